What follows belongs to an exercise in optimizing a design on an open flow for small area, a short achievable clock period and few clock cycles per item; a production flow would make more cautious choices. Only simulation tests tie the RTL to the original design; equivalence was not proved. Runs are listed by start time; runs that overlapped did not see each other's results, and the first one shown may already differ from the original design. Some runs may be left out. An edit can pass the tests and still lose a function that they never use. Power is estimated from default activity; no workload was simulated.

**flow/run.sh**
```bash
#!/bin/bash
# synth_recipe.tcl (not shown) runs the flow's synth.tcl, then flattens the netlist and writes it again
# the make line also repeats each setting of config.mk as NAME=value (left out here)
make -C /OpenROAD-flow-scripts/flow DESIGN_CONFIG=/design/flow/config.mk WORK_HOME=/design/flow/orfs CLKGATE_MAP_FILE= SYNTH_SCRIPT=/design/flow/synth_recipe.tcl finish
```
**flow/config.mk**
```make
export PLATFORM = sky130hd
export DESIGN_NAME = ring_history_peak_tracker_top
export DESIGN_NICKNAME = ring_history_peak_tracker_top
export VERILOG_FILES = /design/flow/design.v
export SDC_FILE = /design/flow/constraint.sdc
export NUM_CORES = 4
export LEC_CHECK = 0
export CAP_MARGIN = 20
export CORE_MARGIN = 2
export CORE_UTILIZATION = 45
export SETUP_SLACK_MARGIN = 5
export SLEW_MARGIN = 20
export SYNTH_MEMORY_MAX_BITS = 8192
```
**flow/constraint.sdc**
```tcl
create_clock -name core_clock -period 10.0 [get_ports {clk}]
set_input_delay 2.0000 -clock core_clock [delete_from_list [all_inputs] [get_ports {clk}]]
set_output_delay 2.0000 -clock core_clock [all_outputs]
set_load 0.01 [all_outputs]
```
**flow/design.v**
```verilog
package rhpt_pkg;
  localparam int unsigned VAL_W    = 16;
  localparam int unsigned TIME_W   = 32;
  localparam int unsigned PEAK_W   = 15;
  localparam int unsigned HOURS_W  = 29;
  localparam int unsigned HELD_W   = 8;
  localparam int unsigned            RECIP_HI_W  = 5;
  localparam logic [TIME_W-1:0]      RECIP_LO    = 32'd878082203;
  localparam logic [RECIP_HI_W-1:0]  RECIP_HI    = 5'd18;
  localparam int unsigned            RECIP_SHIFT = 40;
endpackage
module ring_history_peak_tracker_top #(
  parameter int unsigned DEPTH = 128
) (
  input  logic                                clk,
  input  logic                                rst_n,
  input  logic                                in_valid,
  output logic                                in_ready,
  input  logic signed [rhpt_pkg::VAL_W-1:0]   in_sample_value,
  input  logic        [rhpt_pkg::TIME_W-1:0]  in_sample_time,
  output logic                                out_valid,
  input  logic                                out_ready,
  output logic signed [rhpt_pkg::VAL_W-1:0]   out_current_value,
  output logic                                out_peak_found,
  output logic        [rhpt_pkg::PEAK_W-1:0]  out_peak_value,
  output logic        [rhpt_pkg::TIME_W-1:0]  out_peak_age_seconds,
  output logic        [rhpt_pkg::HOURS_W-1:0] out_peak_age_hours_q8,
  output logic        [rhpt_pkg::HELD_W-1:0]  out_entries_held,
  output logic                                out_ring_full
);
  localparam int unsigned BL = 16;              
  localparam int unsigned NB = DEPTH / BL;      
  localparam int unsigned MW = $clog2(BL);
  localparam int unsigned CW = $clog2(DEPTH + 1);
  localparam int unsigned VW = rhpt_pkg::VAL_W;
  localparam int unsigned PW = rhpt_pkg::PEAK_W;
  localparam int unsigned TW = rhpt_pkg::TIME_W;
  localparam int unsigned QW = rhpt_pkg::HOURS_W;
  localparam int unsigned HW = rhpt_pkg::HELD_W;
  localparam int unsigned TB = DEPTH - BL + 1;  
  localparam int unsigned NT = BL - 1;          
  localparam int unsigned RW = 1 + PW + TW + 1 + TW;
  localparam int unsigned SW = 1 + PW + TW + VW;
  function automatic logic gt32(input logic [31:0] a, input logic [31:0] b);
    logic [31:0] g, p;
    g = a & ~b;
    p = a | ~b;
    for (int s = 1; s < 32; s = s * 2) begin
      for (int k = 0; k + s < 32; k = k + 2 * s) begin
        g[k] = g[k+s] | (p[k+s] & g[k]);
        p[k] = p[k+s] & p[k];
      end
    end
    gt32 = g[0];
  endfunction
  function automatic logic [RW-1:0] comb(input logic [RW-1:0] o, input logic [RW-1:0] n);
    logic          of, nf, otv, ntv, take_v, take_t;
    logic [PW-1:0] opv, npv;
    logic [TW-1:0] opt, npt, ot, nt;
    {of, opv, opt, otv, ot} = o;
    {nf, npv, npt, ntv, nt} = n;
    take_v = nf & (~of | gt32({17'd0, npv}, {17'd0, opv}));
    take_t = ntv & (~otv | gt32(nt, ot));
    comb = {of | nf, take_v ? {npv, npt} : {opv, opt},
            otv | ntv, take_t ? nt : ot};
  endfunction
  logic          in_v_r;
  logic [VW-1:0] in_val_r;
  logic [TW-1:0] in_time_r;
  logic          skid_full_r;
  logic          go;
  logic          acc;
  assign go       = in_v_r & ~skid_full_r;
  assign in_ready = ~in_v_r | ~skid_full_r;
  assign acc      = in_valid & in_ready;
  always_ff @(posedge clk) begin
    if (!rst_n) in_v_r <= 1'b0;
    else        in_v_r <= acc | (in_v_r & ~go);
    if (acc) begin
      in_val_r  <= in_sample_value;
      in_time_r <= in_sample_time;
    end
  end
  logic [DEPTH*PW-1:0] wv;      
  logic [DEPTH*TW-1:0] wt;      
  logic [DEPTH-1:0]    wd;      
  logic [DEPTH-1:0]    wtd;     
  logic [CW-1:0]       fill_r;
  logic [MW-1:0]       m_r;     
  logic                cur_s_r;  
  logic [BL-2:0]       cmp_v, cmp_t;
  logic                new_pos;
  logic [RW-1:0]       new_rec, run_r;
  logic [RW-1:0]       q_r [NB-1];
  logic                push;
  assign new_pos = ~in_val_r[VW-1] & (|in_val_r[VW-2:0]);
  assign new_rec = {new_pos, in_val_r[PW-1:0], in_time_r, 1'b1, in_time_r};
  assign push    = (m_r == MW'(BL - 1));
  for (genvar i = 0; i < BL - 1; i++) begin : g_cmp
    assign cmp_v[i] = new_pos & gt32({17'd0, in_val_r[PW-1:0]}, {17'd0, wv[i*PW +: PW]});
    assign cmp_t[i] = ~gt32(wt[i*TW +: TW], in_time_r);
  end
  always_ff @(posedge clk) begin
    if (!rst_n) begin
      fill_r <= '0;
      m_r    <= MW'(BL - 1);
      run_r[RW-1]    <= 1'b0;
      run_r[TW]      <= 1'b0;
      for (int k = 0; k < NB - 1; k++) begin
        q_r[k][RW-1] <= 1'b0;
        q_r[k][TW]   <= 1'b0;
      end
    end else if (go) begin
      if (fill_r != CW'(DEPTH)) fill_r <= fill_r + CW'(1);
      m_r <= m_r + MW'(1);
      if (push) begin
        run_r <= new_rec;
        q_r[0] <= run_r;
        for (int k = 1; k < NB - 1; k++) q_r[k] <= comb(q_r[k-1], run_r);
      end else begin
        run_r <= comb(run_r, new_rec);
      end
    end
    if (go) begin
      wv    <= {wv[(DEPTH-1)*PW-1:0], in_val_r[PW-1:0]};
      wt    <= {wt[(DEPTH-1)*TW-1:0], in_time_r};
      wd    <= {wd[DEPTH-2:BL-1], wd[BL-2:0] | cmp_v, ~new_pos};
      wtd   <= {wtd[DEPTH-2:BL-1], wtd[BL-2:0] | cmp_t, 1'b0};
      cur_s_r <= in_val_r[VW-1];
    end
  end
  logic [NT-1:0] cand_p, cand_t, above_p, above_t, oh_p, oh_t;
  logic [PW-1:0] sel_pv;
  logic [TW-1:0] sel_pt, sel_nt;
  logic [RW-1:0] tail_r;
  for (genvar j = 0; j < NT; j++) begin : g_tail
    logic in_win;
    assign in_win    = (fill_r >= CW'(TB + j)) & (push | (m_r < MW'(j)));
    assign cand_p[j] = in_win & ~wd[TB - 1 + j];
    assign cand_t[j] = in_win & ~wtd[TB - 1 + j];
  end
  always_comb begin
    above_p[NT-1] = 1'b0;
    above_t[NT-1] = 1'b0;
    for (int j = NT - 2; j >= 0; j--) begin
      above_p[j] = above_p[j+1] | cand_p[j+1];
      above_t[j] = above_t[j+1] | cand_t[j+1];
    end
  end
  assign oh_p = cand_p & ~above_p;
  assign oh_t = cand_t & ~above_t;
  always_comb begin
    sel_pv = '0;
    sel_pt = '0;
    sel_nt = '0;
    for (int j = 0; j < NT; j++) begin
      sel_pv = sel_pv | (wv[(TB-1+j)*PW +: PW] & {PW{oh_p[j]}});
      sel_pt = sel_pt | (wt[(TB-1+j)*TW +: TW] & {TW{oh_p[j]}});
      sel_nt = sel_nt | (wt[(TB-1+j)*TW +: TW] & {TW{oh_t[j]}});
    end
  end
  always_ff @(posedge clk) begin
    if (go) tail_r <= {|cand_p, sel_pv, sel_pt, |cand_t, sel_nt};
  end
  logic          ef, qf, rf, etv, qtv, rtv;
  logic [PW-1:0] epv, qpv, rpv;
  logic [TW-1:0] ept, qpt, rpt, et, qt, rt;
  logic          g_qe, g_re, g_rq, t_qe, t_re, t_rq;
  logic          w_found;
  logic [PW-1:0] w_pv;
  logic [TW-1:0] w_pt, w_nt, w_age;
  logic [SW-1:0] live;
  assign {ef, epv, ept, etv, et} = tail_r;
  assign {qf, qpv, qpt, qtv, qt} = q_r[NB-2];
  assign {rf, rpv, rpt, rtv, rt} = run_r;
  assign g_qe = qf & (~ef | gt32({17'd0, qpv}, {17'd0, epv}));
  assign g_re = rf & (~ef | gt32({17'd0, rpv}, {17'd0, epv}));
  assign g_rq = rf & (~qf | gt32({17'd0, rpv}, {17'd0, qpv}));
  assign t_qe = qtv & (~etv | gt32(qt, et));
  assign t_re = rtv & (~etv | gt32(rt, et));
  assign t_rq = rtv & (~qtv | gt32(rt, qt));
  always_comb begin
    if (g_qe) {w_pv, w_pt} = g_rq ? {rpv, rpt} : {qpv, qpt};
    else      {w_pv, w_pt} = g_re ? {rpv, rpt} : {epv, ept};
    if (t_qe) w_nt = t_rq ? rt : qt;
    else      w_nt = t_re ? rt : et;
  end
  assign w_found = ef | qf | rf;
  assign w_age   = (w_nt & {TW{w_found}}) - w_pt;
  assign live    = {w_found, w_pv, w_age, cur_s_r, wv[PW-1:0]};
  logic          adv;
  logic          lp_r;         
  logic [SW-1:0] skid_r;
  logic          p1_v, ov_r;
  logic [SW-1:0] p1;
  assign adv = ~ov_r | out_ready;
  always_ff @(posedge clk) begin
    if (!rst_n) begin
      lp_r        <= 1'b0;
      skid_full_r <= 1'b0;
      p1_v        <= 1'b0;
      ov_r        <= 1'b0;
    end else begin
      lp_r <= go | (lp_r & skid_full_r);
      if (skid_full_r) begin
        if (adv) skid_full_r <= 1'b0;
      end else if (lp_r && !adv) begin
        skid_full_r <= 1'b1;
      end
      if (adv) begin
        p1_v <= skid_full_r | lp_r;
        ov_r <= p1_v;
      end
    end
    if (!skid_full_r && lp_r && !adv) skid_r <= live;
    if (adv) p1 <= skid_full_r ? skid_r : live;
  end
  logic          p1_found;
  logic [PW-1:0] p1_pv;
  logic [TW-1:0] p1_age;
  logic [VW-1:0] p1_cur;
  assign {p1_found, p1_pv, p1_age, p1_cur} = p1;
  logic [40:0] hsum;
  logic [40:0] a41;
  assign a41  = {9'd0, p1_age};
  assign hsum = 41'd5 + (a41 << 8) + (a41 << 5) + (a41 << 2) - a41
              + (a41 >> 2) + (a41 >> 5) - (a41 >> 7) - (a41 >> 9)
              - (a41 >> 11) + (a41 >> 13) - (a41 >> 17) + (a41 >> 21)
              + (a41 >> 23) - (a41 >> 26) - (a41 >> 28);
  always_ff @(posedge clk) begin
    if (!rst_n) begin
      out_entries_held <= '0;
      out_ring_full    <= 1'b0;
    end else if (adv && p1_v) begin
      if (out_entries_held != HW'(DEPTH)) out_entries_held <= out_entries_held + HW'(1);
      out_ring_full <= (out_entries_held >= HW'(DEPTH - 1));
    end
    if (adv) begin
      out_peak_found        <= p1_found;
      out_peak_value        <= p1_pv;
      out_peak_age_seconds  <= p1_age;
      out_peak_age_hours_q8 <= hsum[12 +: QW];
      out_current_value     <= p1_cur;
    end
  end
  assign out_valid = ov_r;
endmodule
```
==> results of run 1 <==
==> worst min-delay path by stage <==
stage / from / cells after the start / endpoint
final: wtd[106]$_DFFE_PP_ / 0 / wtd[107]$_DFFE_PP_
after global routing: wv[1637]$_DFFE_PP_ / 0 / wv[1652]$_DFFE_PP_
after CTS: wtd[106]$_DFFE_PP_ / 0 / wtd[107]$_DFFE_PP_
after detailed placement: p1[12]$_DFFE_PN_ / 0 / out_current_value[12]$_DFFE_PN_
after global placement: wv[1011]$_DFFE_PP_ / 0 / wv[1026]$_DFFE_PP_
after floorplan: p1[0]$_DFFE_PN_ / 0 / out_current_value[0]$_DFFE_PN_
==> logic make-up after synthesis <==
group                    count (synthesis)  share of synthesized area
adder cells (fa/ha/maj)                855                    0.04399
XOR/XNOR                                66                   0.002204
multiplexers                           498                    0.02099
AO/OA/AOI/OAI                         2118                    0.05930
flip-flops                            7247                     0.8281
buffers and inverters                 1067                    0.01586
AND/OR/NAND/NOR                       1562                    0.02961
==> synth_stat cells, types with 24 or more instances <==
| master | count | area share |
|---|---|---|
| nand2_1 | 367 | 0.0053 |
| a31oi_1 | 72 | 0.0017 |
| edfxtp_1 | 7205 | 0.82 |
| xnor2_1 | 51 | 0.0017 |
| a221o_1 | 278 | 0.011 |
| mux2_1 | 29 | 0.0012 |
| mux2_2 | 387 | 0.017 |
| a22o_1 | 44 | 0.0015 |
| a21o_1 | 38 | 0.0011 |
| a222oi_1 | 101 | 0.0039 |
| nand4_1 | 42 | 0.0010 |
| a211oi_1 | 54 | 0.0015 |
| buf_1 | 32 | 0.00046 |
| a21oi_1 | 314 | 0.0060 |
| a22oi_1 | 105 | 0.0030 |
| nor2_1 | 373 | 0.0053 |
| nand3_1 | 143 | 0.0027 |
| o22ai_1 | 150 | 0.0036 |
| o31ai_1 | 30 | 0.00086 |
| clkinv_1 | 25 | 0.00036 |
| o21ai_0 | 358 | 0.0068 |
| o211ai_1 | 54 | 0.0015 |
| a221oi_1 | 137 | 0.0046 |
| nand2b_1 | 181 | 0.0043 |
| nor3b_1 | 24 | 0.00069 |
| nor3_1 | 102 | 0.0019 |
| o221ai_1 | 83 | 0.0028 |
| nor2b_1 | 184 | 0.0044 |
| buf_2 | 33 | 0.00063 |
| o21bai_1 | 31 | 0.00089 |
| fa_1 | 240 | 0.018 |
| a2111oi_0 | 29 | 0.00097 |
| dfxtp_1 | 42 | 0.0032 |
| o22a_1 | 37 | 0.0012 |
| maj3_1 | 377 | 0.014 |
| ha_1 | 223 | 0.011 |
| mux2i_1 | 82 | 0.0031 |
| o2111ai_1 | 37 | 0.0012 |
| inv_1 | 581 | 0.0083 |
| clkbuf_1 | 367 | 0.0053 |
==> registers in the layout, indices dropped and copies added, names as in the netlist, 32 cells and up, named ones only <==
register	count
tail_r	81
run_r	81
wtd	126
p1	64
in_time_r	32
wt	4064
out_peak_age_seconds	32
q_r	567
skid_r	64
wd	127
wv	1905
==> repair_timing <==
item,4_1_cts,5_1_grt
hold endpoints to repair,0,0
cloned,10,2
setup endpoints to repair,282,308
resized for setup,413,178
pin swaps,141,120
setup buffers,188,85
==> through the flow <==
step / instances / worst slack (ps) / util
finish: 22680 / 3727 / 0.5185
CTS: 22580 / 3753 / 0.5158
global route: 22670 / 3559 / 0.5185
detailed placement: 21100 / 2228 / 0.4715
global placement: 21100 / 2207 / 0.4715
floorplan: 13410 / -16930 / -
==> cell type report <==
type | count | area, um2 | area share
Antenna cell | 11 | 27.53 | 0.00009134
Clock buffer | 885 | 18570 | 0.06161
Clock inverter | 399 | 3675 | 0.01219
Inverter | 614 | 2475 | 0.008212
Multi-Input combinational cell | 5102 | 43230 | 0.1434
Sequential cell | 7247 | 217200 | 0.7208
Tap cell | 7755 | 9703 | 0.03220
Timing Repair Buffer | 663 | 6475 | 0.02149
==> per-layer routing <==
layer  part of all wire  vias up  GRT usage
li1                   -    55280          -
met1               0.46    63540     0.2535
met4              0.029       14    0.05213
met2               0.45     3952     0.2556
met5            0.00016        -          0
met3              0.061      877    0.02728
==> results.sh, run 1 <==
export IMPL_outcome="finished clean"
export IMPL_synth_edff_count=7205
export IMPL_synthArstFlopShare=0
export IMPL_crit_type="register to register"
export IMPL_drive_gt1_frac=0.1518
export IMPL_final_nets=14850
export IMPL_grt_ovfl_total=0
export IMPL_crit_path_start_kind="register"
export IMPL_die_width_um=767.5
export IMPL_crit_cells=21
export IMPL_routed_via_count=123700
export IMPL_rsz0062_at_grt="true"
export IMPL_num_rows=280
export IMPL_slew_viol_final=0
export IMPL_fin_crit_ps=6273
export IMPL_grt_total_usage=0.1690
export IMPL_worst_path_buf_inv=4
export IMPL_cts_hold_buf=0
export IMPL_worstReg2RegEnd="out_peak_age_hours_q8[10]$_DFFE_PN_"
export IMPL_layout_commonest_cell="edfxtp_1"
export IMPL_cp_required_ps=10800
export IMPL_cts_max_path_buffers=4
export IMPL_ant_nets=0
export IMPL_min_path_type="register to register"
export IMPL_dieArea_um2=589000
export IMPL_htree_levels=6
export IMPL_cts_root_buf="clkbuf_16"
export IMPL_ys_warnings_count=2
export IMPL_syn_inst=13410
export IMPL_vias_per_cell=5.454
export IMPL_synth_nets=13930
export IMPL_crit_start="p1[37]$_DFFE_PN_"
export IMPL_fill_cells=45620
export IMPL_clkSlewWorstSetupHoldPaths_ps=60
export IMPL_drtIter0Drc=13740
export IMPL_cp_endpoint="out_peak_age_hours_q8[10]$_DFFE_PN_"
export IMPL_placed_cell_area_um2=274000
export IMPL_start_util=0.4513
export IMPL_cp_arrival_ps=7070
export IMPL_grt_pass1_vias=120600
export IMPL_port_buffers=155
export IMPL_syn_area_um2=262300
export IMPL_period_share=0.6273
export IMPL_slew_headroom=0.2036
export IMPL_path_max_fanout=5
export IMPL_tns_ps=0
export IMPL_numCtsBuffers=706
export IMPL_crit_chain="clkinvlp_4 -> buf_4 -> buf_6 -> buf_4 -> fa_1 -> fa_1 -> fa_1 -> fa_1 -> fa_1 -> ha_1 -> ha_4 -> a21o_1 -> a21o_1 -> a21oi_2 -> nand2_1 -> a211o_4 -> a31oi_4 -> o21ai_2 -> or2_4 -> a21o_1 -> xor2_1"
export IMPL_final_area_um2=301400
export IMPL_drv_cap=0
export IMPL_core_area_um2=581200
export IMPL_drc=0
export IMPL_fin_skew_ps=85.74
export IMPL_grt_pass1_wl_um=763500
export IMPL_hold_viol=0
export IMPL_grt_start_max_net_pins=201
export IMPL_timing_critical_path_mode_cell="fa_1"
export IMPL_clock_latency_ps=1100
export IMPL_io_pins=156
export IMPL_synth_seq_cells=7247
export IMPL_synth_flop_cell="edfxtp_1"
export IMPL_clock_sinks=7247
export IMPL_setup_violations=0
export IMPL_yosysSeqAreaShare=0.8281
export IMPL_wirelength_um=518100
export IMPL_crit_family="adder cells"
export IMPL_drtPass1Iterations=10
export IMPL_antenna_found_initial=51
export IMPL_ff2ff_path_depth=21
export IMPL_cp_end_kind="register"
export IMPL_mostFrequentLayoutCells="edfxtp_1, clkbuf_16, inv_1"
export IMPL_avgSynthCellArea_um2=19.56
export IMPL_tightest_slew_ps=1195
export IMPL_area_delta_synth_final_pct=14.89
export IMPL_wl_per_cell_um=22.85
export IMPL_die_h_um=767.5
export IMPL_place_congestion=0.8545
export IMPL_synthDistinctLibCells=95
export IMPL_r2r_slack_ps=3730
export IMPL_timing_fmax_mhz=159.4
export IMPL_crit_slowest_cell="fa_1"
export IMPL_timing_hold_ws_ps=369.8
export IMPL_post_dp_hpwl_um=299500
export IMPL_reg2reg_from="p1[37]$_DFFE_PN_"
export IMPL_cts_tree="built"
export IMPL_critPathMaxStageDelay_ps=570
Testbench counts, summed over its fixed seeds: cycles 2,592, items 2,560.
Power of run 1 is left out: the tool's default activity adds up to more than one toggle a clock period on the data nets, which glitch-free logic cannot reach.
==> run 2: changes to the inputs <==
--- a/flow/design.v
+++ b/flow/design.v
@@ -42,3 +42,3 @@
   localparam int unsigned RW = 1 + PW + TW + 1 + TW;
-  localparam int unsigned SW = 1 + PW + TW + VW;
+  localparam int unsigned SW = 1 + PW + TW + TW + VW;
   function automatic logic gt32(input logic [31:0] a, input logic [31:0] b);
@@ -94,6 +94,5 @@
   logic [RW-1:0]       q_r [NB-1];
-  logic                push;
+  logic                push;      
   assign new_pos = ~in_val_r[VW-1] & (|in_val_r[VW-2:0]);
   assign new_rec = {new_pos, in_val_r[PW-1:0], in_time_r, 1'b1, in_time_r};
-  assign push    = (m_r == MW'(BL - 1));
   for (genvar i = 0; i < BL - 1; i++) begin : g_cmp
@@ -106,2 +105,3 @@
       m_r    <= MW'(BL - 1);
+      push   <= 1'b1;
       run_r[RW-1]    <= 1'b0;
@@ -115,2 +115,3 @@
       m_r <= m_r + MW'(1);
+      push <= (m_r == MW'(BL - 2));
       if (push) begin
@@ -170,3 +171,3 @@
   logic [PW-1:0] w_pv;
-  logic [TW-1:0] w_pt, w_nt, w_age;
+  logic [TW-1:0] w_pt, w_nt;
   logic [SW-1:0] live;
@@ -188,4 +189,3 @@
   assign w_found = ef | qf | rf;
-  assign w_age   = (w_nt & {TW{w_found}}) - w_pt;
-  assign live    = {w_found, w_pv, w_age, cur_s_r, wv[PW-1:0]};
+  assign live    = {w_found, w_pv, w_pt, w_nt, cur_s_r, wv[PW-1:0]};
   logic          adv;
@@ -193,3 +193,3 @@
   logic [SW-1:0] skid_r;
-  logic          p1_v, ov_r;
+  logic          p1_v, p2_v, p3_v, ov_r;
   logic [SW-1:0] p1;
@@ -201,2 +201,4 @@
       p1_v        <= 1'b0;
+      p2_v        <= 1'b0;
+      p3_v        <= 1'b0;
       ov_r        <= 1'b0;
@@ -211,3 +213,5 @@
         p1_v <= skid_full_r | lp_r;
-        ov_r <= p1_v;
+        p2_v <= p1_v;
+        p3_v <= p2_v;
+        ov_r <= p3_v;
       end
@@ -219,12 +223,85 @@
   logic [PW-1:0] p1_pv;
-  logic [TW-1:0] p1_age;
+  logic [TW-1:0] p1_pt, p1_nt;
   logic [VW-1:0] p1_cur;
-  assign {p1_found, p1_pv, p1_age, p1_cur} = p1;
-  logic [40:0] hsum;
+  assign {p1_found, p1_pv, p1_pt, p1_nt, p1_cur} = p1;
+  logic          p2_found;
+  logic [PW-1:0] p2_pv;
+  logic [TW-1:0] p2_age;
+  logic [VW-1:0] p2_cur;
+  always_ff @(posedge clk) begin
+    if (adv) begin
+      p2_found <= p1_found;
+      p2_pv    <= p1_pv;
+      p2_age   <= (p1_nt & {TW{p1_found}}) - p1_pt;
+      p2_cur   <= p1_cur;
+    end
+  end
+  localparam int unsigned NR = 16;
+  logic [40:0] rows [NR];
   logic [40:0] a41;
-  assign a41  = {9'd0, p1_age};
-  assign hsum = 41'd5 + (a41 << 8) + (a41 << 5) + (a41 << 2) - a41
-              + (a41 >> 2) + (a41 >> 5) - (a41 >> 7) - (a41 >> 9)
-              - (a41 >> 11) + (a41 >> 13) - (a41 >> 17) + (a41 >> 21)
-              + (a41 >> 23) - (a41 >> 26) - (a41 >> 28);
+  assign a41 = {9'd0, p2_age};
+  always_comb begin
+    rows[0]  = a41 << 8;
+    rows[1]  = a41 << 5;
+    rows[2]  = a41 << 2;
+    rows[3]  = ~a41;
+    rows[4]  = a41 >> 2;
+    rows[5]  = a41 >> 5;
+    rows[6]  = ~(a41 >> 7);
+    rows[7]  = ~(a41 >> 9);
+    rows[8]  = ~(a41 >> 11);
+    rows[9]  = a41 >> 13;
+    rows[10] = ~(a41 >> 17);
+    rows[11] = a41 >> 21;
+    rows[12] = a41 >> 23;
+    rows[13] = ~(a41 >> 26);
+    rows[14] = ~(a41 >> 28);
+    rows[15] = 41'd13;
+  end
+  logic [40:0] cs0, cc0, cs1, cc1, cs2, cc2, cs3, cc3, cs4, cc4, cs5, cc5, cs6, cc6, cs7, cc7, cs8, cc8, cs9, cc9, cs10, cc10, cs11, cc11, cs12, cc12, cs13, cc13;
+  assign cs0 = rows[0] ^ rows[1] ^ rows[2];
+  assign cc0 = ((rows[0] & rows[1]) | (rows[0] & rows[2]) | (rows[1] & rows[2])) << 1;
+  assign cs1 = rows[3] ^ rows[4] ^ rows[5];
+  assign cc1 = ((rows[3] & rows[4]) | (rows[3] & rows[5]) | (rows[4] & rows[5])) << 1;
+  assign cs2 = rows[6] ^ rows[7] ^ rows[8];
+  assign cc2 = ((rows[6] & rows[7]) | (rows[6] & rows[8]) | (rows[7] & rows[8])) << 1;
+  assign cs3 = rows[9] ^ rows[10] ^ rows[11];
+  assign cc3 = ((rows[9] & rows[10]) | (rows[9] & rows[11]) | (rows[10] & rows[11])) << 1;
+  assign cs4 = rows[12] ^ rows[13] ^ rows[14];
+  assign cc4 = ((rows[12] & rows[13]) | (rows[12] & rows[14]) | (rows[13] & rows[14])) << 1;
+  assign cs5 = cs0 ^ cc0 ^ cs1;
+  assign cc5 = ((cs0 & cc0) | (cs0 & cs1) | (cc0 & cs1)) << 1;
+  assign cs6 = cc1 ^ cs2 ^ cc2;
+  assign cc6 = ((cc1 & cs2) | (cc1 & cc2) | (cs2 & cc2)) << 1;
+  assign cs7 = cs3 ^ cc3 ^ cs4;
+  assign cc7 = ((cs3 & cc3) | (cs3 & cs4) | (cc3 & cs4)) << 1;
+  assign cs8 = cs5 ^ cc5 ^ cs6;
+  assign cc8 = ((cs5 & cc5) | (cs5 & cs6) | (cc5 & cs6)) << 1;
+  assign cs9 = cc6 ^ cs7 ^ cc7;
+  assign cc9 = ((cc6 & cs7) | (cc6 & cc7) | (cs7 & cc7)) << 1;
+  assign cs10 = cs8 ^ cc8 ^ cs9;
+  assign cc10 = ((cs8 & cc8) | (cs8 & cs9) | (cc8 & cs9)) << 1;
+  assign cs11 = cc9 ^ cc4 ^ rows[15];
+  assign cc11 = ((cc9 & cc4) | (cc9 & rows[15]) | (cc4 & rows[15])) << 1;
+  assign cs12 = cs10 ^ cc10 ^ cs11;
+  assign cc12 = ((cs10 & cc10) | (cs10 & cs11) | (cc10 & cs11)) << 1;
+  assign cs13 = cs12 ^ cc12 ^ cc11;
+  assign cc13 = ((cs12 & cc12) | (cs12 & cc11) | (cc12 & cc11)) << 1;
+  logic          p3_found;
+  logic [PW-1:0] p3_pv;
+  logic [TW-1:0] p3_age;
+  logic [VW-1:0] p3_cur;
+  logic [40:0]   p3_hs, p3_hc;
+  logic [40:0]   p3_hsum;
+  always_ff @(posedge clk) begin
+    if (adv) begin
+      p3_found <= p2_found;
+      p3_pv    <= p2_pv;
+      p3_age   <= p2_age;
+      p3_cur   <= p2_cur;
+      p3_hs    <= cs13;
+      p3_hc    <= cc13;
+    end
+  end
+  assign p3_hsum = p3_hs + p3_hc;
   always_ff @(posedge clk) begin
@@ -233,3 +310,3 @@
       out_ring_full    <= 1'b0;
-    end else if (adv && p1_v) begin
+    end else if (adv && p3_v) begin
       if (out_entries_held != HW'(DEPTH)) out_entries_held <= out_entries_held + HW'(1);
@@ -238,7 +315,7 @@
     if (adv) begin
-      out_peak_found        <= p1_found;
-      out_peak_value        <= p1_pv;
-      out_peak_age_seconds  <= p1_age;
-      out_peak_age_hours_q8 <= hsum[12 +: QW];
-      out_current_value     <= p1_cur;
+      out_peak_found        <= p3_found;
+      out_peak_value        <= p3_pv;
+      out_peak_age_seconds  <= p3_age;
+      out_peak_age_hours_q8 <= p3_hsum[12 +: QW];
+      out_current_value     <= p3_cur;
     end
==> run 2 against run 1 <==
Compared with the run above: global-route usage down 0.98 points; sequential cell count grew 273; maximum frequency grew 30%; first-iteration DRC count fell by 1.7%; clock skew decreased by 1.4 ps; critical path depth shrank 11; sequential share of layout area rose by 1.4 points; non-clock buffer count decreased by 221; highest routed layer unchanged.
==> results.sh, run 2 <==
export IMPL_drc=0
export IMPL_antenna_found_initial=22
export IMPL_layout_commonest_cell="edfxtp_1"
export IMPL_yosysSeqAreaShare=0.8323
export IMPL_vias_per_cell=5.364
export IMPL_drv_cap=0
export IMPL_reg_largest_list="wt: 4064 flops, wv: 1905 flops, q_r: 567 flops"
export IMPL_clkSlewWorstSetupHoldPaths_ps=60
export IMPL_r2r_slack_ps=5180
export IMPL_timing_critical_path_mode_cell="fa_1"
export IMPL_synth_simple_area_share=0.02643
export IMPL_fin_crit_ps=4821
export IMPL_timing_fmax_mhz=207.4
export IMPL_cp_arrival_ps=5640
export IMPL_synth_xor_area_frac=0.001941
export IMPL_post_dp_hpwl_um=288400
export IMPL_synth_comb_area_leader="compound AO/OA/AOI/OAI gates"
export IMPL_place_congestion=0.8543
export IMPL_synth_edff_count=7475
export IMPL_numCtsBuffers=736
export IMPL_clock_latency_ps=1120
export IMPL_p_leak_uw=0.1027
export IMPL_io_pins=156
export IMPL_outcome="finished clean"
export IMPL_worstReg2RegEnd="p3_hs[24]$_DFFE_PN_"
export IMPL_crit_path_start_kind="register"
export IMPL_tightest_slew_ps=1163
export IMPL_synth_flop_cell="edfxtp_1"
export IMPL_slew_viol_final=0
export IMPL_hold_viol=0
export IMPL_avgSynthCellArea_um2=19.67
export IMPL_ys_warnings_count=3
export IMPL_tns_ps=0
export IMPL_slew_headroom=0.2245
export IMPL_htree_levels=6
export IMPL_core_area_um2=598700
export IMPL_crit_type="register to register"
export IMPL_synth_commonest_cells="edfxtp_1, inv_1, maj3_1, nand2_1, a221o_1"
export IMPL_min_path_type="register to register"
export IMPL_p_per_area_nw_per_um2=284.0
export IMPL_drtPass1Iterations=7
export IMPL_hp_start="wt[3125]$_DFFE_PP_"
export IMPL_yosysMostFrequentCell="edfxtp_1"
export IMPL_grt_total_usage=0.1591
export IMPL_port_buffers=155
export IMPL_largest_register="wt"
export IMPL_grt_start_max_net_pins=216
export IMPL_vdd_drop_max_v=0.0005926
export IMPL_fin_cells=23090
export IMPL_largest_reg_flops=4064
export IMPL_drive_gt1_frac=0.1157
export IMPL_wl_per_cell_um=21.61
export IMPL_period_share=0.4821
export IMPL_num_rows=284
export IMPL_cts_tree="built"
export IMPL_hold_path_end="wt[3157]$_DFFE_PP_"
export IMPL_ff2ff_path_depth=10
export IMPL_synth_largest_area_cell="edfxtp_1"
export IMPL_dp_cells=21700
export IMPL_synth_compound_area_frac=0.05403
export IMPL_setup_violations=0
export IMPL_routed_via_count=123800
export IMPL_rsz0062_at_grt="false"
export IMPL_critPathMaxStageDelay_ps=770
export IMPL_final_nets=14990
export IMPL_synthDistinctLibCells=88
export IMPL_dieArea_um2=607900
export IMPL_cts_max_path_buffers=4
export IMPL_synth_area_leaders="edfxtp_1, fa_1, maj3_1"
export IMPL_path_max_fanout=7
export IMPL_grt_ovfl_total=0
export IMPL_start_util=0.4522
export IMPL_grt_pass1_wl_um=747900
export IMPL_synthArstFlopShare=0
export IMPL_wirelength_um=498900
export IMPL_die_h_um=779.7
export IMPL_die_width_um=779.7
export IMPL_cp_end_kind="register"
export IMPL_cp_required_ps=10820
export IMPL_fin_skew_ps=84.32
export IMPL_synthAdderAreaFrac=0.04732
export IMPL_crit_slowest_cell="edfxtp_1"
export IMPL_syn_inst=13760
export IMPL_synth_seq_cells=7520
export IMPL_hold_depth=0
export IMPL_synth_mux_area_frac=0.01903
export IMPL_reg2reg_from="p2_age[16]$_DFFE_PN_"
export IMPL_synth_nets=14270
export IMPL_crit_chain="inv_1 -> fa_1 -> fa_1 -> fa_1 -> inv_1 -> fa_1 -> inv_1 -> fa_1 -> inv_1 -> fa_1"
export IMPL_clock_sinks=7520
export IMPL_grt_pass1_vias=120400
export IMPL_syn_area_um2=270800
export IMPL_netlist_area_leader_share=0.8290
export IMPL_area_delta_synth_final_pct=13.27
export IMPL_ant_nets=0
export IMPL_mostFrequentLayoutCells="edfxtp_1, inv_1, clkbuf_16"
export IMPL_cts_root_buf="clkbuf_16"
export IMPL_drtIter0Drc=13500
-- run 2: changes by cell type after synthesis, sizes merged, moves of 53 or more --
cell,before,now
edfxtp,7205,7475
a221oi,137,69
mux2,416,351
a22oi,105,52
a222oi,101,37
o21ai,366,225
a221o,278,452
nand2b,181,115
nand2,367,481
o22ai,150,226
maj3,392,511
inv,589,848
-- run 2: what timing repair did --
| action | in CTS | in global routing |
|---|---|---|
| resized for setup | 5 | 18 |
| hold buffers | 0 | 0 |
| gates cloned | 1 | 0 |
| endpoints found under the setup margin | 135 | 237 |
| setup buffers | 12 | 39 |
| pin swaps | 1 | 0 |
-- run 2: critical path, delay by kind of cell (launching register included) --
family	cells	cell delay (ps)
adder cells (fa/ha/maj)	6	3200
buffers and inverters	4	600
flip-flops	1	770
-- run 2: layout make-up --
class | count | area (um2)
fillers | 47200 | 292100
flip-flops and latches | 7520 | 225400
multi-input cells | 4907 | 40610
clock buffers | 934 | 19260
well taps | 8008 | 10020
repair buffers | 442 | 4090
clock inverters | 389 | 3975
inverters | 878 | 3328
diodes | 9 | 22.52
-- run 2: report_power, final --
| part | internal, uW | total [uW] | switching (uW) |
|---|---|---|---|
| clock | 14800 | 26400 | 11600 |
| sequential | 38700 | 39600 | 878 |
| combinational | 8590 | 21100 | 12500 |
-- run 2: worst max path at each step --
stage | start | end
final | p2_age[16]$_DFFE_PN_ | p3_hs[24]$_DFFE_PN_
after global routing | fill_r[1]$_SDFFE_PN0P_ | tail_r[26]$_DFFE_PP_
after CTS | p2_age[28]$_DFFE_PN_ | p3_hs[7]$_DFFE_PN_
after detailed placement | fill_r[1]$_SDFFE_PN0P_ | tail_r[73]$_DFFE_PP_
after global placement | fill_r[1]$_SDFFE_PN0P_ | tail_r[40]$_DFFE_PP_
after floorplan | skid_full_r$_SDFF_PN0_ | q_r[0][0]$_DFFE_PP_
-- run 2: metal layers --
metal,vias to the layer above,part of all wire,global-route usage
met5,-,0.00011,0.0004700
met4,4,0.032,0.05305
met3,958,0.071,0.03168
met2,4280,0.42,0.2267
met1,62990,0.47,0.2459
li1,55620,-,-
-- run 2: logic make-up after synthesis --
group | Yosys count
buffers and inverters | 1337
muxes | 465
and+or+nand+nor | 1516
xor gates and xnor gates | 60
adders and majority gates | 964
AOI/OAI and AO/OA | 1901
DFF | 7520
-- run 2: stage by stage --
step / utilization / setup slack [ps] / cell area [um2] / total power, uW / hold slack [ps]
6_report: 0.5122 / 5179 / 306700 / 87100 / 357.3
3_5_place_dp: 0.4723 / 4600 / 282800 / 61650 / 404.5
5_1_grt: 0.5122 / 5011 / 306700 / 93990 / 348.7
3_3_place_gp: 0.4723 / 4674 / 282800 / 60940 / 400.1
4_1_cts: 0.5113 / 5013 / 306100 / 88480 / 343.2
2_1_floorplan: - / -12730 / 270800 / 55990 / 400.3
Testbench counts for the RTL of run 2, summed over its fixed seeds: cycles 2,608, items 2,560.
==> run 3: changes to the inputs <==
--- a/flow/design.v
+++ b/flow/design.v
@@ -73,7 +73,15 @@
   assign go       = in_v_r & ~skid_full_r;
-  assign in_ready = ~in_v_r | ~skid_full_r;
-  assign acc      = in_valid & in_ready;
+  logic          in_v_nxt, skid_nxt;
+  logic          in_ready_r;    
+  assign in_ready = in_ready_r;
+  assign acc      = in_valid & in_ready_r;
+  assign in_v_nxt = acc | (in_v_r & ~go);
   always_ff @(posedge clk) begin
-    if (!rst_n) in_v_r <= 1'b0;
-    else        in_v_r <= acc | (in_v_r & ~go);
+    if (!rst_n) begin
+      in_v_r     <= 1'b0;
+      in_ready_r <= 1'b1;
+    end else begin
+      in_v_r     <= in_v_nxt;
+      in_ready_r <= ~in_v_nxt | ~skid_nxt;
+    end
     if (acc) begin
@@ -195,3 +203,4 @@
   logic [SW-1:0] p1;
-  assign adv = ~ov_r | out_ready;
+  assign adv      = ~ov_r | out_ready;
+  assign skid_nxt = skid_full_r ? ~adv : (lp_r & ~adv);
   always_ff @(posedge clk) begin
@@ -205,8 +214,4 @@
     end else begin
-      lp_r <= go | (lp_r & skid_full_r);
-      if (skid_full_r) begin
-        if (adv) skid_full_r <= 1'b0;
-      end else if (lp_r && !adv) begin
-        skid_full_r <= 1'b1;
-      end
+      lp_r        <= go | (lp_r & skid_full_r);
+      skid_full_r <= skid_nxt;
       if (adv) begin
==> flow/flow/run.sh (new file) <==
#!/bin/bash
set -euo pipefail
bash standard.sh SETUP_SLACK_MARGIN=6.5 finish > flow_make.log 2>&1
==> flow/standard.sh (new file) <==
#!/bin/bash
# synth_recipe.tcl (not shown) runs the flow's synth.tcl, then flattens the netlist and writes it again
# the make line also repeats each setting of config.mk as NAME=value (left out here)
make -C /OpenROAD-flow-scripts/flow DESIGN_CONFIG=/design/flow/config.mk WORK_HOME=/design/flow/orfs CLKGATE_MAP_FILE= SYNTH_SCRIPT=/design/flow/synth_recipe.tcl "${@:-finish}"
--- a/flow/config.mk
+++ b/flow/config.mk
@@ -10,3 +10,4 @@
 export CORE_UTILIZATION = 45
-export SETUP_SLACK_MARGIN = 5
+export CTS_CLUSTER_DIAMETER = 60
+export CTS_CLUSTER_SIZE = 30
 export SLEW_MARGIN = 20
removed: flow/run.sh
==> run 3 against run 2 <==
Compared with the run above: still clean on timing, DRC and antenna; critical path depth up 2; sequential cell count is 1 higher; maximum frequency increased by 11%; clock skew up 8.4 ps; global-route usage up 1.6 points; utilization up 1.7 points; power down 0.24%; die area grew 0.70%; register-to-register slack better by 490 ps; via count grew 7.5%; highest routed layer unchanged.
==> results.sh, run 3 <==
export IMPL_ant_nets=0
export IMPL_tns_ps=0
export IMPL_drive_gt1_frac=0.2135
export IMPL_crit_start="p2_age[10]$_DFFE_PN_"
export IMPL_rsz0062_at_grt="true"
export IMPL_vdd_drop_max_v=0.0007389
export IMPL_final_seq_area_um2=225400
export IMPL_path_max_fanout=3
export IMPL_setup_violations=0
export IMPL_synth_seq_cells=7521
export IMPL_layout_commonest_cell="edfxtp_1"
export IMPL_fill_cells=46460
export IMPL_vias_per_cell=5.549
export IMPL_grt_start_max_net_pins=201
export IMPL_hold_depth=0
export IMPL_fin_crit_ps=4330
export IMPL_place_congestion=0.8298
export IMPL_die_width_um=782.4
export IMPL_grt_total_usage=0.1755
export IMPL_port_buffers=155
export IMPL_p_per_area_nw_per_um2=272.1
export IMPL_netlist_area_leader_share=0.8232
export IMPL_yosysSeqAreaShare=0.8266
export IMPL_syn_area_um2=272700
export IMPL_grt_pass1_vias=125900
export IMPL_grt_pass1_wl_um=820500
export IMPL_crit_type="register to register"
export IMPL_ys_warnings_count=3
export IMPL_drv_cap=0
export IMPL_htree_levels=5
export IMPL_power_uw=86880
export IMPL_largest_register="wt"
export IMPL_routed_via_count=133100
export IMPL_die_h_um=782.4
export IMPL_numCtsBuffers=459
export IMPL_clock_latency_ps=1060
export IMPL_synth_nets=14880
export IMPL_slew_headroom=0.2326
export IMPL_fin_util=0.5294
export IMPL_drtPass1Iterations=6
export IMPL_area_delta_synth_final_pct=17.09
export IMPL_timing_fmax_mhz=231.0
export IMPL_io_pins=156
export IMPL_cts_root_buf="clkbuf_16"
export IMPL_cts_max_path_buffers=4
export IMPL_synth_area_leaders="edfxtp_1, fa_1, a221o_1"
export IMPL_period_share=0.4330
export IMPL_hold_path_end="wt[717]$_DFFE_PP_"
export IMPL_r2r_slack_ps=5670
export IMPL_synth_largest_area_cell="edfxtp_1"
export IMPL_outcome="finished clean"
export IMPL_hold_viol=0
export IMPL_largest_reg_flops=4064
export IMPL_slew_viol_final=0
export IMPL_synth_edff_count=7475
export IMPL_reg2reg_from="p2_age[10]$_DFFE_PN_"
export IMPL_antenna_found_initial=25
export IMPL_crit_path_start_kind="register"
export IMPL_start_util=0.4522
export IMPL_synth_commonest_cells="edfxtp_1, inv_1, nand2_1, a221o_1, nor2_1"
export IMPL_synthArstFlopShare=0
export IMPL_hp_start="wt[685]$_DFFE_PP_"
export IMPL_final_area_um2=319300
export IMPL_wirelength_um=573700
export IMPL_num_rows=285
export IMPL_avgSynthCellArea_um2=18.97
export IMPL_syn_inst=14380
export IMPL_post_dp_hpwl_um=308600
export IMPL_final_nets=16050
export IMPL_worstReg2RegEnd="p3_hs[18]$_DFFE_PN_"
export IMPL_placed_cell_area_um2=284700
export IMPL_clkSlewWorstSetupHoldPaths_ps=100
export IMPL_core_area_um2=603000
export IMPL_synth_flop_cell="edfxtp_1"
export IMPL_reg_largest_list="wt: 4064 flops, wv: 1905 flops, q_r: 567 flops"
export IMPL_min_path_type="register to register"
export IMPL_cp_required_ps=10720
export IMPL_mostFrequentLayoutCells="edfxtp_1, inv_1, nand2_1"
export IMPL_drc=0
export IMPL_cp_end_kind="register"
export IMPL_yosysMostFrequentCell="edfxtp_1"
export IMPL_fin_skew_ps=92.72
export IMPL_dieArea_um2=612200
export IMPL_grt_ovfl_total=0
export IMPL_multi_input_area_um2=48460
export IMPL_synthDistinctLibCells=103
export IMPL_wl_per_cell_um=23.91
export IMPL_cts_tree="built"
export IMPL_drtIter0Drc=15780
export IMPL_pre_cts_ws_ps=4840
export IMPL_cp_arrival_ps=5050
export IMPL_layout_setup_ws_ps=5670
export IMPL_p_leak_uw=0.09509
export IMPL_ff2ff_path_depth=12
export IMPL_clock_sinks=7521
export IMPL_tightest_slew_ps=1151
-- run 3: logic make-up (layout without fill, tap and decap cells) --
kind of cell,Yosys count,count (layout),synth area share
DFF,7521,7521,0.8266
xor gates and xnor gates,61,61,0.001959
other,0,11,0
buffers and inverters,1361,2909,0.01966
AOI/OAI and AO/OA,2327,2335,0.06272
and+or+nand+nor,1984,2001,0.03481
adders and majority gates,883,883,0.04437
muxes,239,239,0.009848
-- run 3: per-layer routing --
layer | vias to the layer above | track usage | wire [um]
met1 | 68260 | 0.2584 | 250200
met4 | 8 | 0.05772 | 22000
li1 | 58820 | - | -
met3 | 1129 | 0.03000 | 43470
met5 | - | 0 | 49
met2 | 4921 | 0.2680 | 258000
-- run 3: how the worst max path moves through the flow --
| stage | endpoint | cells past startpoint |
|---|---|---|
| floorplan | q_r[0][0]$_DFFE_PP_ | 4 |
| global placement | p1[14]$_DFFE_PN_ | 4 |
| detailed placement | tail_r[33]$_DFFE_PP_ | 14 |
| CTS | p3_hs[18]$_DFFE_PN_ | 12 |
| global route | p3_hs[21]$_DFFE_PN_ | 11 |
| finish | p3_hs[18]$_DFFE_PN_ | 12 |
-- run 3: cell type report --
cell class,instances,share of cell area
multi-input cells,5519,0.1518
clock buffers,475,0.03637
well taps,8036,0.03149
clock inverters,387,0.01765
flip-flops and latches,7521,0.7061
diodes,11,0.00008622
repair buffers,1181,0.04534
repair inverters,2,0.00003135
inverters,864,0.01113
-- run 3: critical path: stages (launching register included) --
cell and delay, ps:
edfxtp_1 560, clkinvlp_4 190, buf_6 160, buf_12 120, fa_1 520, fa_1 440
fa_1 500, inv_1 50, fa_1 490, inv_2 40, fa_1 490, inv_1 50
fa_2 390
-- run 3: power by group --
part	leakage [uW]	switching [uW]	internal, uW
Clock	0.00825	11700	10100
Sequential	0.0588	619	38100
Combinational	0.0280	15000	11400
Total	0.0951	27400	59500
-- run 3: through the flow --
stage,std cells,hold WS [ps]
6_report,24000,359.5
5_1_grt,23990,361.0
4_1_cts,23710,350.0
3_5_place_dp,22320,404.5
3_3_place_gp,22320,400.2
2_1_floorplan,14380,400.3
-- run 3: what timing repair did --
action,CTS,global route
setup buffers,436,215
hold buffers,0,0
endpoints found under the setup margin,4662,2452
gates cloned,96,59
endpoints found under the hold margin,0,0
pin swaps,439,470
gates resized for setup,1585,1121
Testbench counts for the RTL of run 3, summed over its fixed seeds: cycles 2,608, items 2,560.
==> run 4: changes to the inputs <==
--- a/flow/design.v
+++ b/flow/design.v
@@ -140,3 +140,5 @@
   end
-  logic [NT-1:0] cand_p, cand_t, above_p, above_t, oh_p, oh_t;
+  logic [NT-1:0] cand_p, cand_t, above_p, above_t;
+  logic [NT-1:0] oh_p_r, oh_t_r;
+  logic          any_p_r, any_t_r;
   logic [PW-1:0] sel_pv;
@@ -146,5 +148,6 @@
     logic in_win;
-    assign in_win    = (fill_r >= CW'(TB + j)) & (push | (m_r < MW'(j)));
-    assign cand_p[j] = in_win & ~wd[TB - 1 + j];
-    assign cand_t[j] = in_win & ~wtd[TB - 1 + j];
+    assign in_win    = (fill_r >= CW'(TB + j - 1)) &
+                       ((m_r == MW'(BL - 2)) | (push & (j >= 1)) | ({1'b0, m_r} + 1 < j));
+    assign cand_p[j] = in_win & ~wd[TB - 2 + j];
+    assign cand_t[j] = in_win & ~wtd[TB - 2 + j];
   end
@@ -158,4 +161,15 @@
   end
-  assign oh_p = cand_p & ~above_p;
-  assign oh_t = cand_t & ~above_t;
+  always_ff @(posedge clk) begin
+    if (!rst_n) begin
+      oh_p_r  <= '0;
+      oh_t_r  <= '0;
+      any_p_r <= 1'b0;
+      any_t_r <= 1'b0;
+    end else if (go) begin
+      oh_p_r  <= cand_p & ~above_p;
+      oh_t_r  <= cand_t & ~above_t;
+      any_p_r <= |cand_p;
+      any_t_r <= |cand_t;
+    end
+  end
   always_comb begin
@@ -165,5 +179,5 @@
     for (int j = 0; j < NT; j++) begin
-      sel_pv = sel_pv | (wv[(TB-1+j)*PW +: PW] & {PW{oh_p[j]}});
-      sel_pt = sel_pt | (wt[(TB-1+j)*TW +: TW] & {TW{oh_p[j]}});
-      sel_nt = sel_nt | (wt[(TB-1+j)*TW +: TW] & {TW{oh_t[j]}});
+      sel_pv = sel_pv | (wv[(TB-1+j)*PW +: PW] & {PW{oh_p_r[j]}});
+      sel_pt = sel_pt | (wt[(TB-1+j)*TW +: TW] & {TW{oh_p_r[j]}});
+      sel_nt = sel_nt | (wt[(TB-1+j)*TW +: TW] & {TW{oh_t_r[j]}});
     end
@@ -171,3 +185,3 @@
   always_ff @(posedge clk) begin
-    if (go) tail_r <= {|cand_p, sel_pv, sel_pt, |cand_t, sel_nt};
+    if (go) tail_r <= {any_p_r, sel_pv, sel_pt, any_t_r, sel_nt};
   end
@@ -265,3 +279,3 @@
   end
-  logic [40:0] cs0, cc0, cs1, cc1, cs2, cc2, cs3, cc3, cs4, cc4, cs5, cc5, cs6, cc6, cs7, cc7, cs8, cc8, cs9, cc9, cs10, cc10, cs11, cc11, cs12, cc12, cs13, cc13;
+  logic [40:0] cs0, cc0, cs1, cc1, cs2, cc2, cs3, cc3, cs4, cc4, cs5, cc5, cs6, cc6, cs7, cc7, cs8, cc8, cs9, cc9, cs10, cc10, cs11, cc11, cs12, cc12;
   assign cs0 = rows[0] ^ rows[1] ^ rows[2];
@@ -292,4 +306,2 @@
   assign cc12 = ((cs10 & cc10) | (cs10 & cs11) | (cc10 & cs11)) << 1;
-  assign cs13 = cs12 ^ cc12 ^ cc11;
-  assign cc13 = ((cs12 & cc12) | (cs12 & cc11) | (cc12 & cc11)) << 1;
   logic          p3_found;
@@ -298,4 +310,4 @@
   logic [VW-1:0] p3_cur;
-  logic [40:0]   p3_hs, p3_hc;
-  logic [40:0]   p3_hsum;
+  logic [40:0]   p3_h0, p3_h1, p3_h2;
+  logic [40:0]   p3_hs, p3_hc, p3_hsum;
   always_ff @(posedge clk) begin
@@ -306,6 +318,9 @@
       p3_cur   <= p2_cur;
-      p3_hs    <= cs13;
-      p3_hc    <= cc13;
+      p3_h0    <= cs12;
+      p3_h1    <= cc12;
+      p3_h2    <= cc11;
     end
   end
+  assign p3_hs   = p3_h0 ^ p3_h1 ^ p3_h2;
+  assign p3_hc   = ((p3_h0 & p3_h1) | (p3_h0 & p3_h2) | (p3_h1 & p3_h2)) << 1;
   assign p3_hsum = p3_hs + p3_hc;
==> run 4 against run 3 <==
Compared with the run above: die area grew 0.25%; first-iteration DRC count shrank 4.8%; largest power group unchanged; via count shrank 2.6%; worst setup slack lost 150 ps; routed wire length shrank 5.2%.
==> results.sh, run 4 <==
export IMPL_outcome="finished clean"
export IMPL_core_area_um2=605800
export IMPL_port_buffers=155
export IMPL_netlist_area_leader_share=0.8240
export IMPL_pre_cts_ws_ps=4441
export IMPL_die_width_um=783.4
export IMPL_yosysSeqAreaShare=0.8297
export IMPL_p_per_area_nw_per_um2=245.4
export IMPL_avgSynthCellArea_um2=19.31
export IMPL_post_dp_hpwl_um=306200
export IMPL_setup_violations=0
export IMPL_synth_edff_count=7500
export IMPL_cp_required_ps=10780
export IMPL_rsz0062_at_grt="true"
export IMPL_synthArstFlopShare=0
export IMPL_vias_per_cell=5.505
export IMPL_syn_area_um2=273300
export IMPL_path_max_fanout=9
export IMPL_syn_inst=14150
export IMPL_largest_reg_flops=4064
export IMPL_multi_input_area_um2=45290
export IMPL_drtIter0Drc=15010
export IMPL_grt_pass1_wl_um=793400
export IMPL_final_nets=15590
export IMPL_slew_headroom=0.2124
export IMPL_vdd_drop_max_v=0.0005170
export IMPL_cp_end_kind="register"
export IMPL_drc=0
export IMPL_antenna_found_initial=18
export IMPL_hp_start="wt[3535]$_DFFE_PP_"
export IMPL_r2r_slack_ps=5520
export IMPL_hold_viol=0
export IMPL_layout_setup_ws_ps=5522
export IMPL_crit_path_start_kind="register"
export IMPL_timing_fmax_mhz=223.3
export IMPL_fin_crit_ps=4478
export IMPL_area_delta_synth_final_pct=14.99
export IMPL_synth_seq_cells=7578
export IMPL_layout_commonest_cell="edfxtp_1"
export IMPL_period_share=0.4478
export IMPL_cp_arrival_ps=5260
export IMPL_reg_largest_list="wt: 4064 flops, wv: 1905 flops, q_r: 567 flops"
export IMPL_clock_latency_ps=1060
export IMPL_ys_warnings_count=3
export IMPL_clock_sinks=7578
export IMPL_cts_hold_buf=0
export IMPL_hold_depth=0
export IMPL_wirelength_um=544000
export IMPL_timing_hold_ws_ps=373.9
export IMPL_synthDistinctLibCells=83
export IMPL_crit_type="register to register"
export IMPL_cts_tree="built"
export IMPL_num_rows=286
export IMPL_start_util=0.4512
export IMPL_place_congestion=0.8421
export IMPL_htree_levels=5
export IMPL_p_leak_uw=0.09252
export IMPL_yosysMostFrequentCell="edfxtp_1"
export IMPL_dieArea_um2=613700
export IMPL_fin_skew_ps=92.04
export IMPL_synth_area_leaders="edfxtp_1, fa_1, maj3_1"
export IMPL_tightest_slew_ps=1180
export IMPL_fin_cells=23560
export IMPL_drtPass1Iterations=10
export IMPL_reg2reg_from="run_r[66]$_DFFE_PP_"
export IMPL_hold_path_end="wt[3567]$_DFFE_PP_"
export IMPL_synth_largest_area_cell="edfxtp_1"
export IMPL_numCtsBuffers=449
export IMPL_die_h_um=783.4
export IMPL_grt_ovfl_total=0
export IMPL_ant_nets=0
export IMPL_grt_pass1_vias=123600
export IMPL_fill_cells=47310
export IMPL_dp_cells=22120
export IMPL_drv_cap=0
export IMPL_wl_per_cell_um=23.09
export IMPL_synth_nets=14660
export IMPL_slew_viol_final=0
export IMPL_cts_max_path_buffers=4
export IMPL_io_pins=156
export IMPL_largest_register="wt"
export IMPL_tns_ps=0
export IMPL_synth_flop_cell="edfxtp_1"
export IMPL_min_path_type="register to register"
export IMPL_cts_root_buf="clkbuf_16"
export IMPL_synth_commonest_cells="edfxtp_1, inv_1, nor2_1, clkbuf_1, maj3_1"
export IMPL_grt_start_max_net_pins=190
export IMPL_clkSlewWorstSetupHoldPaths_ps=90
export IMPL_drive_gt1_frac=0.1830
export IMPL_mostFrequentLayoutCells="edfxtp_1, inv_1, nor2_1"
export IMPL_routed_via_count=129700
export IMPL_ff2ff_path_depth=14
export IMPL_worstReg2RegEnd="run_r[55]$_DFFE_PP_"
export IMPL_final_seq_area_um2=226800
export IMPL_grt_total_usage=0.1684
run 4: kinds of logic (layout without fill, tap and decap cells):
logic type / after synthesis / in the layout / share of synthesized area
multiplexers: 205 / 205 / 0.008111
AND/OR/NAND/NOR: 1844 / 1846 / 0.03261
flip-flops: 7578 / 7578 / 0.8297
other: 0 / 17 / 0
XOR/XNOR: 59 / 59 / 0.001891
adder cells (fa/ha/maj): 997 / 997 / 0.04852
buffers and inverters: 1313 / 2630 / 0.01877
AO/OA/AOI/OAI: 2157 / 2159 / 0.06042
run 4: layer usage:
layer | global-route usage | part of all wire | vias to the layer above
met2 | 0.2543 | 0.45 | 4734
met1 | 0.2500 | 0.44 | 66290
li1 | - | - | 57610
met5 | 0 | 0.000064 | -
met3 | 0.02736 | 0.069 | 1038
met4 | 0.05918 | 0.040 | 6
run 4: layout make-up:
class | instances | area share
flip-flops and latches | 7578 | 0.7217
clock buffers | 465 | 0.03614
multi-input cells | 5266 | 0.1441
inverters | 783 | 0.01016
repair buffers | 1001 | 0.03897
repair inverters | 7 | 0.0001433
clock inverters | 374 | 0.01652
diodes | 17 | 0.0001354
well taps | 8064 | 0.03210
run 4: worst max path at each step:
| stage | startpoint | slack, ps | to | cells past startpoint |
|---|---|---|---|---|
| finish | run_r[66]$_DFFE_PP_ | 5520 | run_r[55]$_DFFE_PP_ | 14 |
| floorplan | skid_full_r$_SDFF_PN0_ | -12770 | q_r[0][0]$_DFFE_PP_ | 6 |
| global placement | in_val_r[0]$_DFFE_PP_ | 4430 | run_r[55]$_DFFE_PP_ | 13 |
| global route | run_r[65]$_DFFE_PP_ | 5440 | q_r[6][59]$_DFFE_PP_ | 17 |
| CTS | run_r[65]$_DFFE_PP_ | 5600 | run_r[67]$_DFFE_PP_ | 14 |
| detailed placement | in_val_r[0]$_DFFE_PP_ | 4440 | run_r[60]$_DFFE_PP_ | 13 |
run 4: critical path, cell delays in order (launching register included):
cell and delay, ps:
edfxtp_1 420, buf_4 160, maj3_2 320, maj3_2 310, maj3_2 300, maj3_2 310, maj3_2 310, maj3_2 310
maj3_2 290, maj3_2 300, o21a_1 190, maj3_2 330, a211oi_4 330, buf_6 180, buf_12 130
run 4: timing repair:
| item | CTS | global route |
|---|---|---|
| endpoints found under the setup margin | 6900 | 4244 |
| resized for setup | 1442 | 602 |
| pin swaps | 570 | 343 |
| cloned | 98 | 23 |
| setup buffers | 351 | 112 |
run 4: through the flow:
| stage | utilization | power [uW] | area [um2] |
|---|---|---|---|
| after global routing | 0.5187 | 81740 | 314300 |
| final | 0.5188 | 77120 | 314300 |
| after floorplan | - | 49830 | 273400 |
| after detailed placement | 0.4709 | 54010 | 285300 |
| after CTS | 0.5122 | 76990 | 310300 |
| after global placement | 0.4709 | 53730 | 285300 |
run 4: where the power goes:
| part | internal [uW] | switching (uW) |
|---|---|---|
| clock network | 9660 | 11600 |
| registers | 37500 | 573 |
| logic | 7870 | 9960 |
Testbench counts for the RTL of run 4, summed over its fixed seeds: cycles 2,608, items 2,560.
==> run 5: changes to the inputs <==
--- a/flow/design.v
+++ b/flow/design.v
@@ -140,5 +140,3 @@
   end
-  logic [NT-1:0] cand_p, cand_t, above_p, above_t;
-  logic [NT-1:0] oh_p_r, oh_t_r;
-  logic          any_p_r, any_t_r;
+  logic [NT-1:0] cand_p, cand_t, above_p, above_t, oh_p, oh_t;
   logic [PW-1:0] sel_pv;
@@ -148,6 +146,5 @@
     logic in_win;
-    assign in_win    = (fill_r >= CW'(TB + j - 1)) &
-                       ((m_r == MW'(BL - 2)) | (push & (j >= 1)) | ({1'b0, m_r} + 1 < j));
-    assign cand_p[j] = in_win & ~wd[TB - 2 + j];
-    assign cand_t[j] = in_win & ~wtd[TB - 2 + j];
+    assign in_win    = (fill_r >= CW'(TB + j)) & (push | (m_r < MW'(j)));
+    assign cand_p[j] = in_win & ~wd[TB - 1 + j];
+    assign cand_t[j] = in_win & ~wtd[TB - 1 + j];
   end
@@ -161,15 +158,4 @@
   end
-  always_ff @(posedge clk) begin
-    if (!rst_n) begin
-      oh_p_r  <= '0;
-      oh_t_r  <= '0;
-      any_p_r <= 1'b0;
-      any_t_r <= 1'b0;
-    end else if (go) begin
-      oh_p_r  <= cand_p & ~above_p;
-      oh_t_r  <= cand_t & ~above_t;
-      any_p_r <= |cand_p;
-      any_t_r <= |cand_t;
-    end
-  end
+  assign oh_p = cand_p & ~above_p;
+  assign oh_t = cand_t & ~above_t;
   always_comb begin
@@ -179,5 +165,5 @@
     for (int j = 0; j < NT; j++) begin
-      sel_pv = sel_pv | (wv[(TB-1+j)*PW +: PW] & {PW{oh_p_r[j]}});
-      sel_pt = sel_pt | (wt[(TB-1+j)*TW +: TW] & {TW{oh_p_r[j]}});
-      sel_nt = sel_nt | (wt[(TB-1+j)*TW +: TW] & {TW{oh_t_r[j]}});
+      sel_pv = sel_pv | (wv[(TB-1+j)*PW +: PW] & {PW{oh_p[j]}});
+      sel_pt = sel_pt | (wt[(TB-1+j)*TW +: TW] & {TW{oh_p[j]}});
+      sel_nt = sel_nt | (wt[(TB-1+j)*TW +: TW] & {TW{oh_t[j]}});
     end
@@ -185,3 +171,3 @@
   always_ff @(posedge clk) begin
-    if (go) tail_r <= {any_p_r, sel_pv, sel_pt, any_t_r, sel_nt};
+    if (go) tail_r <= {|cand_p, sel_pv, sel_pt, |cand_t, sel_nt};
   end
==> flow/flow/run.sh (replaced) <==
#!/bin/bash
set -euo pipefail
bash standard.sh SETUP_SLACK_MARGIN=6.1 finish > flow_make.log 2>&1
--- a/flow/config.mk
+++ b/flow/config.mk
@@ -9,3 +9,3 @@
 export CORE_MARGIN = 2
-export CORE_UTILIZATION = 45
+export CORE_UTILIZATION = 55
 export CTS_CLUSTER_DIAMETER = 60
==> run 5 against run 4 <==
Compared with the run above: final area is 0.74% lower; synthesized cell count rose by 0.45%; via count is 0.49% higher; final cell count shrank 5.6%; non-clock buffer count fell by 127; worst setup slack improved by 290 ps; largest power group unchanged.
==> results.sh, run 5 <==
export IMPL_outcome="finished clean"
export IMPL_die_width_um=708.7
export IMPL_layout_commonest_cell="edfxtp_1"
export IMPL_routed_via_count=130300
export IMPL_clock_sinks=7548
export IMPL_drtPass1Iterations=9
export IMPL_synthArstFlopShare=0
export IMPL_slew_headroom=0.2841
export IMPL_avgSynthCellArea_um2=19.21
export IMPL_drv_cap=0
export IMPL_synth_flop_cell="edfxtp_1"
export IMPL_synth_nets=14720
export IMPL_synthAdderAreaFrac=0.04619
export IMPL_crit_type="register to register"
export IMPL_wirelength_um=569100
export IMPL_drc=0
export IMPL_hold_depth=0
export IMPL_pre_cts_ws_ps=4602
export IMPL_crit_path_start_kind="register"
export IMPL_synth_largest_area_cell="edfxtp_1"
export IMPL_grt_pass1_wl_um=825200
export IMPL_cts_hold_buf=0
export IMPL_clkSlewWorstSetupHoldPaths_ps=90
export IMPL_p_leak_uw=0.09404
export IMPL_synth_compound_area_frac=0.04965
export IMPL_num_rows=258
export IMPL_synthDistinctLibCells=93
export IMPL_synth_edff_count=7502
export IMPL_grt_ovfl_total=0
export IMPL_wl_per_cell_um=25.60
export IMPL_reg_largest_list="wt: 4064 flops, wv: 1905 flops, q_r: 567 flops"
export IMPL_synth_commonest_cells="edfxtp_1, inv_1, nand2_1, nor2_1, maj3_1"
export IMPL_fin_crit_ps=4185
export IMPL_synth_seq_cells=7548
export IMPL_p_per_area_nw_per_um2=252.7
export IMPL_grt_total_usage=0.2192
export IMPL_die_h_um=708.7
export IMPL_cp_arrival_ps=4990
export IMPL_min_path_type="register to register"
export IMPL_drive_gt1_frac=0.1625
export IMPL_hp_start="wt[3175]$_DFFE_PP_"
export IMPL_start_util=0.5526
export IMPL_netlist_area_leader_share=0.8248
export IMPL_vdd_drop_max_v=0.0006782
export IMPL_numCtsBuffers=523
export IMPL_path_max_fanout=5
export IMPL_yosysMostFrequentCell="edfxtp_1"
export IMPL_grt_pass1_vias=128100
export IMPL_synth_simple_area_share=0.03559
export IMPL_post_dp_hpwl_um=328000
export IMPL_dieArea_um2=502200
export IMPL_io_pins=156
export IMPL_hold_viol=0
export IMPL_grt_start_max_net_pins=211
export IMPL_worstReg2RegEnd="q_r[3][41]$_DFFE_PP_"
export IMPL_area_delta_synth_final_pct=14.22
export IMPL_layout_setup_ws_ps=5815
export IMPL_period_share=0.4185
export IMPL_synth_comb_area_leader="compound AO/OA/AOI/OAI gates"
export IMPL_synth_mux_area_frac=0.01915
export IMPL_mostFrequentLayoutCells="edfxtp_1, inv_1, nand2_1"
export IMPL_fill_cells=33860
export IMPL_port_buffers=155
export IMPL_clock_latency_ps=1110
export IMPL_yosysSeqAreaShare=0.8282
export IMPL_vias_per_cell=5.862
export IMPL_cts_max_path_buffers=4
export IMPL_hold_path_end="wt[3207]$_DFFE_PP_"
export IMPL_setup_violations=0
export IMPL_slew_viol_final=0
export IMPL_cp_end_kind="register"
export IMPL_place_congestion=0.8792
export IMPL_htree_levels=6
export IMPL_ant_nets=0
export IMPL_synth_xor_area_frac=0.002116
export IMPL_synth_area_leaders="edfxtp_1, fa_1, maj3_1"
export IMPL_drtIter0Drc=15550
export IMPL_timing_fmax_mhz=239.0
export IMPL_antenna_found_initial=34
export IMPL_r2r_slack_ps=5820
export IMPL_tns_ps=0
export IMPL_fin_skew_ps=100.1
export IMPL_ys_warnings_count=3
export IMPL_core_area_um2=494200
export IMPL_reg2reg_from="run_r[65]$_DFFE_PP_"
export IMPL_largest_register="wt"
export IMPL_largest_reg_flops=4064
export IMPL_cp_required_ps=10800
export IMPL_cts_root_buf="clkbuf_16"
export IMPL_cts_tree="built"
export IMPL_final_nets=15660
export IMPL_syn_inst=14220
export IMPL_syn_area_um2=273100
export IMPL_tightest_slew_ps=1066
export IMPL_rsz0062_at_grt="true"
export IMPL_ff2ff_path_depth=16
run 5: cell count changes in the layout (fill, tap and decap cells not counted), moves of 80 or more:
| cell | change |
|---|---|
| a22oi_1 | -323 |
| nand2_1 | +304 |
| nor2_1 | -183 |
| inv_1 | +148 |
| nand3_1 | +144 |
| maj3_2 | -132 |
| mux2_2 | +107 |
| clkbuf_16 | +97 |
| a22o_1 | -88 |
| mux2i_1 | +81 |
| mux2_4 | +80 |
run 5: power by group:
group | internal [uW] | switching [uW]
clock | 11300 | 11400
combinational | 7680 | 10300
sequential | 37500 | 599
run 5: worst max-delay path, cell delays in order, from the launching register on:
cell and delay [ps]:
edfxtp_1 400, buf_6 150, nor2b_4 120, maj3_2 300, maj3_2 310, maj3_2 300
maj3_2 300, maj3_2 300, maj3_2 300, maj3_2 330, a21oi_4 170, a2bb2oi_4 170
buf_12 120, buf_12 100, buf_12 130, buf_16 140, mux2_4 290
run 5: cell type report:
type,count,area (um2),share of cell area
repair buffers,874,10490,0.03361
well taps,6630,8295,0.02659
clock buffers,558,13480,0.04322
clock inverters,396,4785,0.01534
multi-input cells,5331,45140,0.1447
diodes,19,47.55,0.0001524
repair inverters,2,21.27,0.00006818
inverters,874,3490,0.01119
flip-flops and latches,7548,226200,0.7251
run 5: per-layer routing:
metal | vias to the layer above | GRT usage | share of wire
met1 | 66690 | 0.3151 | 0.42
li1 | 57330 | - | -
met3 | 1186 | 0.03263 | 0.071
met4 | 12 | 0.07605 | 0.042
met5 | - | 0 | 0.00011
met2 | 5095 | 0.3476 | 0.47
run 5: through the flow:
step	hold slack, ps	power [uW]	cell area, um2	util	cells
after global routing	395.0	83790	311900	0.6312	22220
final	373.6	78830	312000	0.6312	22230
after detailed placement	404.5	55700	283600	0.5738	20790
after floorplan	400.3	50890	273200	-	14220
after CTS	379.9	79260	307400	0.6219	22030
after global placement	400.0	55460	283600	0.5738	20790
run 5: timing repair:
item                                    4_1_cts  5_1_grt
endpoints found under the setup margin     4117     3076
resized for setup                           744      611
setup buffers                               211      154
pin swaps                                   129      299
gates cloned                                 66       33
run 5: kinds of logic (layout without fill, tap and decap cells):
family                     after synthesis  count (layout)
AOI/OAI and AO/OA                     1797            1806
DFF                                   7548            7548
other                                    0              19
xor gates and xnor gates                66              66
adders and majority gates              941             941
buffers and inverters                 1347            2704
and+or+nand+nor                       2036            2037
muxes                                  481             481
run 5: how the worst max path moves through the flow:
stage / from / end / slack (ps)
6_report: run_r[65]$_DFFE_PP_ / q_r[3][41]$_DFFE_PP_ / 5820
5_1_grt: run_r[65]$_DFFE_PP_ / q_r[3][41]$_DFFE_PP_ / 5760
4_1_cts: run_r[65]$_DFFE_PP_ / q_r[3][41]$_DFFE_PP_ / 5830
3_5_place_dp: rst_n / q_r[0][11]$_DFFE_PP_ / 4600
3_3_place_gp: rst_n / q_r[0][10]$_DFFE_PP_ / 4690
2_1_floorplan: skid_full_r$_SDFF_PN0_ / run_r[0]$_DFFE_PP_ / -8440
Testbench counts for the RTL of run 5, summed over its fixed seeds: cycles 2,608, items 2,560.
==> run 6: changes to the inputs <==
--- a/flow/design.v
+++ b/flow/design.v
@@ -265,3 +265,3 @@
   end
-  logic [40:0] cs0, cc0, cs1, cc1, cs2, cc2, cs3, cc3, cs4, cc4, cs5, cc5, cs6, cc6, cs7, cc7, cs8, cc8, cs9, cc9, cs10, cc10, cs11, cc11, cs12, cc12;
+  logic [40:0] cs0, cc0, cs1, cc1, cs2, cc2, cs3, cc3, cs4, cc4, cs5, cc5, cs6, cc6, cs7, cc7, cs8, cc8, cs9, cc9, cs10, cc10, cs11, cc11, cs12, cc12, cs13, cc13;
   assign cs0 = rows[0] ^ rows[1] ^ rows[2];
@@ -292,2 +292,4 @@
   assign cc12 = ((cs10 & cc10) | (cs10 & cs11) | (cc10 & cs11)) << 1;
+  assign cs13 = cs12 ^ cc12 ^ cc11;
+  assign cc13 = ((cs12 & cc12) | (cs12 & cc11) | (cc12 & cc11)) << 1;
   logic          p3_found;
@@ -296,4 +298,4 @@
   logic [VW-1:0] p3_cur;
-  logic [40:0]   p3_h0, p3_h1, p3_h2;
-  logic [40:0]   p3_hs, p3_hc, p3_hsum;
+  logic [40:0]   p3_hs, p3_hc;
+  logic [40:0]   p3_hsum;
   always_ff @(posedge clk) begin
@@ -304,9 +306,6 @@
       p3_cur   <= p2_cur;
-      p3_h0    <= cs12;
-      p3_h1    <= cc12;
-      p3_h2    <= cc11;
+      p3_hs    <= cs13;
+      p3_hc    <= cc13;
     end
   end
-  assign p3_hs   = p3_h0 ^ p3_h1 ^ p3_h2;
-  assign p3_hc   = ((p3_h0 & p3_h1) | (p3_h0 & p3_h2) | (p3_h1 & p3_h2)) << 1;
   assign p3_hsum = p3_hs + p3_hc;
==> run 6 against run 5 <==
Compared with the run above: clock power is essentially flat; register-to-register slack worse by 80 ps; final cell count fell by 0.65%.
==> results.sh, run 6 <==
export IMPL_synth_largest_area_cell="edfxtp_1"
export IMPL_cp_end_kind="register"
export IMPL_synth_commonest_cells="edfxtp_1, inv_1, nand2_1, a221o_1, nor2_1"
export IMPL_hold_viol=0
export IMPL_clock_sinks=7521
export IMPL_power_frac_seq=0.439
export IMPL_worst_path_buf_inv=7
export IMPL_crit_path_start_kind="register"
export IMPL_drv_cap=0
export IMPL_crit_start="p2_age[25]$_DFFE_PN_"
export IMPL_p_sw_frac=0.3100
export IMPL_drc=0
export IMPL_place_congestion=0.8687
export IMPL_wl_per_cell_um=24.52
export IMPL_fin_skew_ps=72.21
export IMPL_p_switching_uw=27320
export IMPL_p_leak_uw=0.09067
export IMPL_synth_seq_cells=7521
export IMPL_area_delta_synth_final_pct=12.50
export IMPL_timing_fmax_mhz=234.7
export IMPL_htree_levels=6
export IMPL_crit_family="adder cells"
export IMPL_grt_total_usage=0.2085
export IMPL_path_max_fanout=5
export IMPL_min_path_type="register to register"
export IMPL_cts_tree="built"
export IMPL_netlist_area_leader_share=0.8232
export IMPL_critPathMaxStageDelay_ps=550
export IMPL_cts_max_path_buffers=4
export IMPL_syn_area_um2=272700
export IMPL_synth_edff_count=7475
export IMPL_power_uw=88120
export IMPL_mostFrequentLayoutCells="edfxtp_1, inv_1, nand2_1"
export IMPL_comb_power_share=0.303
export IMPL_io_pins=156
export IMPL_period_share=0.4261
export IMPL_fin_crit_ps=4261
export IMPL_final_area_um2=306800
export IMPL_dieArea_um2=501400
export IMPL_synth_nets=14880
export IMPL_cts_hold_buf=0
export IMPL_clock_latency_ps=1070
export IMPL_synth_flop_cell="edfxtp_1"
export IMPL_ff2ff_path_depth=13
export IMPL_clkSlewWorstSetupHoldPaths_ps=100
export IMPL_p_per_area_nw_per_um2=287.3
export IMPL_timing_critical_path_mode_cell="fa_1"
export IMPL_port_buffers=155
export IMPL_synth_area_leaders="edfxtp_1, fa_1, a221o_1"
export IMPL_synthArstFlopShare=0
export IMPL_vdd_drop_max_v=0.0008902
export IMPL_drtIter0Drc=15360
export IMPL_grt_pass1_wl_um=800800
export IMPL_layout_setup_ws_ps=5739
export IMPL_cp_arrival_ps=5020
export IMPL_slew_headroom=0.2407
export IMPL_synthDistinctLibCells=103
export IMPL_reg_largest_list="wt: 4064 flops, wv: 1905 flops, q_r: 567 flops"
export IMPL_num_rows=258
export IMPL_internal_power_uw=60800
export IMPL_syn_inst=14380
export IMPL_grt_start_max_net_pins=203
export IMPL_setup_violations=0
export IMPL_avgSynthCellArea_um2=18.97
export IMPL_hold_depth=0
export IMPL_crit_chain="buf_12 -> buf_4 -> buf_12 -> fa_1 -> inv_2 -> fa_1 -> fa_1 -> inv_1 -> fa_1 -> inv_1 -> fa_2 -> inv_1 -> fa_2"
export IMPL_largest_reg_flops=4064
export IMPL_cp_required_ps=10760
export IMPL_grt_ovfl_total=0
export IMPL_pre_cts_ws_ps=4499
export IMPL_core_area_um2=493600
export IMPL_grt_pass1_vias=128900
export IMPL_drtPass1Iterations=8
export IMPL_start_util=0.5524
export IMPL_die_h_um=708.1
export IMPL_yosysMostFrequentCell="edfxtp_1"
export IMPL_yosysSeqAreaShare=0.8266
export IMPL_ys_warnings_count=3
export IMPL_crit_slowest_cell="fa_1"
export IMPL_crit_type="register to register"
export IMPL_largest_register="wt"
export IMPL_tightest_slew_ps=1139
export IMPL_vias_per_cell=5.959
export IMPL_ant_nets=0
export IMPL_numCtsBuffers=524
export IMPL_die_width_um=708.1
export IMPL_clkPwrFrac=0.258
export IMPL_placed_cell_area_um2=282600
export IMPL_final_nets=15650
export IMPL_post_dp_hpwl_um=313400
export IMPL_timing_hold_ws_ps=368.7
export IMPL_layout_commonest_cell="edfxtp_1"
export IMPL_reg2reg_from="p2_age[25]$_DFFE_PN_"
export IMPL_slew_viol_final=0
export IMPL_antenna_found_initial=32
export IMPL_rsz0062_at_grt="true"
export IMPL_hp_start="wt[3384]$_DFFE_PP_"
export IMPL_wirelength_um=541700
export IMPL_drive_gt1_frac=0.1372
export IMPL_routed_via_count=131600
export IMPL_cts_root_buf="clkbuf_16"
export IMPL_tns_ps=0
export IMPL_outcome="finished clean"
export IMPL_crit_cells=13
[run 6: cell types whose count changed after synthesis, moves of 83 or more]
| cell | before | now |
|---|---|---|
| a221o_1 | 258 | 461 |
| a22oi_1 | 43 | 129 |
| maj3_1 | 449 | 338 |
| mux2_2 | 206 | 61 |
| mux2i_1 | 157 | 74 |
| o21ai_0 | 189 | 329 |
| o21ai_1 | 11 | 168 |
[run 6: path summary, 6_finish.rpt]
check / end / slack [ps]
worst max-delay path: p3_hs[20]$_DFFE_PN_ / 5740
worst min-delay path: wt[3416]$_DFFE_PP_ / 370
worst max register to register: p3_hs[20]$_DFFE_PN_ / 5740
worst min register to register: wt[3416]$_DFFE_PP_ / 370
[run 6: logic make-up after synthesis]
family,after synthesis,share of synthesized area
and+or+nand+nor,1984,0.03481
AOI/OAI and AO/OA,2327,0.06272
buffers and inverters,1361,0.01966
DFF,7521,0.8266
muxes,239,0.009848
adders and majority gates,883,0.04437
xor gates and xnor gates,61,0.001959
[run 6: per-layer routing]
layer	wire length (um)	GRT usage	vias up
met1	236500	0.3112	67600
met4	19390	0.06987	20
li1	-	-	57900
met3	39410	0.03352	1082
met2	246300	0.3179	5007
met5	123	0	-
[run 6: cell type report]
cell class                 count  area (um2)
sequential                  7521      225400
fill                       34420      186800
multi-input combinational   5509       43460
clock buffer                 555       13420
tap                         6500        8133
timing repair buffer         726        7818
clock inverter               403        5027
inverter                     864        3455
antenna                        7       17.52
timing repair inverter         2       10.01
[run 6: repair_timing]
item	4_1_cts	5_1_grt
cloned	21	24
pin swaps	186	106
setup buffers	214	91
resized for setup	588	295
endpoints found under the setup margin	4038	3662
[run 6: power by group through the flow]
stage / Clock, uW / Sequential (uW) / Combinational (uW)
2_1_floorplan: 0 / 40100 / 16000
3_3_place_gp: 0 / 39500 / 24200
3_5_place_dp: 0 / 39500 / 24000
4_1_cts: 23500 / 38700 / 26500
5_1_grt: 24600 / 38700 / 31200
6_report: 22800 / 38600 / 26700
[run 6: through the flow]
stage / std cells / utilization
finish: 22090 / 0.6215
global route: 22080 / 0.6215
CTS: 21960 / 0.6168
detailed placement: 20770 / 0.5725
global placement: 20770 / 0.5724
floorplan: 14380 / -
Testbench counts for the RTL of run 6, summed over its fixed seeds: cycles 2,608, items 2,560.
==> run 7: changes to the inputs <==
--- a/flow/design.v
+++ b/flow/design.v
@@ -265,3 +265,3 @@
   end
-  logic [40:0] cs0, cc0, cs1, cc1, cs2, cc2, cs3, cc3, cs4, cc4, cs5, cc5, cs6, cc6, cs7, cc7, cs8, cc8, cs9, cc9, cs10, cc10, cs11, cc11, cs12, cc12, cs13, cc13;
+  logic [40:0] cs0, cc0, cs1, cc1, cs2, cc2, cs3, cc3, cs4, cc4, cs5, cc5, cs6, cc6, cs7, cc7, cs8, cc8, cs9, cc9, cs10, cc10, cs11, cc11, cs12, cc12;
   assign cs0 = rows[0] ^ rows[1] ^ rows[2];
@@ -292,4 +292,2 @@
   assign cc12 = ((cs10 & cc10) | (cs10 & cs11) | (cc10 & cs11)) << 1;
-  assign cs13 = cs12 ^ cc12 ^ cc11;
-  assign cc13 = ((cs12 & cc12) | (cs12 & cc11) | (cc12 & cc11)) << 1;
   logic          p3_found;
@@ -298,4 +296,4 @@
   logic [VW-1:0] p3_cur;
-  logic [40:0]   p3_hs, p3_hc;
-  logic [40:0]   p3_hsum;
+  logic [40:0]   p3_h0, p3_h1, p3_h2;
+  logic [40:0]   p3_hs, p3_hc, p3_hsum;
   always_ff @(posedge clk) begin
@@ -306,6 +304,9 @@
       p3_cur   <= p2_cur;
-      p3_hs    <= cs13;
-      p3_hc    <= cc13;
+      p3_h0    <= cs12;
+      p3_h1    <= cc12;
+      p3_h2    <= cc11;
     end
   end
+  assign p3_hs   = p3_h0 ^ p3_h1 ^ p3_h2;
+  assign p3_hc   = ((p3_h0 & p3_h1) | (p3_h0 & p3_h2) | (p3_h1 & p3_h2)) << 1;
   assign p3_hsum = p3_hs + p3_hc;
==> flow/flow/run.sh (replaced) <==
#!/bin/bash
set -euo pipefail
bash standard.sh SETUP_SLACK_MARGIN=6.3 finish > flow_make.log 2>&1
==> run 7 against run 6 <==
Compared with the run above: via count shrank 0.39%; area after synthesis grew 0.17%; clock power is essentially flat; critical path type unchanged; largest cell class unchanged; largest power group unchanged.
==> results.sh, run 7 <==
export IMPL_syn_inst=14220
export IMPL_die_width_um=708.7
export IMPL_synth_area_leaders="edfxtp_1, fa_1, maj3_1"
export IMPL_drive_gt1_frac=0.1906
export IMPL_fin_skew_ps=106.8
export IMPL_p_switching_uw=22740
export IMPL_start_util=0.5526
export IMPL_reg_largest_list="wt: 4064 flops, wv: 1905 flops, q_r: 567 flops"
export IMPL_crit_start="run_r[65]$_DFFE_PP_"
export IMPL_cp_arrival_ps=5030
export IMPL_drtIter0Drc=15790
export IMPL_grt_start_max_net_pins=211
export IMPL_avgSynthCellArea_um2=19.21
export IMPL_critPathMaxStageDelay_ps=420
export IMPL_grt_ovfl_total=0
export IMPL_p_sw_frac=0.2843
export IMPL_syn_area_um2=273100
export IMPL_clock_latency_ps=1120
export IMPL_vdd_drop_max_v=0.0006520
export IMPL_num_rows=258
export IMPL_antenna_found_initial=37
export IMPL_rsz0062_at_grt="true"
export IMPL_largest_register="wt"
export IMPL_die_h_um=708.7
export IMPL_power_frac_seq=0.477
export IMPL_mostFrequentLayoutCells="edfxtp_1, inv_1, nand2_1"
export IMPL_cts_max_path_buffers=4
export IMPL_crit_chain="buf_6 -> nor2b_4 -> maj3_2 -> maj3_2 -> maj3_2 -> maj3_2 -> maj3_2 -> maj3_2 -> maj3_2 -> a21oi_4 -> a2bb2oi_4 -> buf_12 -> buf_12 -> buf_12 -> buf_16 -> mux2_4"
export IMPL_htree_levels=6
export IMPL_tightest_slew_ps=1077
export IMPL_yosysSeqAreaShare=0.8282
export IMPL_synth_flop_cell="edfxtp_1"
export IMPL_layout_setup_ws_ps=5765
export IMPL_drc=0
export IMPL_post_dp_hpwl_um=328000
export IMPL_hp_start="wt[3175]$_DFFE_PP_"
export IMPL_cp_required_ps=10800
export IMPL_cts_hold_buf=0
export IMPL_slew_headroom=0.2767
export IMPL_cp_end_kind="register"
export IMPL_port_buffers=155
export IMPL_io_pins=156
export IMPL_core_area_um2=494200
export IMPL_min_path_type="register to register"
export IMPL_wl_per_cell_um=26.07
export IMPL_synth_largest_area_cell="edfxtp_1"
export IMPL_path_max_fanout=5
export IMPL_reg2reg_from="run_r[65]$_DFFE_PP_"
export IMPL_vias_per_cell=5.867
export IMPL_worst_path_buf_inv=5
export IMPL_hold_viol=0
export IMPL_ant_nets=0
export IMPL_dieArea_um2=502200
export IMPL_numCtsBuffers=523
export IMPL_grt_pass1_vias=129600
export IMPL_synth_nets=14720
export IMPL_internal_power_uw=57230
export IMPL_period_share=0.4235
export IMPL_synth_edff_count=7502
export IMPL_clock_sinks=7548
export IMPL_synthArstFlopShare=0
export IMPL_ys_warnings_count=3
export IMPL_setup_violations=0
export IMPL_wirelength_um=582700
export IMPL_grt_pass1_wl_um=838300
export IMPL_largest_reg_flops=4064
export IMPL_clkPwrFrac=0.284
export IMPL_drv_cap=0
export IMPL_cts_root_buf="clkbuf_16"
export IMPL_fin_crit_ps=4235
export IMPL_drtPass1Iterations=9
export IMPL_timing_critical_path_mode_cell="maj3_2"
export IMPL_power_uw=79970
export IMPL_netlist_area_leader_share=0.8248
export IMPL_pre_cts_ws_ps=4602
export IMPL_cts_tree="built"
export IMPL_crit_path_start_kind="register"
export IMPL_p_per_area_nw_per_um2=253.7
export IMPL_place_congestion=0.8792
export IMPL_crit_type="register to register"
export IMPL_crit_family="adder cells"
export IMPL_synthDistinctLibCells=93
export IMPL_synth_commonest_cells="edfxtp_1, inv_1, nand2_1, nor2_1, maj3_1"
export IMPL_area_delta_synth_final_pct=15.41
export IMPL_slew_viol_final=0
export IMPL_crit_slowest_cell="edfxtp_1"
export IMPL_comb_power_share=0.239
export IMPL_synth_seq_cells=7548
export IMPL_routed_via_count=131100
export IMPL_timing_fmax_mhz=236.2
export IMPL_p_leak_uw=0.09553
export IMPL_final_nets=15780
export IMPL_layout_commonest_cell="edfxtp_1"
export IMPL_clkSlewWorstSetupHoldPaths_ps=90
export IMPL_yosysMostFrequentCell="edfxtp_1"
export IMPL_grt_total_usage=0.2232
export IMPL_outcome="finished clean"
export IMPL_tns_ps=0
## run 7: cell types whose count changed after synthesis, moves of 46 or more
cell / previous run / this run
a221o_1: 461 / 258
a22oi_1: 129 / 43
a31oi_1: 43 / 89
buf_2: 73 / 25
maj3_1: 338 / 449
maj3_2: 92 / 38
mux2_2: 61 / 206
mux2i_1: 74 / 157
nand2_1: 682 / 613
nand3_1: 128 / 194
o21ai_0: 329 / 189
o21ai_1: 168 / 11
## run 7: worst paths after layout
check,to,slack (ps),depth (start not counted)
setup / recovery,q_r[3][41]$_DFFE_PP_,5770,16
hold reg to reg,wt[3207]$_DFFE_PP_,360,0
setup reg to reg,q_r[3][41]$_DFFE_PP_,5770,16
hold / removal,wt[3207]$_DFFE_PP_,360,0
## run 7: cells by family (layout without fill, tap and decap cells)
group                      Yosys count  in the layout  share of synthesized area
AOI/OAI and AO/OA                 1797           1806                    0.04965
xor gates and xnor gates            66             66                   0.002116
adders and majority gates          941            941                    0.04619
buffers and inverters             1347           2824                    0.01912
DFF                               7548           7548                     0.8282
muxes                              481            481                    0.01915
other                                0              9                          0
and+or+nand+nor                   2036           2041                    0.03559
## run 7: metal layers
| layer | track usage | share of wire |
|---|---|---|
| met5 | 0 | 0.000098 |
| met4 | 0.08144 | 0.043 |
| met3 | 0.03536 | 0.071 |
| met2 | 0.3539 | 0.47 |
| met1 | 0.3177 | 0.42 |
## run 7: repair_timing
| item | CTS | global route |
|---|---|---|
| setup buffers | 340 | 115 |
| setup endpoints to repair | 4339 | 3151 |
| gates cloned | 92 | 41 |
| gates resized for setup | 1472 | 650 |
| pin swaps | 371 | 373 |
## run 7: final cells by class
class	count	area (um2)
Clock buffer	558	13480
Tap cell	6630	8295
Clock inverter	396	4785
Inverter	874	3526
Sequential cell	7548	226200
Timing Repair inverter	3	40.04
Antenna cell	9	22.52
Multi-Input combinational cell	5335	46530
Timing Repair Buffer	993	12290
Fill cell	33520	179000
## run 7: power groups by stage
stage | combinational [uW] | sequential [uW] | clock (uW)
finish | 19100 | 38100 | 22700
detailed placement | 16600 | 39100 | 0
global route | 22200 | 38200 | 24400
global placement | 16400 | 39100 | 0
floorplan | 11200 | 39700 | 0
CTS | 18600 | 38100 | 23300
## run 7: metrics by stage
step | cell area (um2) | instances | util | hold slack (ps)
floorplan | 273200 | 14220 | - | 400.3
global placement | 283600 | 20790 | 0.5738 | 400.0
detailed placement | 283600 | 20790 | 0.5738 | 404.5
CTS | 310900 | 22180 | 0.6290 | 379.9
global route | 315200 | 22340 | 0.6378 | 394.2
finish | 315200 | 22350 | 0.6378 | 356.6
Testbench counts for the RTL of run 7, summed over its fixed seeds: cycles 2,608, items 2,560.

## re-timing with driven ports
How much do the figures lean on ideal ports? The routed layouts below were timed once more, with nothing changed but the port constraints.
Step 1: set_driving_cell puts a clkbuf_16 on clk and a buf_2 on each other input, an assumption about the parent block.
Step 2 adds t to the input delays and takes it off the output delays; t is the mean of the earliest and latest rising clock arrival at the registers after step 1. Input paths then give back, and output paths get back, about the clock's delay inside the block.
Three values: ideal ports, drivers, drivers and shift; two values: the first two.
run	t, ns	slack for setup (ns)	worst hold slack (ns)	slew at the worst register clock pin (ns)	worst data-port slew with drivers (ns)
run 1	1.167	3.727 / 3.727 / 3.727	0.370 / 0.370 / 0.370	0.07 / 0.07	0.12
run 2	1.204	5.179 / 5.179 / 5.064	0.357 / 0.357 / 0.357	0.07 / 0.07	0.07
run 3	1.154	5.670 / 5.670 / 5.617	0.359 / 0.359 / 0.359	0.11 / 0.11	0.05
run 4	1.145	5.522 / 5.522 / 5.507	0.374 / 0.374 / 0.374	0.11 / 0.11	0.21
run 5	1.161	5.815 / 5.815 / 4.985	0.374 / 0.374 / 0.374	0.11 / 0.11	0.19
run 6	1.159	5.739 / 5.739 / 5.149	0.369 / 0.369 / 0.369	0.10 / 0.10	0.05
run 7	1.171	5.765 / 5.765 / 5.242	0.357 / 0.357 / 0.357	0.11 / 0.11	0.18
After both steps setup and hold are still met in every run listed. The setup slack of run 5, which loses most, moves by 0.000 ns with the drivers and by -0.830 ns with both steps.
